What follows belongs to an exercise in optimizing a design on an open flow for small area, a short achievable clock period and few clock cycles; a production flow would make more cautious choices.
Only simulation tests tie the RTL to the original design; equivalence was not proved.
Order is by start time. A run may have started before the one above it ended, and the first run may already hold edits.
The series may have gaps, and a smaller design here may also do less where the tests do not look.
Power figures rest on the tool's default switching activity, not on a simulated workload.

$ cat run.sh
#!/bin/bash
# synth_recipe.tcl (not shown) runs the flow's synth.tcl, then flattens the netlist and writes it again
# the make line also repeats each setting of config.mk as NAME=value (left out here)
make -C /OpenROAD-flow-scripts/flow DESIGN_CONFIG=/design/flow/config.mk WORK_HOME=/design/flow/orfs CLKGATE_MAP_FILE= SYNTH_SCRIPT=/design/flow/synth_recipe.tcl finish
$ cat config.mk
export PLATFORM = sky130hd
export DESIGN_NAME = ttl_cache_table
export DESIGN_NICKNAME = ttl_cache_table
export VERILOG_FILES = /design/flow/design.v
export SDC_FILE = /design/flow/constraint.sdc
export NUM_CORES = 4
export LEC_CHECK = 0
export CAP_MARGIN = 20
export CORE_MARGIN = 2
export CORE_UTILIZATION = 40
export SLEW_MARGIN = 20
$ cat constraint.sdc
create_clock -name core_clock -period 11.0 [get_ports {clk_i}]
set_input_delay 2.2000 -clock core_clock [delete_from_list [all_inputs] [get_ports {clk_i}]]
set_output_delay 2.2000 -clock core_clock [all_outputs]
set_load 0.01 [all_outputs]
$ cat design.v
package ttl_pkg;
  localparam int unsigned Entries  = 16;
  localparam int unsigned IdxW     = (Entries > 1) ? $clog2(Entries) : 1;
  localparam int unsigned CntW     = $clog2(Entries + 1);
  localparam int unsigned ClockW   = 42;
  localparam int unsigned KeyW     = 64;
  localparam int unsigned DataW    = 64;
  localparam int unsigned TtlW     = 32;
  localparam int unsigned LimW     = 42;
  localparam int unsigned FindCap  = 16;
  localparam int unsigned MsPerS   = 1000;
  localparam logic [2:0] ReqTick   = 3'd0;
  localparam logic [2:0] ReqAdd    = 3'd1;
  localparam logic [2:0] ReqRemove = 3'd2;
  localparam logic [2:0] ReqFind   = 3'd3;
  localparam logic [2:0] ReqFlush  = 3'd4;
  localparam logic [1:0] StatOk      = 2'd0;
  localparam logic [1:0] StatInvalid = 2'd1;
  localparam logic [1:0] StatNoSpace = 2'd2;
  localparam logic KindData    = 1'b0;
  localparam logic KindSummary = 1'b1;
  typedef struct packed {
    logic [2:0]       req_type;
    logic [KeyW-1:0]  lookup_key;
    logic [DataW-1:0] entry_data;
    logic [TtlW-1:0]  ttl_seconds;
    logic [4:0]       max_matches;
  } req_t;
  typedef struct packed {
    logic             result_kind;
    logic [DataW-1:0] match_data;
    logic [1:0]       status;
    logic [4:0]       found_count;
    logic             last;
  } rsp_t;
  typedef struct packed {
    logic             load;       
    logic             tick;       
    logic             flush;      
    logic             scan_clr;   
    logic             scan_step;  
    logic             write;      
  } ctl_t;
  typedef struct packed {
    logic             scan_done;  
    logic             emit;       
  } sts_t;
endpackage
module ttl_cache_table (
  input  logic                      clk_i,
  input  logic                      rst_ni,
  input  logic                      req_valid_i,
  output logic                      req_stall_o,
  input  logic [2:0]                req_type_i,
  input  logic [ttl_pkg::KeyW-1:0]  req_key_i,
  input  logic [ttl_pkg::DataW-1:0] req_data_i,
  input  logic [ttl_pkg::TtlW-1:0]  req_ttl_i,
  input  logic [4:0]                req_max_i,
  output logic                      rsp_valid_o,
  input  logic                      rsp_stall_i,
  output logic                      rsp_kind_o,
  output logic [ttl_pkg::DataW-1:0] rsp_data_o,
  output logic [1:0]                rsp_status_o,
  output logic [4:0]                rsp_count_o,
  output logic                      rsp_last_o
);
  localparam int N  = ttl_pkg::Entries;
  localparam int KW = ttl_pkg::KeyW;
  localparam int DW = ttl_pkg::DataW;
  localparam int TW = ttl_pkg::TtlW;
  localparam int CW = ttl_pkg::ClockW;
  logic          r_v;
  logic [2:0]    r_type;
  logic [KW-1:0] r_key;
  logic [DW-1:0] r_data;
  logic [TW-1:0] r_ttl;
  logic [4:0]    r_max;
  logic [KW-1:0] key_q  [N];
  logic [DW-1:0] dat_q  [N];
  logic [CW-1:0] last_q [N];
  logic [N-1:0]  old_q  [N];
  logic [N-1:0]  valid_q;
  logic [N-1:0]  born_q;
  logic [CW-1:0] now_q;
  logic          y_v;
  logic [N-1:0]  y_mask;
  logic [4:0]    y_bud;
  logic [1:0]    y_st;
  logic [4:0]    y_cnt;
  logic          o_v, o_kind;
  logic [DW-1:0] o_data;
  logic [1:0]    o_st;
  logic [4:0]    o_cnt;
  logic          s_v, s_kind;
  logic [DW-1:0] s_data;
  logic [1:0]    s_st;
  logic [4:0]    s_cnt;
  logic          y_has;
  logic [N-1:0]  y_sel;
  logic [DW-1:0] y_data;
  logic          y_emit;
  assign y_has  = (y_mask != '0) && (y_bud != '0);
  assign y_sel  = y_mask & (~y_mask + 1'b1);
  assign y_emit = y_v && !s_v;
  always_comb begin
    y_data = '0;
    for (int i = 0; i < N; i++) begin
      y_data = y_data | (dat_q[i] & {DW{y_sel[i]}});
    end
  end
  logic x_go;
  assign x_go        = r_v && (!y_v || (!s_v && !y_has));
  assign req_stall_o = r_v && !x_go;
  logic is_tick, is_add, is_rem, is_find, is_flush;
  assign is_tick  = r_type == ttl_pkg::ReqTick;
  assign is_add   = r_type == ttl_pkg::ReqAdd;
  assign is_rem   = r_type == ttl_pkg::ReqRemove;
  assign is_find  = r_type == ttl_pkg::ReqFind;
  assign is_flush = r_type == ttl_pkg::ReqFlush;
  logic [N-1:0] match;
  always_comb begin
    for (int i = 0; i < N; i++) begin
      match[i] = valid_q[i] && (key_q[i] == r_key);
    end
  end
  logic [4:0] nmatch;
  always_comb begin
    nmatch = '0;
    for (int i = 0; i < N; i++) nmatch = nmatch + 5'(match[i]);
  end
  logic [4:0] lim;
  assign lim = (r_max > 5'd16) ? 5'd16 : r_max;
  logic [N-1:0] freev, cand, vict;
  logic [N-1:0] free_sel, cand_sel;
  always_comb begin
    freev = ~valid_q;
    for (int j = 0; j < N; j++) cand[j] = (old_q[j] == '0);
  end
  assign free_sel = freev & (~freev + 1'b1);
  assign cand_sel = cand & (~cand + 1'b1);
  assign vict     = (freev != '0) ? free_sel : cand_sel;
  logic          do_add;
  logic [N-1:0]  we;
  logic [CW-1:0] new_last;
  assign do_add   = x_go && is_add && (r_ttl != '0);
  assign we       = do_add ? vict : '0;
  assign new_last = now_q + CW'(r_ttl) * CW'(ttl_pkg::MsPerS) - 1'b1;
  always_ff @(posedge clk_i or negedge rst_ni) begin
    if (!rst_ni) begin
      r_v <= 1'b0;
    end else if (!r_v || x_go) begin
      r_v <= req_valid_i;
    end
  end
  always_ff @(posedge clk_i) begin
    if (!r_v || x_go) begin
      r_type <= req_type_i;
      r_key  <= req_key_i;
      r_data <= req_data_i;
      r_ttl  <= req_ttl_i;
      r_max  <= req_max_i;
    end
  end
  always_ff @(posedge clk_i) begin
    for (int i = 0; i < N; i++) begin
      if (we[i]) begin
        key_q[i]  <= r_key;
        dat_q[i]  <= r_data;
        last_q[i] <= new_last;
        for (int j = 0; j < N; j++) begin
          if (j != i) old_q[i][j] <= !born_q[j];
        end
      end else begin
        for (int j = 0; j < N; j++) begin
          if (j != i && we[j]) old_q[i][j] <= 1'b0;
        end
      end
      old_q[i][i] <= 1'b0;
    end
  end
  always_ff @(posedge clk_i or negedge rst_ni) begin
    if (!rst_ni) begin
      valid_q <= '0;
      born_q  <= '0;
      now_q   <= '0;
    end else if (x_go) begin
      if (is_tick) begin
        now_q  <= now_q + 1'b1;
        born_q <= '0;
        for (int i = 0; i < N; i++) begin
          if (last_q[i] == now_q) valid_q[i] <= 1'b0;
        end
      end
      if (is_flush) valid_q <= '0;
      if (is_rem) valid_q <= valid_q & ~match;
      if (do_add) begin
        valid_q <= valid_q | vict;
        born_q  <= born_q | vict;
      end
    end
  end
  always_ff @(posedge clk_i or negedge rst_ni) begin
    if (!rst_ni) begin
      y_v <= 1'b0;
    end else if (x_go) begin
      y_v <= 1'b1;
    end else if (y_emit && !y_has) begin
      y_v <= 1'b0;
    end
  end
  always_ff @(posedge clk_i) begin
    if (x_go) begin
      y_mask <= '0;
      y_bud  <= '0;
      y_cnt  <= '0;
      y_st   <= ttl_pkg::StatOk;
      case (r_type)
        ttl_pkg::ReqTick, ttl_pkg::ReqRemove, ttl_pkg::ReqFlush: ;
        ttl_pkg::ReqAdd: begin
          if (r_ttl == '0) y_st <= ttl_pkg::StatInvalid;
        end
        ttl_pkg::ReqFind: begin
          if (r_max == '0) begin
            y_st <= ttl_pkg::StatInvalid;
          end else begin
            y_mask <= match;
            y_bud  <= lim;
            y_cnt  <= nmatch;
            y_st   <= (nmatch > lim) ? ttl_pkg::StatNoSpace : ttl_pkg::StatOk;
          end
        end
        default: y_st <= ttl_pkg::StatInvalid;
      endcase
    end else if (y_emit && y_has) begin
      y_mask <= y_mask & ~y_sel;
      y_bud  <= y_bud - 1'b1;
    end
  end
  logic          w_kind;
  logic [DW-1:0] w_data;
  logic [1:0]    w_st;
  logic [4:0]    w_cnt;
  assign w_kind = !y_has;
  assign w_data = y_has ? y_data : '0;
  assign w_st   = y_has ? ttl_pkg::StatOk : y_st;
  assign w_cnt  = y_has ? 5'd0 : y_cnt;
  logic o_free;
  assign o_free = !o_v || !rsp_stall_i;
  always_ff @(posedge clk_i or negedge rst_ni) begin
    if (!rst_ni) begin
      o_v <= 1'b0;
      s_v <= 1'b0;
    end else begin
      if (s_v) begin
        if (o_free) s_v <= 1'b0;
      end else if (y_emit) begin
        if (o_free) o_v <= 1'b1;
        else        s_v <= 1'b1;
      end else if (o_free) begin
        o_v <= 1'b0;
      end
    end
  end
  always_ff @(posedge clk_i) begin
    if (s_v) begin
      if (o_free) begin
        o_kind <= s_kind;
        o_data <= s_data;
        o_st   <= s_st;
        o_cnt  <= s_cnt;
      end
    end else if (y_emit) begin
      if (o_free) begin
        o_kind <= w_kind;
        o_data <= w_data;
        o_st   <= w_st;
        o_cnt  <= w_cnt;
      end else begin
        s_kind <= w_kind;
        s_data <= w_data;
        s_st   <= w_st;
        s_cnt  <= w_cnt;
      end
    end
  end
  assign rsp_valid_o  = o_v;
  assign rsp_kind_o   = o_kind;
  assign rsp_data_o   = o_data;
  assign rsp_status_o = o_st;
  assign rsp_count_o  = o_cnt;
  assign rsp_last_o   = o_kind;
endmodule
==> impl_metrics.tcl, run 1 <==
set metrics [dict create \
    critPathKind "reg2reg" \
    reg2reg_to "last_q[12][40]" \
    drive_above_1_share 0.0989 \
    dominantRegCellSynth "edfxtp_1" \
    cap_violations 0 \
    antenna_found_initial 24 \
    clk_path_buf_depth 4 \
    holdPathStages 1 \
    vias 79200 \
    wl_per_cell_microns 28.8 \
    ys_warn_count 5 \
    syn_inst 8876 \
    fp.dieH_microns 596 \
    drc_errors 0 \
    tritoncts "built" \
    maxSlewHeadroom 0.168 \
    dr.pass1.iters 8 \
    grt_first_pass_wirelength_mm 581 \
    rsz0062_at_grt "false" \
    root_buffer "clkbuf_16" \
    synth_area_per_cell_sq_um 15.8 \
    h-tree-depth 5 \
    finalCritPeriodShare 0.849 \
    syn_area_sq_um 140000 \
    synth_commonest_cells "edfxtp_1, xor2_1, xnor2_1" \
    min_period_ns 9.33 \
    final_nets 9820 \
    cts_buffers 357 \
    ys_seq_area_frac 0.720 \
    rr_worst_depth 26 \
    fin_setup_tns_ns 0 \
    grt.overflow.total 0 \
    hold_viol_final 0 \
    synth_seq_cells 3378 \
    synth.most_common_cell "edfxtp_1" \
    slew_viol_final 0 \
    endpoint "last_q[12][40]" \
    die_area_sq_um 356000 \
    syn2layout_area_growth_pct 14.7 \
    drt-vias-per-instance 5.57 \
    worst_hold_path_type "reg2reg" \
    clkSinkCount 3378 \
    rows 217 \
    clk_pin_slew_ns 0.06 \
    grt.total_usage 0.227 \
    design_area_sq_um 161000 \
    yosys.area.top_type "edfxtp_1" \
    synth_edf_count 3300 \
    postCtsHoldBufs 0 \
    cts_setup_buffers 0 \
    grt_max_degree 105 \
    ys_types 72 \
    drtAntennaViolNets 0 \
    cts_resized 0 \
    crit_path_start_kind "flop" \
    nFillCells 30000 \
    path_max_fanout 16 \
    reg2reg_from "r_ttl[0]" \
    cp-end-kind "flop" \
    worstPathRequired_ns 11.55 \
    drt_iter0_drc 9342 \
    synth_fp_nets 9368 \
    globalplace.congestion 0.857 \
    startpoint "r_ttl[0]" \
    regToRegSetupSlack_ns 1.67 \
    netlist_top_cells_area "edfxtp_1, xor2_1, xnor2_1, fa_1, nor4_1" \
    finalSetupViolCount 0 \
    skew_ns 0.123 \
    async_flop_share 0.0231 \
    worst_pin_slew_ns 1.24 \
    io_buffer_count 246 \
    num_io_pins 247 \
    outcome "no timing/DRC/antenna violations" \
    placed_cell_area_sq_um 150000 \
    dp_hpwl_mm 244 \
    clk_latency_ns 0.99 \
    die_w_microns 596 \
    synth_top_area_frac 0.706 \
    grt_pass1_vias 79000 \
    initial_core_util 0.402 \
    critPathArrivalTime_ns 9.88 \
    max_freq_ghz 0.107 \
    fp.coreArea_sq_um 349000 \
    wirelength_mm 410 \
]
## per-layer routing
metal | up-vias | global-route usage | part of all wire
li1 | 34000 | - | -
met1 | 41100 | 0.310 | 0.41
met2 | 3387 | 0.373 | 0.48
met3 | 695 | 0.0325 | 0.074
met4 | 4 | 0.0761 | 0.037
met5 | - | 0 | 0.000066
## layout by cell type (no fill, tap or decap), types with 11 or more instances in the layout
| cell type | count |
|---|---|
| nand2_1 | 350 |
| clkbuf_8 | 11 |
| dfrtp_1 | 70 |
| edfxtp_1 | 3300 |
| fa_1 | 129 |
| a221o_1 | 65 |
| nand2b_1 | 16 |
| bufinv_16 | 17 |
| a31oi_1 | 75 |
| nor4_1 | 380 |
| nor3_1 | 52 |
| clkinv_1 | 59 |
| nor2b_1 | 14 |
| clkdlybuf4s50_1 | 245 |
| a222oi_1 | 64 |
| and3_1 | 19 |
| a21o_1 | 38 |
| and2_1 | 31 |
| o21a_1 | 14 |
| o211ai_1 | 11 |
| inv_1 | 342 |
| nor2_1 | 376 |
| clkinv_2 | 59 |
| nand4_1 | 311 |
| mux2_2 | 72 |
| clkbuf_16 | 362 |
| o22ai_1 | 18 |
| o21ai_0 | 46 |
| xnor2_1 | 586 |
| a22oi_1 | 192 |
| ha_1 | 191 |
| buf_4 | 288 |
| clkbuf_1 | 106 |
| a21oi_1 | 143 |
| inv_8 | 18 |
| a221oi_1 | 65 |
| nand3_1 | 52 |
| xor2_1 | 1214 |
## how the worst min path moves through the flow
stage / startpoint / endpoint / slack [ns]
6_report: s_data[52] / o_data[52] / 0.46
5_1_grt: s_data[49] / o_data[49] / 0.51
4_1_cts: s_data[52] / o_data[52] / 0.47
3_5_place_dp: now_q[35] / now_q[35] / 0.53
3_3_place_gp: now_q[35] / now_q[35] / 0.51
2_1_floorplan: r_v / y_v / 0.51
## area by class of cell
cell class / instances / area, sq um / share of cell area
diodes: 7 / 17.5 / 0.000109
flip-flops and latches: 3378 / 101000 / 0.628
inverters: 359 / 1470 / 0.00913
multi-input cells: 4686 / 36600 / 0.228
clock inverters: 164 / 1470 / 0.00915
well taps: 4599 / 5750 / 0.0358
clock buffers: 479 / 9610 / 0.0597
repair buffers: 546 / 4880 / 0.0303
## state kept, by name, indices dropped and copies added, names as in the netlist, 3 cells and up
register	count
dat_q	1024
now_q	42
r_type	3
r_max	5
valid_q	16
o_data	64
last_q	672
r_ttl	32
y_cnt	5
s_cnt	5
y_bud	5
o_cnt	5
y_mask	16
r_key	64
s_data	64
old_q	240
key_q	1024
born_q	16
r_data	64
## logic make-up after synthesis
| family | Yosys count | synth area share |
|---|---|---|
| AND/OR/NAND/NOR | 1674 | 0.0613 |
| buffers and inverters | 812 | 0.0219 |
| multiplexers | 72 | 0.00578 |
| AO/OA/AOI/OAI | 809 | 0.0423 |
| flip-flops | 3378 | 0.720 |
| XOR/XNOR | 1811 | 0.113 |
| adder cells (fa/ha/maj) | 320 | 0.0354 |
## stage by stage
step | worst slack [ns] | std cells | hold slack (ns) | utilization
after floorplan | 3.28 | 8876 | 0.507 | -
after global placement | 1.67 | 13600 | 0.514 | 0.429
after detailed placement | 1.66 | 13600 | 0.526 | 0.429
after CTS | 1.58 | 14200 | 0.473 | 0.461
after global routing | 0.948 | 14200 | 0.513 | 0.461
final | 1.67 | 14200 | 0.464 | 0.461
## worst max-delay path, stage by stage (launching register included)
cell	delay, ns
edfxtp_1	0.48
fa_1	0.61
inv_1	0.07
fa_1	0.56
fa_1	0.43
fa_1	0.49
inv_1	0.04
ha_1	0.32
o21ai_0	0.14
o21a_1	0.22
o31ai_1	0.76
nand3_1	0.18
or3_1	0.43
a21boi_0	0.38
o21ai_0	0.13
nand2b_1	0.10
xnor2_1	0.08
ha_1	0.28
inv_1	0.04
ha_1	0.40
and3_1	0.21
nor3b_1	0.33
o211ai_1	0.24
a311oi_1	0.65
a21oi_1	0.28
o21bai_1	0.29
xor2_2	0.82
Testbench counts, summed over its fixed seeds: cycles 28,263.
Power of run 1 is not shown: default switching activity piles up to over one toggle a cycle in this logic, so the estimate is an artifact.
==> run 2, diff against run 1 <==
--- a/design.v
+++ b/design.v
@@ -70,3 +70,5 @@
   localparam int TW = ttl_pkg::TtlW;
-  localparam int CW = ttl_pkg::ClockW;
+  localparam int EW = KW + DW + TW + 10;   
+  localparam int WP = 4;                   
+  localparam int WS = N / WP;              
   logic          r_v;
@@ -77,5 +79,8 @@
   logic [4:0]    r_max;
-  logic [KW-1:0] key_q  [N];
-  logic [DW-1:0] dat_q  [N];
-  logic [CW-1:0] last_q [N];
+  logic          r_tz;     
+  logic [EW-1:0] cell_q [N];
+  logic [3:0]    rot_q;
+  logic          pb_v;
+  logic [3:0]    pb_slot;
+  logic [EW-1:0] pb_q;
   logic [N-1:0]  old_q  [N];
@@ -83,8 +88,12 @@
   logic [N-1:0]  born_q;
-  logic [CW-1:0] now_q;
+  logic [TW-1:0] sec_q;
+  logic [9:0]    ms_q;
+  logic [TW-1:0] psec_q;   
+  logic [9:0]    pms_q;
   logic          y_v;
   logic [N-1:0]  y_mask;
+  logic [N-1:0]  y_all;
   logic [4:0]    y_bud;
-  logic [1:0]    y_st;
-  logic [4:0]    y_cnt;
+  logic          y_inv;
+  logic          y_has;
   logic          o_v, o_kind;
@@ -97,7 +106,25 @@
   logic [4:0]    s_cnt;
-  logic          y_has;
-  logic [N-1:0]  y_sel;
+  logic [N-1:0] pb_oh;
+  always_comb begin
+    pb_oh = '0;
+    pb_oh[pb_slot] = pb_v;
+  end
+  logic [N-1:0] keq_c, teq_c, keq_s, teq_s;
+  logic         pb_keq;
+  always_comb begin
+    for (int p = 0; p < N; p++) begin
+      keq_c[p] = cell_q[p][EW-1 -: KW] == r_key;
+      teq_c[p] = cell_q[p][TW+9:0] == {sec_q, ms_q};
+    end
+    for (int s = 0; s < N; s++) begin
+      keq_s[s] = keq_c[4'(s + rot_q)];
+      teq_s[s] = teq_c[4'(s + rot_q)];
+    end
+  end
+  assign pb_keq = pb_q[EW-1 -: KW] == r_key;
+  logic [N-1:0]  y_sel, y_selc;
   logic [DW-1:0] y_data;
   logic          y_emit;
-  assign y_has  = (y_mask != '0) && (y_bud != '0);
+  logic [4:0]    y_cnt;
+  logic [1:0]    y_st;
   assign y_sel  = y_mask & (~y_mask + 1'b1);
@@ -105,10 +132,14 @@
   always_comb begin
-    y_data = '0;
-    for (int i = 0; i < N; i++) begin
-      y_data = y_data | (dat_q[i] & {DW{y_sel[i]}});
+    for (int p = 0; p < N; p++) y_selc[p] = y_sel[4'(p - rot_q)] && !pb_oh[4'(p - rot_q)];
+    y_data = ((y_sel & pb_oh) != '0) ? pb_q[EW-KW-1 -: DW] : '0;
+    for (int p = 0; p < N; p++) begin
+      y_data = y_data | (cell_q[p][EW-KW-1 -: DW] & {DW{y_selc[p]}});
     end
   end
-  logic x_go;
-  assign x_go        = r_v && (!y_v || (!s_v && !y_has));
-  assign req_stall_o = r_v && !x_go;
+  always_comb begin
+    y_cnt = '0;
+    for (int i = 0; i < N; i++) y_cnt = y_cnt + 5'(y_all[i]);
+  end
+  assign y_st = y_inv ? ttl_pkg::StatInvalid :
+                (y_mask != '0) ? ttl_pkg::StatNoSpace : ttl_pkg::StatOk;
   logic is_tick, is_add, is_rem, is_find, is_flush;
@@ -119,13 +150,10 @@
   assign is_flush = r_type == ttl_pkg::ReqFlush;
+  logic pb_wr;
+  assign pb_wr = pb_v && (4'(pb_slot + rot_q + 1'b1) % 4'(WS) == 4'd0);
+  logic x_go;
+  assign x_go        = r_v && (!y_v || (!s_v && !y_has)) &&
+                       !(is_add && pb_v && !pb_wr);
+  assign req_stall_o = r_v && !x_go;
   logic [N-1:0] match;
-  always_comb begin
-    for (int i = 0; i < N; i++) begin
-      match[i] = valid_q[i] && (key_q[i] == r_key);
-    end
-  end
-  logic [4:0] nmatch;
-  always_comb begin
-    nmatch = '0;
-    for (int i = 0; i < N; i++) nmatch = nmatch + 5'(match[i]);
-  end
+  assign match = valid_q & ((keq_s & ~pb_oh) | (pb_oh & {N{pb_keq}}));
   logic [4:0] lim;
@@ -134,2 +162,3 @@
   logic [N-1:0] free_sel, cand_sel;
+  logic [3:0]   vict_idx;
   always_comb begin
@@ -141,8 +170,14 @@
   assign vict     = (freev != '0) ? free_sel : cand_sel;
+  always_comb begin
+    vict_idx = '0;
+    for (int i = 0; i < N; i++) if (vict[i]) vict_idx = vict_idx | 4'(i);
+  end
   logic          do_add;
   logic [N-1:0]  we;
-  logic [CW-1:0] new_last;
-  assign do_add   = x_go && is_add && (r_ttl != '0);
+  logic [TW-1:0] new_lsec;
+  logic [9:0]    new_lms;
+  assign do_add   = x_go && is_add && !r_tz;
   assign we       = do_add ? vict : '0;
-  assign new_last = now_q + CW'(r_ttl) * CW'(ttl_pkg::MsPerS) - 1'b1;
+  assign new_lsec = psec_q + r_ttl;
+  assign new_lms  = pms_q;
   always_ff @(posedge clk_i or negedge rst_ni) begin
@@ -161,2 +196,28 @@
       r_max  <= req_max_i;
+      r_tz   <= req_ttl_i == '0;
+    end
+  end
+  always_ff @(posedge clk_i) begin
+    for (int p = 0; p < N; p++) begin
+      if (p % WS == 0 && pb_wr && 4'(pb_slot + rot_q + 1'b1) == 4'(p)) begin
+        cell_q[p] <= pb_q;
+      end else begin
+        cell_q[p] <= cell_q[(p + N - 1) % N];
+      end
+    end
+  end
+  always_ff @(posedge clk_i or negedge rst_ni) begin
+    if (!rst_ni) begin
+      rot_q <= '0;
+      pb_v  <= 1'b0;
+    end else begin
+      rot_q <= rot_q + 1'b1;
+      if (do_add)     pb_v <= 1'b1;
+      else if (pb_wr) pb_v <= 1'b0;
+    end
+  end
+  always_ff @(posedge clk_i) begin
+    if (do_add) begin
+      pb_slot <= vict_idx;
+      pb_q    <= {r_key, r_data, new_lsec, new_lms};
     end
@@ -166,5 +227,2 @@
       if (we[i]) begin
-        key_q[i]  <= r_key;
-        dat_q[i]  <= r_data;
-        last_q[i] <= new_last;
         for (int j = 0; j < N; j++) begin
@@ -184,10 +242,18 @@
       born_q  <= '0;
-      now_q   <= '0;
+      sec_q   <= '0;
+      ms_q    <= '0;
+      psec_q  <= '1;
+      pms_q   <= 10'd999;
     end else if (x_go) begin
       if (is_tick) begin
-        now_q  <= now_q + 1'b1;
-        born_q <= '0;
-        for (int i = 0; i < N; i++) begin
-          if (last_q[i] == now_q) valid_q[i] <= 1'b0;
+        if (ms_q == 10'd999) begin
+          ms_q  <= '0;
+          sec_q <= sec_q + 1'b1;
+        end else begin
+          ms_q  <= ms_q + 1'b1;
         end
+        psec_q  <= sec_q;
+        pms_q   <= ms_q;
+        born_q  <= '0;
+        valid_q <= valid_q & ~(teq_s & ~pb_oh);
       end
@@ -210,25 +276,12 @@
   end
+  logic x_find;
+  assign x_find = is_find && (r_max != '0);
   always_ff @(posedge clk_i) begin
     if (x_go) begin
-      y_mask <= '0;
-      y_bud  <= '0;
-      y_cnt  <= '0;
-      y_st   <= ttl_pkg::StatOk;
-      case (r_type)
-        ttl_pkg::ReqTick, ttl_pkg::ReqRemove, ttl_pkg::ReqFlush: ;
-        ttl_pkg::ReqAdd: begin
-          if (r_ttl == '0) y_st <= ttl_pkg::StatInvalid;
-        end
-        ttl_pkg::ReqFind: begin
-          if (r_max == '0) begin
-            y_st <= ttl_pkg::StatInvalid;
-          end else begin
-            y_mask <= match;
-            y_bud  <= lim;
-            y_cnt  <= nmatch;
-            y_st   <= (nmatch > lim) ? ttl_pkg::StatNoSpace : ttl_pkg::StatOk;
-          end
-        end
-        default: y_st <= ttl_pkg::StatInvalid;
-      endcase
+      y_mask <= x_find ? match : '0;
+      y_all  <= x_find ? match : '0;
+      y_bud  <= lim;
+      y_has  <= x_find && (match != '0);
+      y_inv  <= (is_add && r_tz) || (is_find && r_max == '0) ||
+                (r_type > ttl_pkg::ReqFlush);
     end else if (y_emit && y_has) begin
@@ -236,2 +289,3 @@
       y_bud  <= y_bud - 1'b1;
+      y_has  <= ((y_mask & ~y_sel) != '0) && (y_bud != 5'd1);
     end
--- a/config.mk
+++ b/config.mk
@@ -7,5 +7,7 @@
 export LEC_CHECK = 0
-export CAP_MARGIN = 20
+export ABC_CLOCK_PERIOD_IN_PS = 3000
+export CAP_MARGIN = 40
 export CORE_MARGIN = 2
-export CORE_UTILIZATION = 40
-export SLEW_MARGIN = 20
+export CORE_UTILIZATION = 55
+export SETUP_SLACK_MARGIN = 5
+export SLEW_MARGIN = 40
==> run 2 against run 1 <==
  * Critical path depth fell by 13
  * Critical path type unchanged
  * Highest routed layer unchanged
  * Critical endpoint is now o_data[52]
  * Register-to-register slack improved by 3.3 ns
  * Clock skew fell by 0.037 ns
==> impl_metrics.tcl, run 2 <==
set metrics [dict create \
    outcome "no timing/DRC/antenna violations" \
    cap_violations 0 \
    power.total_w 0.0330 \
    max_freq_ghz 0.166 \
    ys_types 90 \
    antenna_found_initial 18 \
    multi_input_area_sq_um 44000 \
    grt_pass1_vias 78800 \
    clockPowerShare 0.381 \
    drt_iter0_drc 7971 \
    cts_buffers 370 \
    syn_inst 9678 \
    dp_hpwl_mm 259 \
    synth.most_common_cell "dfxtp_1" \
    powerDensity_nw_per_um2 227 \
    wirelength_mm 386 \
    clk_path_buf_depth 4 \
    reg_top3 "cell_q x2720, old_q x240, pb_q x170" \
    design_area_sq_um 146000 \
    drc_errors 0 \
    ys_warn_count 3 \
    tritoncts "built" \
    dominantRegCellSynth "dfxtp_1" \
    comb_power_share 0.143 \
    synth_top_area_frac 0.430 \
    netlist_top_cells_area "dfxtp_1, edfxtp_1, xor2_1, mux2_2, xnor2_1" \
    nFillCells 17600 \
    async_flop_share 0.0346 \
    h-tree-depth 5 \
    maxSlewHeadroom 0.344 \
    worstPathRequired_ns 11.82 \
    critPathKind "reg2reg" \
    dr.pass1.iters 6 \
    synth_area_per_cell_sq_um 13.1 \
    synth_edf_count 766 \
    seq_area_sq_um 80700 \
    cp-end-kind "flop" \
    synth_fp_nets 9911 \
    ys_seq_area_frac 0.637 \
    clk_latency_ns 0.98 \
    io_buffer_count 246 \
    fp.coreArea_sq_um 229000 \
    num_io_pins 247 \
    globalplace.congestion 0.936 \
    ir_drop_v 0.000183 \
    skew_ns 0.0859 \
    grt.total_usage 0.322 \
    largest_reg_flops 2720 \
    wl_per_cell_microns 29.1 \
    slew_viol_final 0 \
    fin_setup_tns_ns 0 \
    critPathArrivalTime_ns 6.84 \
    grt_first_pass_wirelength_mm 555 \
    initial_core_util 0.552 \
    seqPwrFrac 0.476 \
    grt.overflow.total 0 \
    clk_pin_slew_ns 0.07 \
    syn2layout_area_growth_pct 15.1 \
    die_w_microns 484 \
    drive_above_1_share 0.172 \
    hold_viol_final 0 \
    yosys.area.top_type "dfxtp_1" \
    drtAntennaViolNets 0 \
    die_area_sq_um 234000 \
    vias 78100 \
    placed_cell_area_sq_um 133000 \
    final_nets 10200 \
    p_leak_nw 60.3 \
    fp.dieH_microns 484 \
    regMostFlops "cell_q" \
    worst_hold_path_type "reg2reg" \
    final_cell_mix "dfxtp_1, xor2_1, mux2_2" \
    synth_commonest_cells "dfxtp_1, xor2_1, mux2_2" \
    min_period_ns 6.03 \
    p_int_w 0.0241 \
    clkSinkCount 3611 \
    synth_seq_cells 3611 \
    syn_area_sq_um 127000 \
    root_buffer "clkbuf_16" \
    rows 176 \
    crit_path_start_kind "flop" \
    final_common_cell "dfxtp_1" \
    drt-vias-per-instance 5.89 \
    finalSetupViolCount 0 \
    path_max_fanout 36 \
    rsz0062_at_grt "true" \
    power.switching_w 0.00893 \
    finalCritPeriodShare 0.548 \
    worst_pin_slew_ns 0.957 \
    grt_max_degree 107 \
    swShare 0.270 \
]
==> run 2: cell count changes in the layout (fill, tap and decap cells not counted), moves of 96 or more <==
cell      previous run  this run
a22o_1               0       133
buf_4              288       138
dfxtp_1              0      2720
edfxtp_1          3300       766
fa_1               129        11
ha_1               191        49
inv_1              342        73
mux2_2              72       777
nand4_1            311       215
xnor2_1            586       458
xor2_1            1214      1380
==> run 2: metal layers <==
layer,share of wire,track usage
met5,0.000034,0
met4,0.038,0.110
met3,0.075,0.0559
met2,0.45,0.510
met1,0.43,0.449
==> run 2: logic make-up after synthesis <==
group	count (synthesis)	synth area share
AND/OR/NAND/NOR	1733	0.0709
AO/OA/AOI/OAI	883	0.0557
adder cells (fa/ha/maj)	62	0.00676
XOR/XNOR	1844	0.128
flip-flops	3611	0.637
multiplexers	890	0.0815
buffers and inverters	655	0.0206
==> run 2: final timing paths <==
kind | startpoint | to | slack, ns | depth (start not counted)
worst max-delay path | y_mask[1] | o_data[52] | 4.97 | 13
worst min-delay path | cell_q[6][102] | cell_q[7][102] | 0.27 | 0
worst max register to register | y_mask[1] | o_data[52] | 4.97 | 13
worst min register to register | cell_q[6][102] | cell_q[7][102] | 0.27 | 0
max in group asynchronous | rst_ni | s_v | 8.29 | 3
min in group asynchronous | rst_ni | psec_q[0] | 1.33 | 1
==> run 2: power by group through the flow <==
stage,Clock [W],Combinational (W),Sequential [W]
after floorplan,0,0.00302,0.0155
after global placement,0,0.00410,0.0162
after detailed placement,0,0.00457,0.0160
after CTS,0.0127,0.00467,0.0157
after global routing,0.0133,0.00503,0.0158
final,0.0126,0.00471,0.0157
==> run 2: through the flow <==
step	setup slack (ns)	util	cells	hold slack (ns)
floorplan	5.09	-	9678	0.330
CTS	5.02	0.634	13300	0.257
global route	4.93	0.635	13300	0.270
global placement	4.66	0.575	12500	0.333
detailed placement	4.60	0.580	12600	0.336
finish	4.97	0.635	13300	0.271
==> run 2: timing repair <==
| item | in CTS | in global routing |
|---|---|---|
| setup buffers | 3 | 13 |
| endpoints found under the setup margin | 51 | 15 |
| hold endpoints to repair | 0 | 0 |
| gates cloned | 4 | 1 |
| pin swaps | 2 | 4 |
| gates resized for setup | 10 | 11 |
| hold buffers | 0 | 0 |
==> run 2: layout make-up <==
type / count / area share
Tap cell: 3026 / 0.0260
Antenna cell: 5 / 0.0000859
Timing Repair Buffer: 467 / 0.0322
Sequential cell: 3611 / 0.554
Inverter: 82 / 0.00220
Multi-Input combinational cell: 5415 / 0.302
Clock buffer: 551 / 0.0757
Clock inverter: 117 / 0.00834
==> run 2: critical path: stages, from the launching register on <==
cell      delay [ns]
edfxtp_1        0.56
or4_1           0.73
nor4_1          0.64
o311ai_2        0.28
mux2_1          0.39
mux2i_1         0.73
mux4_4          0.47
buf_4           0.57
buf_4           0.60
a22o_1          0.22
a221oi_1        0.05
and4_1          0.21
a31oi_1         0.19
mux2_2          0.20
Testbench counts for the RTL of run 2, summed over its fixed seeds: cycles 29,288.
==> run 3, diff against run 2 <==
==> design.v (replaced) <==
package ttl_pkg;
  localparam int unsigned Entries  = 16;
  localparam int unsigned IdxW     = (Entries > 1) ? $clog2(Entries) : 1;
  localparam int unsigned CntW     = $clog2(Entries + 1);
  localparam int unsigned ClockW   = 42;
  localparam int unsigned KeyW     = 64;
  localparam int unsigned DataW    = 64;
  localparam int unsigned TtlW     = 32;
  localparam int unsigned LimW     = 42;
  localparam int unsigned FindCap  = 16;
  localparam int unsigned MsPerS   = 1000;
  localparam logic [2:0] ReqTick   = 3'd0;
  localparam logic [2:0] ReqAdd    = 3'd1;
  localparam logic [2:0] ReqRemove = 3'd2;
  localparam logic [2:0] ReqFind   = 3'd3;
  localparam logic [2:0] ReqFlush  = 3'd4;
  localparam logic [1:0] StatOk      = 2'd0;
  localparam logic [1:0] StatInvalid = 2'd1;
  localparam logic [1:0] StatNoSpace = 2'd2;
  localparam logic KindData    = 1'b0;
  localparam logic KindSummary = 1'b1;
  typedef struct packed {
    logic [2:0]       req_type;
    logic [KeyW-1:0]  lookup_key;
    logic [DataW-1:0] entry_data;
    logic [TtlW-1:0]  ttl_seconds;
    logic [4:0]       max_matches;
  } req_t;
  typedef struct packed {
    logic             result_kind;
    logic [DataW-1:0] match_data;
    logic [1:0]       status;
    logic [4:0]       found_count;
    logic             last;
  } rsp_t;
  typedef struct packed {
    logic             load;       
    logic             tick;       
    logic             flush;      
    logic             scan_clr;   
    logic             scan_step;  
    logic             write;      
  } ctl_t;
  typedef struct packed {
    logic             scan_done;  
    logic             emit;       
  } sts_t;
endpackage
module ttl_cache_table (
  input  logic                      clk_i,
  input  logic                      rst_ni,
  input  logic                      req_valid_i,
  output logic                      req_stall_o,
  input  logic [2:0]                req_type_i,
  input  logic [ttl_pkg::KeyW-1:0]  req_key_i,
  input  logic [ttl_pkg::DataW-1:0] req_data_i,
  input  logic [ttl_pkg::TtlW-1:0]  req_ttl_i,
  input  logic [4:0]                req_max_i,
  output logic                      rsp_valid_o,
  input  logic                      rsp_stall_i,
  output logic                      rsp_kind_o,
  output logic [ttl_pkg::DataW-1:0] rsp_data_o,
  output logic [1:0]                rsp_status_o,
  output logic [4:0]                rsp_count_o,
  output logic                      rsp_last_o
);
  localparam int N  = ttl_pkg::Entries;
  localparam int KW = ttl_pkg::KeyW;
  localparam int DW = ttl_pkg::DataW;
  localparam int TW = ttl_pkg::TtlW;
  localparam int EW = KW + DW + TW + 10;   
  localparam int WP = 4;                   
  localparam int WS = N / WP;              
  function automatic logic [N-1:0] wp_before(input int ws);
    logic [N-1:0] m;
    m = '0;
    for (int p = 0; p < N; p++) if (p % ws == 0) m[(p + N - 1) % N] = 1'b1;
    wp_before = m;
  endfunction
  localparam logic [N-1:0] WpBefore = wp_before(WS);
  function automatic logic [N-1:0] turn(input logic [N-1:0] x);
    turn = {x[N-2:0], x[N-1]};
  endfunction
  function automatic logic [N-1:0] first(input logic [N-1:0] x,
                                         input logic [N-1:0] ge);
    logic [N-1:0] hi;
    hi = x & ge;
    first = (hi != '0) ? (hi & (~hi + 1'b1)) : (x & (~x + 1'b1));
  endfunction
  logic          r_v;
  logic [2:0]    r_type;
  logic [KW-1:0] r_key;
  logic [DW-1:0] r_data;
  logic [TW-1:0] r_ttl;
  logic [4:0]    r_max;
  logic          r_tz;     
  logic          r_add;    
  logic          stall_q;  
  logic [EW-1:0] cell_q [N];
  logic [3:0]    rot_q;
  logic [N-1:0]  ge_q;     
  logic          pb_v;
  logic [N-1:0]  pb_oh;    
  logic [EW-1:0] pb_q;
  logic [N-1:0]  old_q  [N];
  logic [N-1:0]  valid_q;
  logic [N-1:0]  born_q;
  logic [TW-1:0] sec_q;
  logic [9:0]    ms_q;
  logic [TW-1:0] psec_q;   
  logic [9:0]    pms_q;
  logic          y_v;
  logic [N-1:0]  y_mask;
  logic [N-1:0]  y_all;
  logic [4:0]    y_bud;
  logic          y_inv;
  logic          y_has;
  logic          o_v, o_kind;
  logic [DW-1:0] o_data;
  logic [1:0]    o_st;
  logic [4:0]    o_cnt;
  logic          s_v, s_kind;
  logic [N-1:0]  s_oh;     
  logic [1:0]    s_st;
  logic [4:0]    s_cnt;
  logic [N-1:0] ge_n;
  always_comb begin
    for (int p = 0; p < N; p++) ge_n[p] = 4'(p) >= 4'(rot_q + 1'b1);
  end
  logic [N-1:0] pbm;
  assign pbm = pb_oh & {N{pb_v}};
  logic [N-1:0] keq, teq;
  logic         pb_keq;
  always_comb begin
    for (int p = 0; p < N; p++) begin
      keq[p] = cell_q[p][EW-1 -: KW] == r_key;
      teq[p] = cell_q[p][TW+9:0] == {sec_q, ms_q};
    end
  end
  assign pb_keq = pb_q[EW-1 -: KW] == r_key;
  logic [N-1:0]  y_oh;
  logic          y_emit;
  logic [4:0]    y_cnt;
  logic [1:0]    y_st;
  assign y_oh   = first(y_mask, ge_q);
  assign y_emit = y_v && !s_v;
  always_comb begin
    y_cnt = '0;
    for (int i = 0; i < N; i++) y_cnt = y_cnt + 5'(y_all[i]);
  end
  assign y_st = y_inv ? ttl_pkg::StatInvalid :
                (y_mask != '0) ? ttl_pkg::StatNoSpace : ttl_pkg::StatOk;
  logic is_tick, is_add, is_rem, is_find, is_flush;
  assign is_tick  = r_type == ttl_pkg::ReqTick;
  assign is_add   = r_type == ttl_pkg::ReqAdd;
  assign is_rem   = r_type == ttl_pkg::ReqRemove;
  assign is_find  = r_type == ttl_pkg::ReqFind;
  assign is_flush = r_type == ttl_pkg::ReqFlush;
  logic pb_wr;
  assign pb_wr = (pbm & WpBefore) != '0;
  logic x_go;
  assign x_go        = r_v && !stall_q;
  assign req_stall_o = stall_q;
  logic [N-1:0] match;
  assign match = valid_q & ((keq & ~pbm) | (pbm & {N{pb_keq}}));
  logic [4:0] lim;
  assign lim = (r_max > 5'd16) ? 5'd16 : r_max;
  logic [N-1:0] cand, vict;
  always_comb begin
    for (int p = 0; p < N; p++) cand[p] = (old_q[p] == '0);
  end
  assign vict = (valid_q != '1) ? first(~valid_q, ge_q) : first(cand, ge_q);
  logic          do_add;
  logic [N-1:0]  we;
  assign do_add = x_go && r_add && !r_tz;
  assign we     = do_add ? vict : '0;
  logic r_load, r_v_n, r_add_n;
  assign r_load  = !r_v || x_go;
  assign r_v_n   = r_load ? req_valid_i : r_v;
  assign r_add_n = r_load ? (req_type_i == ttl_pkg::ReqAdd) : r_add;
  always_ff @(posedge clk_i or negedge rst_ni) begin
    if (!rst_ni) begin
      r_v <= 1'b0;
    end else begin
      r_v <= r_v_n;
    end
  end
  always_ff @(posedge clk_i) begin
    if (!r_v || x_go) begin
      r_type <= req_type_i;
      r_key  <= req_key_i;
      r_data <= req_data_i;
      r_ttl  <= req_ttl_i;
      r_max  <= req_max_i;
      r_tz   <= req_ttl_i == '0;
      r_add  <= r_add_n;
    end
  end
  always_ff @(posedge clk_i) begin
    for (int p = 0; p < N; p++) begin
      if (p % WS == 0 && pbm[(p + N - 1) % N]) begin
        cell_q[p] <= pb_q;
      end else begin
        cell_q[p] <= cell_q[(p + N - 1) % N];
      end
    end
  end
  logic         pb_v_n, pb_busy_n;
  logic [N-1:0] pb_oh_n;
  assign pb_v_n    = do_add || (pb_v && !pb_wr);
  assign pb_oh_n   = turn(do_add ? vict : pb_oh);
  assign pb_busy_n = pb_v_n && ((pb_oh_n & WpBefore) == '0);
  always_ff @(posedge clk_i or negedge rst_ni) begin
    if (!rst_ni) begin
      rot_q <= '0;
      ge_q  <= '1;
      pb_v  <= 1'b0;
    end else begin
      rot_q <= rot_q + 1'b1;
      ge_q  <= ge_n;
      pb_v  <= pb_v_n;
    end
  end
  always_ff @(posedge clk_i) begin
    pb_oh <= pb_oh_n;
    if (do_add) begin
      pb_q <= {r_key, r_data, psec_q + r_ttl, pms_q};
    end
  end
  logic [N-1:0] old_n [N];
  always_comb begin
    for (int p = 0; p < N; p++) begin
      for (int q = 0; q < N; q++) begin
        if (we[p])      old_n[p][q] = (p != q) && !born_q[q];
        else if (we[q]) old_n[p][q] = 1'b0;
        else            old_n[p][q] = old_q[p][q];
      end
    end
  end
  always_ff @(posedge clk_i) begin
    for (int p = 0; p < N; p++) begin
      old_q[(p + 1) % N] <= turn(old_n[p]);
    end
  end
  logic [N-1:0] valid_n, born_n;
  always_comb begin
    valid_n = valid_q;
    born_n  = born_q;
    if (x_go) begin
      if (is_tick) begin
        born_n  = '0;
        valid_n = valid_q & ~(teq & ~pbm);
      end
      if (is_flush) valid_n = '0;
      if (is_rem) valid_n = valid_q & ~match;
      if (do_add) begin
        valid_n = valid_q | vict;
        born_n  = born_q | vict;
      end
    end
  end
  always_ff @(posedge clk_i or negedge rst_ni) begin
    if (!rst_ni) begin
      valid_q <= '0;
      born_q  <= '0;
    end else begin
      valid_q <= turn(valid_n);
      born_q  <= turn(born_n);
    end
  end
  always_ff @(posedge clk_i or negedge rst_ni) begin
    if (!rst_ni) begin
      sec_q  <= '0;
      ms_q   <= '0;
      psec_q <= '1;
      pms_q  <= 10'd999;
    end else if (x_go && is_tick) begin
      if (ms_q == 10'd999) begin
        ms_q  <= '0;
        sec_q <= sec_q + 1'b1;
      end else begin
        ms_q  <= ms_q + 1'b1;
      end
      psec_q <= sec_q;
      pms_q  <= ms_q;
    end
  end
  logic x_find;
  assign x_find = is_find && (r_max != '0);
  logic y_v_n, y_has_n;
  always_comb begin
    y_v_n   = y_v;
    y_has_n = y_has;
    if (x_go) begin
      y_v_n   = 1'b1;
      y_has_n = x_find && (match != '0);
    end else if (y_emit) begin
      if (y_has) y_has_n = ((y_mask & ~y_oh) != '0) && (y_bud != 5'd1);
      else       y_v_n   = 1'b0;
    end
  end
  always_ff @(posedge clk_i or negedge rst_ni) begin
    if (!rst_ni) begin
      y_v <= 1'b0;
    end else begin
      y_v <= y_v_n;
    end
  end
  always_ff @(posedge clk_i) begin
    y_has <= y_has_n;
    if (x_go) begin
      y_mask <= turn(x_find ? match : '0);
      y_all  <= x_find ? match : '0;
      y_bud  <= lim;
      y_inv  <= (is_add && r_tz) || (is_find && r_max == '0) ||
                (r_type > ttl_pkg::ReqFlush);
    end else if (y_emit && y_has) begin
      y_mask <= turn(y_mask & ~y_oh);
      y_bud  <= y_bud - 1'b1;
    end else begin
      y_mask <= turn(y_mask);
    end
  end
  logic          d_kind;
  logic [N-1:0]  d_oh;
  logic [1:0]    d_st;
  logic [4:0]    d_cnt;
  logic [DW-1:0] d_data;
  assign d_kind = s_v ? s_kind : !y_has;
  assign d_oh   = s_v ? s_oh   : y_oh;
  assign d_st   = s_v ? s_st   : y_st;
  assign d_cnt  = s_v ? s_cnt  : y_cnt;
  always_comb begin
    d_data = '0;
    for (int p = 0; p < N; p++) begin
      d_data = d_data | (cell_q[p][EW-KW-1 -: DW] & {DW{d_oh[p] && !pbm[p]}});
    end
    if ((d_oh & pbm) != '0) d_data = pb_q[EW-KW-1 -: DW];
  end
  logic o_free, s_load, s_v_n, stall_n;
  assign o_free  = !o_v || !rsp_stall_i;
  assign s_load  = !s_v && y_emit && !o_free;
  assign s_v_n   = s_v ? !o_free : s_load;
  assign stall_n = r_v_n && ((y_v_n && (s_v_n || y_has_n)) ||
                             (r_add_n && pb_busy_n));
  always_ff @(posedge clk_i or negedge rst_ni) begin
    if (!rst_ni) begin
      o_v     <= 1'b0;
      s_v     <= 1'b0;
      stall_q <= 1'b0;
    end else begin
      s_v     <= s_v_n;
      stall_q <= stall_n;
      if (s_v) begin
        ;
      end else if (y_emit) begin
        if (o_free) o_v <= 1'b1;
      end else if (o_free) begin
        o_v <= 1'b0;
      end
    end
  end
  always_ff @(posedge clk_i) begin
    if (o_free && (s_v || y_emit)) begin
      o_kind <= d_kind;
      o_data <= d_kind ? '0 : d_data;
      o_st   <= d_kind ? d_st : ttl_pkg::StatOk;
      o_cnt  <= d_kind ? d_cnt : 5'd0;
    end
    s_oh <= turn(s_load ? y_oh : s_oh);
    if (s_load) begin
      s_kind <= !y_has;
      s_st   <= y_st;
      s_cnt  <= y_cnt;
    end
  end
  assign rsp_valid_o  = o_v;
  assign rsp_kind_o   = o_kind;
  assign rsp_data_o   = o_data;
  assign rsp_status_o = o_st;
  assign rsp_count_o  = o_cnt;
  assign rsp_last_o   = o_kind;
endmodule
==> flow/run.sh (new file) <==
#!/bin/bash
set -euo pipefail
cd "$(dirname "$0")/.."
cat >> config.mk <<'EOC'
export SETUP_SLACK_MARGIN = 7.0
export BUFFER_PORTS_ARGS = -buffer_cell sky130_fd_sc_hd__buf_4
EOC
bash standard.sh > make.log 2>&1
==> standard.sh (new file) <==
#!/bin/bash
# synth_recipe.tcl (not shown) runs the flow's synth.tcl, then flattens the netlist and writes it again
# the make line also repeats each setting of config.mk as NAME=value (left out here)
make -C /OpenROAD-flow-scripts/flow DESIGN_CONFIG=/design/flow/config.mk WORK_HOME=/design/flow/orfs CLKGATE_MAP_FILE= SYNTH_SCRIPT=/design/flow/synth_recipe.tcl "${@:-finish}"
--- a/config.mk
+++ b/config.mk
@@ -11,3 +11,4 @@
 export CORE_UTILIZATION = 55
-export SETUP_SLACK_MARGIN = 5
 export SLEW_MARGIN = 40
+export SETUP_SLACK_MARGIN = 7.0
+export BUFFER_PORTS_ARGS = -buffer_cell sky130_fd_sc_hd__buf_4
removed: run.sh
==> run 3 against run 2 <==
  * Clock power barely moved
  * Clock skew rose by 0.0071 ns
  * Area after synthesis fell by 2.6%
  * Maximum frequency rose by 45%
  * Sequential share of layout area fell by 0.99 points
  * Synthesized cell count rose by 10%
  * Critical path type unchanged
  * Largest cell class unchanged
  * Highest routed layer unchanged
==> impl_metrics.tcl, run 3 <==
set metrics [dict create \
    finalCritPeriodShare 0.378 \
    drc_errors 0 \
    dp_hpwl_mm 343 \
    synth_area_per_cell_sq_um 11.5 \
    synth_edf_count 442 \
    startpoint "r_key[61]" \
    async_flop_share 0.0391 \
    path_cells "buf_4 -> xnor2_1 -> nand4_1 -> nor4_1 -> nand4_1 -> o32ai_4 -> a222oi_1 -> nand4_1 -> or4b_2 -> a311oi_1 -> o21ai_0" \
    p_leak_nw 55.8 \
    grt_max_degree 128 \
    grt_pass1_vias 87000 \
    grt.overflow.total 0 \
    reg2reg_from "r_key[61]" \
    cts_buffers 371 \
    multi_input_area_sq_um 43900 \
    seq_area_sq_um 77400 \
    ys_seq_area_frac 0.628 \
    dr.pass1.iters 9 \
    cap_violations 0 \
    num_io_pins 247 \
    synth_comb_area_leader "XOR/XNOR gates" \
    rr_worst_depth 11 \
    finalSetupViolCount 0 \
    reg2reg_to "stall_q" \
    io_buffer_count 246 \
    antenna_found_initial 37 \
    synth_top_area_frac 0.491 \
    path_max_fanout 17 \
    largest_reg_flops 2720 \
    ys_warn_count 4 \
    cp_common_cell "nand4_1" \
    crit_cells 11 \
    powerDensity_nw_per_um2 221 \
    synth.most_common_cell "dfxtp_1" \
    die_area_sq_um 228000 \
    synth_fp_nets 10900 \
    synth_compound_gate_area_share 0.0831 \
    ys_types 96 \
    rsz0062_at_grt "false" \
    crit_path_start_kind "flop" \
    ir_drop_v 0.000184 \
    grt.total_usage 0.422 \
    critical_path_buf_inv_count 1 \
    clk_path_buf_depth 4 \
    dominantRegCellSynth "dfxtp_1" \
    muxShareOfSynthArea 0.0313 \
    min_period_ns 4.16 \
    initial_core_util 0.554 \
    crit_family "simple AND/OR/NAND/NOR gates" \
    worst_pin_slew_ns 0.971 \
    syn_inst 10700 \
    cp-end-kind "flop" \
    synth_commonest_cells "dfxtp_1, nand2_1, xnor2_1" \
    syn2layout_area_growth_pct 15.5 \
    grt_first_pass_wirelength_mm 678 \
    fp.coreArea_sq_um 223000 \
    critPathKind "reg2reg" \
    synthAdderAreaFrac 0.00615 \
    syn_area_sq_um 123000 \
    maxSlewHeadroom 0.346 \
    synth_seq_cells 3608 \
    skew_ns 0.0930 \
    drt-vias-per-instance 6.30 \
    worstPathRequired_ns 11.85 \
    worst_hold_path_type "reg2reg" \
    wl_per_cell_microns 34.9 \
    fin_setup_tns_ns 0 \
    yosys.area.top_type "dfxtp_1" \
    h-tree-depth 5 \
    vias 89700 \
    reg_top3 "cell_q x2720, old_q x256, pb_q x170" \
    nFillCells 17400 \
    tritoncts "built" \
    max_freq_ghz 0.240 \
    post-route-util 0.640 \
    outcome "no timing/DRC/antenna violations" \
    drtAntennaViolNets 0 \
    final_cell_mix "dfxtp_1, nand2_1, xnor2_1" \
    clkSinkCount 3608 \
    final_common_cell "dfxtp_1" \
    clk_latency_ns 1.01 \
    drt_iter0_drc 12200 \
    critPathArrivalTime_ns 5.01 \
    wirelength_mm 498 \
    drive_above_1_share 0.151 \
    netlist_top_cells_area "dfxtp_1, edfxtp_1, xnor2_1, nand2_1, mux2_2" \
    die_w_microns 478 \
    synth_simple_gate_area_frac 0.113 \
    root_buffer "clkbuf_16" \
    hold_viol_final 0 \
    synth_xor_area_frac 0.113 \
    clk_pin_slew_ns 0.07 \
    globalplace.congestion 1.03 \
    endpoint "stall_q" \
    regToRegSetupSlack_ns 6.84 \
    regMostFlops "cell_q" \
    slew_viol_final 0 \
    worstHoldStart "cell_q[1][106]" \
    fp.dieH_microns 478 \
    critPathSlowestCell "nor4_1" \
    rows 173 \
    final_nets 11200 \
    critical-path-max-stage-delay_ns 0.85 \
]
[run 3: changes by cell type in the layout (fill, tap and decap cells not counted), moves of 206 or more]
cell / previous run / this run
xnor2_1: 458 / 1166
edfxtp_1: 766 / 442
dfxtp_1: 2720 / 3025
nand3_1: 96 / 333
buf_4: 138 / 466
o21ai_0: 42 / 316
nor2_1: 357 / 151
nand2_1: 363 / 1394
nand4_1: 215 / 423
mux2_2: 777 / 340
clkdlybuf4s50_1: 245 / 0
xor2_1: 1380 / 400
[run 3: routing by layer]
| metal | track usage | vias to the layer above | wire length, microns |
|---|---|---|---|
| li1 | - | 38100 | - |
| met1 | 0.558 | 44100 | 193000 |
| met2 | 0.619 | 6017 | 212000 |
| met3 | 0.0894 | 1464 | 50600 |
| met4 | 0.295 | 6 | 42100 |
| met5 | 0 | - | 52 |
[run 3: area by class of cell]
class / instances / area share
tap: 2975 / 0.0261
multi-input combinational: 6276 / 0.308
sequential: 3608 / 0.544
antenna: 20 / 0.000351
timing repair buffer: 519 / 0.0306
clock inverter: 110 / 0.00848
inverter: 190 / 0.00544
clock buffer: 547 / 0.0773
[run 3: cell families (layout without fill, tap and decap cells)]
family / after synthesis / count (layout)
flip-flops: 3608 / 3608
AO/OA/AOI/OAI: 1388 / 1391
other: 0 / 20
multiplexers: 343 / 343
AND/OR/NAND/NOR: 2891 / 2895
XOR/XNOR: 1593 / 1593
buffers and inverters: 813 / 1366
adder cells (fa/ha/maj): 54 / 54
[run 3: timing repair]
action	4_1_cts	5_1_grt
setup buffers	32	28
endpoints found under the hold margin	0	0
gates resized for setup	62	53
setup endpoints to repair	101	191
cloned	6	6
hold buffers	0	0
pin swaps	11	17
[run 3: worst min-delay path by stage]
stage / slack [ns] / depth (start not counted) / endpoint
after floorplan: 0.33 / 0 / cell_q[11][103]
after global placement: 0.33 / 0 / cell_q[13][59]
after detailed placement: 0.33 / 0 / cell_q[2][82]
after CTS: 0.29 / 0 / cell_q[7][63]
after global routing: 0.30 / 0 / cell_q[2][161]
final: 0.29 / 0 / cell_q[2][106]
[run 3: power by group]
group / internal, W / switching, W / leakage (nW)
clock: 0.00742 / 0.00529 / 6.03
sequential: 0.0145 / 0.000974 / 30.6
combinational: 0.00120 / 0.00203 / 19.1
total: 0.0232 / 0.00830 / 55.8
[run 3: stage by stage]
step	hold WS, ns	setup slack [ns]	total power, W	cells	instance area (sq um)
6_report	0.291	6.84	0.0315	14200	142000
4_1_cts	0.290	6.97	0.0312	14200	142000
3_5_place_dp	0.335	5.61	0.0187	13500	129000
2_1_floorplan	0.330	7.15	0.0170	10700	123000
5_1_grt	0.295	7.00	0.0321	14200	142000
3_3_place_gp	0.332	5.41	0.0187	13500	128000
Testbench counts for the RTL of run 3, summed over its fixed seeds: cycles 29,288.
==> run 4, diff against run 3 <==
--- a/design.v
+++ b/design.v
@@ -107,2 +107,4 @@
   logic [N-1:0]  born_q;
+  logic [N-1:0]  sm_q, nm_q;   
+  logic          pb_sm, pb_nm;
   logic [TW-1:0] sec_q;
@@ -136,3 +138,3 @@
       keq[p] = cell_q[p][EW-1 -: KW] == r_key;
-      teq[p] = cell_q[p][TW+9:0] == {sec_q, ms_q};
+      teq[p] = sm_q[p] && cell_q[p][9:0] == ms_q;
     end
@@ -207,2 +209,32 @@
   end
+  logic          sec_inc, scan_eq, pb_sm_n;
+  logic [TW-1:0] new_lsec, sec_p1;
+  logic [N-1:0]  sm_n, nm_n;
+  assign sec_inc  = x_go && is_tick && ms_q == 10'd999;
+  assign sec_p1   = sec_q + 1'b1;
+  assign new_lsec = psec_q + r_ttl;
+  assign scan_eq  = cell_q[0][TW+9:10] == sec_p1;
+  assign pb_sm_n  = sec_inc ? pb_nm : pb_sm;
+  always_comb begin
+    sm_n = sec_inc ? nm_q : sm_q;
+    nm_n = nm_q;
+    nm_n[0] = scan_eq;
+  end
+  always_ff @(posedge clk_i) begin
+    for (int p = 0; p < N; p++) begin
+      if (p % WS == 0 && pbm[(p + N - 1) % N]) begin
+        sm_q[p] <= pb_sm_n;
+        nm_q[p] <= pb_nm;
+      end else begin
+        sm_q[p] <= sm_n[(p + N - 1) % N];
+        nm_q[p] <= nm_n[(p + N - 1) % N];
+      end
+    end
+    if (do_add) begin
+      pb_sm <= new_lsec == sec_q;
+      pb_nm <= new_lsec == sec_p1;
+    end else begin
+      pb_sm <= pb_sm_n;
+    end
+  end
   logic         pb_v_n, pb_busy_n;
@@ -226,3 +258,3 @@
     if (do_add) begin
-      pb_q <= {r_key, r_data, psec_q + r_ttl, pms_q};
+      pb_q <= {r_key, r_data, new_lsec, pms_q};
     end
@@ -279,3 +311,3 @@
         ms_q  <= '0;
-        sec_q <= sec_q + 1'b1;
+        sec_q <= sec_p1;
       end else begin
==> run 4 against run 3 <==
  * Global-route usage decreased by 2.3 points
  * Setup slack gained 0.047 ns
  * Maximum frequency grew 1.2%
==> impl_metrics.tcl, run 4 <==
set metrics [dict create \
    muxShareOfSynthArea 0.0329 \
    min_period_ns 4.11 \
    final_cell_mix "dfxtp_1, nand2_1, xnor2_1" \
    hold_viol_final 0 \
    drtAntennaViolNets 0 \
    globalplace.congestion 1.08 \
    regToRegSetupSlack_ns 6.89 \
    finalSetupViolCount 0 \
    grt_first_pass_wirelength_mm 637 \
    synth_area_per_cell_sq_um 11.6 \
    postCtsHoldBufs 0 \
    synth_seq_cells 3642 \
    drc_errors 0 \
    fin_setup_tns_ns 0 \
    critPathKind "reg2reg" \
    cp-end-kind "flop" \
    drt-vias-per-instance 6.29 \
    fp.coreArea_sq_um 220000 \
    endpoint "stall_q" \
    ys_types 95 \
    io_buffer_count 246 \
    dp.cells 13200 \
    clk_path_buf_depth 4 \
    netlist_top_cells_area "dfxtp_1, edfxtp_1, xnor2_1, nand2_1, mux2_2" \
    worst_pin_slew_ns 0.989 \
    dr.pass1.iters 10 \
    synthAdderAreaFrac 0.00625 \
    final_nets 11000 \
    p_leak_nw 55.0 \
    max_freq_ghz 0.243 \
    outcome "no timing/DRC/antenna violations" \
    synth_comb_area_leader "simple AND/OR/NAND/NOR gates" \
    rows 172 \
    synth_edf_count 443 \
    tritoncts "built" \
    initial_core_util 0.553 \
    synth_commonest_cells "dfxtp_1, nand2_1, xnor2_1" \
    wl_per_cell_microns 33.3 \
    root_buffer "clkbuf_16" \
    grt_pass1_vias 84500 \
    worst_hold_path_type "reg2reg" \
    drive_above_1_share 0.153 \
    maxSlewHeadroom 0.340 \
    syn2layout_area_growth_pct 15.6 \
    reg2reg_from "r_key[32]" \
    startpoint "r_key[32]" \
    path_max_fanout 16 \
    ys_seq_area_frac 0.644 \
    reg_top3 "cell_q x2720, old_q x256, pb_q x170" \
    grt.total_usage 0.399 \
    final_common_cell "dfxtp_1" \
    fp.dieH_microns 474 \
    finalNonFillerCells 13900 \
    slew_viol_final 0 \
    vias 87500 \
    finalCritPeriodShare 0.374 \
    wirelength_mm 463 \
    regMostFlops "cell_q" \
    synth.most_common_cell "dfxtp_1" \
    clk_latency_ns 0.99 \
    syn_area_sq_um 121000 \
    reg2reg_to "stall_q" \
    post-route-util 0.639 \
    clkSinkCount 3642 \
    ir_drop_v 0.000183 \
    async_flop_share 0.0387 \
    num_io_pins 247 \
    yosys.area.top_type "dfxtp_1" \
    synth_compound_gate_area_share 0.0887 \
    powerDensity_nw_per_um2 225 \
    clk_pin_slew_ns 0.06 \
    syn_inst 10500 \
    synth_fp_nets 10700 \
    dp_hpwl_mm 313 \
    cap_violations 0 \
    die_w_microns 474 \
    rsz0062_at_grt "true" \
    critPathArrivalTime_ns 4.95 \
    drt_iter0_drc 12600 \
    ys_warn_count 4 \
    antenna_found_initial 36 \
    grt_max_degree 114 \
    cts_buffers 368 \
    die_area_sq_um 224000 \
    crit_path_start_kind "flop" \
    synth_top_area_frac 0.504 \
    dominantRegCellSynth "dfxtp_1" \
    skew_ns 0.0895 \
    grt.overflow.total 0 \
    worstPathRequired_ns 11.83 \
    synth_simple_gate_area_frac 0.117 \
    largest_reg_flops 2720 \
    rr_worst_depth 14 \
    h-tree-depth 5 \
    synth_xor_area_frac 0.0859 \
]
## run 4: cell types whose count changed in the layout (fill, tap and decap cells not counted), moves of 36 or more
cell	previous run	this run
a22oi_1	126	87
a21oi_1	107	147
nand4_1	423	326
nor4_1	249	200
xor2_1	400	260
xnor2_1	1166	893
a222oi_1	70	168
a221oi_1	166	41
a211oi_1	17	53
o21ai_1	20	64
nand2_1	1394	1536
o21ai_0	316	279
## run 4: how the worst min path moves through the flow
stage                        from             end  slack [ns]  cells past startpoint
floorplan           cell_q[9][10]  cell_q[10][10]        0.31                      0
global placement    cell_q[9][31]  cell_q[10][31]        0.31                      0
detailed placement  cell_q[8][30]   cell_q[9][30]        0.31                      0
CTS                 cell_q[4][19]   cell_q[5][19]        0.29                      0
global route        cell_q[4][19]   cell_q[5][19]        0.29                      0
finish              cell_q[4][19]   cell_q[5][19]        0.30                      0
## run 4: metal layers
metal,track usage,up-vias,wire length [microns]
met5,0.00324,-,344
met4,0.220,32,31400
met3,0.0936,1298,50300
met2,0.589,5632,196000
met1,0.541,43200,185000
li1,-,37300,-
## run 4: what timing repair did
action | 4_1_cts | 5_1_grt
pin swaps | 14 | 15
setup buffers | 15 | 21
setup endpoints to repair | 380 | 300
resized for setup | 84 | 70
cloned | 5 | 8
## run 4: cells by family after synthesis
| kind of cell | count (synthesis) |
|---|---|
| mux | 355 |
| buf+inv | 793 |
| xor+xnor | 1178 |
| simple gates | 3018 |
| compound gates | 1438 |
| flops | 3642 |
| fa+ha+maj | 54 |
## run 4: through the flow
| step | power, W | instance area, sq um | hold WS [ns] | setup slack, ns |
|---|---|---|---|---|
| after CTS | 0.0313 | 140000 | 0.291 | 6.98 |
| after global placement | 0.0187 | 126000 | 0.310 | 5.32 |
| final | 0.0315 | 140000 | 0.299 | 6.89 |
| after global routing | 0.0322 | 140000 | 0.291 | 6.87 |
| after floorplan | 0.0170 | 121000 | 0.310 | 7.15 |
| after detailed placement | 0.0187 | 127000 | 0.312 | 5.86 |
## run 4: final cells by class
type	instances	area [sq um]
Inverter	174	691
Multi-Input combinational cell	6050	41200
Clock inverter	135	1520
Tap cell	2871	3590
Fill cell	17200	79200
Antenna cell	11	27.5
Timing Repair Buffer	500	4290
Clock buffer	527	10900
Sequential cell	3642	78100
## run 4: power by group
| group | switching (W) | total [W] | internal, W |
|---|---|---|---|
| Sequential | 0.00105 | 0.0157 | 0.0146 |
| Clock | 0.00525 | 0.0128 | 0.00755 |
| Combinational | 0.00189 | 0.00302 | 0.00113 |
| Total | 0.00818 | 0.0315 | 0.0233 |
## run 4: worst max-delay path: stages (launching register included)
cell	delay (ns)
edfxtp_1	0.38
buf_6	0.25
buf_6	0.29
xnor2_1	0.17
nand4_1	0.35
nor4_2	0.37
nand4_1	0.12
buf_4	0.34
o22ai_1	0.35
buf_4	0.26
a22oi_1	0.11
nand4_1	0.14
o311ai_0	0.23
a311oi_1	0.40
o21bai_1	0.16
Testbench counts for the RTL of run 4, summed over its fixed seeds: cycles 29,288.
==> run 5, diff against run 4 <==
--- a/design.v
+++ b/design.v
@@ -86,4 +86,13 @@
     logic [N-1:0] hi;
-    hi = x & ge;
-    first = (hi != '0) ? (hi & (~hi + 1'b1)) : (x & (~x + 1'b1));
+    logic [N:0]   phi, px;
+    hi     = x & ge;
+    phi[0] = 1'b0;
+    px[0]  = 1'b0;
+    for (int p = 0; p < N; p++) begin
+      phi[p + 1] = phi[p] | hi[p];
+      px[p + 1]  = px[p] | x[p];
+    end
+    for (int p = 0; p < N; p++) begin
+      first[p] = x[p] && (ge[p] ? !phi[p] : (!phi[N] && !px[p]));
+    end
   endfunction
@@ -97,2 +106,4 @@
   logic          r_add;    
+  logic          r_t1;     
+  logic          r_t2;     
   logic          stall_q;  
@@ -176,3 +187,3 @@
   logic [N-1:0]  we;
-  assign do_add = x_go && r_add && !r_tz;
+  assign do_add = r_add && !stall_q;
   assign we     = do_add ? vict : '0;
@@ -181,8 +192,11 @@
   assign r_v_n   = r_load ? req_valid_i : r_v;
-  assign r_add_n = r_load ? (req_type_i == ttl_pkg::ReqAdd) : r_add;
+  assign r_add_n = r_load ? (req_valid_i && req_type_i == ttl_pkg::ReqAdd &&
+                             req_ttl_i != '0) : r_add;
   always_ff @(posedge clk_i or negedge rst_ni) begin
     if (!rst_ni) begin
-      r_v <= 1'b0;
+      r_v   <= 1'b0;
+      r_add <= 1'b0;
     end else begin
-      r_v <= r_v_n;
+      r_v   <= r_v_n;
+      r_add <= r_add_n;
     end
@@ -197,3 +211,4 @@
       r_tz   <= req_ttl_i == '0;
-      r_add  <= r_add_n;
+      r_t1   <= req_ttl_i == 32'd1;
+      r_t2   <= req_ttl_i == 32'd2;
     end
@@ -233,4 +248,4 @@
     if (do_add) begin
-      pb_sm <= new_lsec == sec_q;
-      pb_nm <= new_lsec == sec_p1;
+      pb_sm <= ms_q == 10'd0 && r_t1;
+      pb_nm <= (ms_q == 10'd0) ? r_t2 : r_t1;
     end else begin
@@ -356,3 +371,3 @@
   logic          d_kind;
-  logic [N-1:0]  d_oh;
+  logic [N-1:0]  d_oh, d_sel;
   logic [1:0]    d_st;
@@ -365,7 +380,7 @@
   always_comb begin
-    d_data = '0;
+    d_sel  = d_oh & {N{!d_kind}};
+    d_data = pb_q[EW-KW-1 -: DW] & {DW{(d_sel & pbm) != '0}};
     for (int p = 0; p < N; p++) begin
-      d_data = d_data | (cell_q[p][EW-KW-1 -: DW] & {DW{d_oh[p] && !pbm[p]}});
+      d_data = d_data | (cell_q[p][EW-KW-1 -: DW] & {DW{d_sel[p] && !pbm[p]}});
     end
-    if ((d_oh & pbm) != '0) d_data = pb_q[EW-KW-1 -: DW];
   end
@@ -397,3 +412,3 @@
       o_kind <= d_kind;
-      o_data <= d_kind ? '0 : d_data;
+      o_data <= d_data;
       o_st   <= d_kind ? d_st : ttl_pkg::StatOk;
--- a/flow/run.sh
+++ b/flow/run.sh
@@ -4,3 +4,3 @@
 cat >> config.mk <<'EOC'
-export SETUP_SLACK_MARGIN = 7.0
+export SETUP_SLACK_MARGIN = 7.3
 export BUFFER_PORTS_ARGS = -buffer_cell sky130_fd_sc_hd__buf_4
--- a/config.mk
+++ b/config.mk
@@ -12,3 +12,3 @@
 export SLEW_MARGIN = 40
-export SETUP_SLACK_MARGIN = 7.0
+export SETUP_SLACK_MARGIN = 7.3
 export BUFFER_PORTS_ARGS = -buffer_cell sky130_fd_sc_hd__buf_4
==> run 5 against run 4 <==
  * Setup slack improved by 0.15 ns
  * Combinational power fell by 17%
  * Register-to-register slack improved by 0.15 ns
  * Core utilization rose by 0.42 points
  * Final area fell by 0.42%
  * Highest routed layer unchanged
  * Hold slack got worse by 0.026 ns
  * Cell count fell by 0.58%
  * Non-clock buffer count fell by 12
  * Die area fell by 0.91%
  * Wire length fell by 2.8%
  * Still clean
  * Sequential share of layout area rose by 0.29 points
==> impl_metrics.tcl, run 5 <==
set metrics [dict create \
    finalCritPeriodShare 0.361 \
    initial_core_util 0.554 \
    critPathSlowestCell "nand4_1" \
    critPathArrivalTime_ns 4.84 \
    synth_edf_count 444 \
    regMostFlops "cell_q" \
    critical-path-max-stage-delay_ns 0.56 \
    grt.total_usage 0.393 \
    syn_area_sq_um 120000 \
    clkSinkCount 3644 \
    regToRegSetupSlack_ns 7.03 \
    vias 85200 \
    power.switching_w 0.00774 \
    clk_latency_ns 0.99 \
    globalplace.congestion 1.12 \
    maxSlewHeadroom 0.298 \
    async_flop_share 0.0390 \
    ir_drop_v 0.000186 \
    fp.dieH_microns 472 \
    cp_common_cell "nand4_1" \
    p_int_w 0.0229 \
    reg2reg_to "stall_q" \
    fin_setup_tns_ns 0 \
    tritoncts "built" \
    synth_simple_gate_area_frac 0.118 \
    largest_reg_flops 2720 \
    swShare 0.253 \
    cts_buffers 369 \
    power.total_w 0.0306 \
    finalSetupViolCount 0 \
    cp-end-kind "flop" \
    max_freq_ghz 0.252 \
    rr_worst_depth 12 \
    critPathKind "reg2reg" \
    min_period_ns 3.97 \
    synth_top_area_frac 0.509 \
    synth_compound_gate_area_share 0.0797 \
    dr.pass1.iters 9 \
    worst_pin_slew_ns 1.04 \
    num_io_pins 247 \
    h-tree-depth 5 \
    hold_viol_final 0 \
    antenna_found_initial 26 \
    grt.overflow.total 0 \
    drc_errors 0 \
    reg_top3 "cell_q x2720, old_q x256, pb_q x170" \
    muxShareOfSynthArea 0.0325 \
    startpoint "r_key[11]" \
    clockPowerShare 0.413 \
    syn2layout_area_growth_pct 16.2 \
    ys_types 87 \
    clk_pin_slew_ns 0.06 \
    skew_ns 0.0941 \
    worstHoldStart "cell_q[10][12]" \
    syn_inst 10400 \
    wirelength_mm 450 \
    path_cells "buf_6 -> xnor2_4 -> nand4_1 -> nor4_1 -> nand4_1 -> o32ai_2 -> buf_4 -> a22oi_1 -> nand4_1 -> o311ai_1 -> o211ai_1 -> a32o_1" \
    powerDensity_nw_per_um2 219 \
    grt_busiest_layer "met2" \
    synth_xor_area_frac 0.0878 \
    synth_fp_nets 10600 \
    p_leak_nw 55.3 \
    final_cell_mix "dfxtp_1, nand2_1, xnor2_1" \
    outcome "no timing/DRC/antenna violations" \
    drt_iter0_drc 11000 \
    worst_hold_path_type "reg2reg" \
    post-place-ws_ns 5.71 \
    die_w_microns 472 \
    synthAdderAreaFrac 0.00641 \
    crit_path_start_kind "flop" \
    nFillCells 16800 \
    dp_hpwl_mm 306 \
    die_area_sq_um 222000 \
    synth.most_common_cell "dfxtp_1" \
    rsz0062_at_grt "true" \
    synth_comb_area_leader "simple AND/OR/NAND/NOR gates" \
    use_met3 0.0878 \
    slew_viol_final 0 \
    grt_max_degree 89 \
    cap_violations 0 \
    root_buffer "clkbuf_16" \
    drive_above_1_share 0.154 \
    clk_path_buf_depth 4 \
    final_common_cell "dfxtp_1" \
    ys_warn_count 4 \
    worstPathRequired_ns 11.88 \
    seqPwrFrac 0.505 \
    hold_end "cell_q[11][12]" \
    path_max_fanout 19 \
    fp.coreArea_sq_um 217000 \
    wl_per_cell_microns 32.5 \
    holdPathStages 0 \
    worst_slack_ns 7.03 \
    final_nets 10900 \
    drtAntennaViolNets 0 \
    multi_input_area_sq_um 40600 \
    grt_pass1_vias 82100 \
    rows 171 \
    met1_usage 0.524 \
    synth_seq_cells 3644 \
    ys_seq_area_frac 0.650 \
    comb_power_share 0.082 \
    synth_area_per_cell_sq_um 11.5 \
    grt_first_pass_wirelength_mm 621 \
    io_buffer_count 246 \
    yosys.area.top_type "dfxtp_1" \
    seq_area_sq_um 78200 \
    dominantRegCellSynth "dfxtp_1" \
    synth_commonest_cells "dfxtp_1, nand2_1, xnor2_1" \
    drt-vias-per-instance 6.16 \
    reg2reg_from "r_key[11]" \
    grtUsageMet2 0.583 \
    netlist_top_cells_area "dfxtp_1, edfxtp_1, xnor2_1, nand2_1, mux2_2" \
]
-- run 5: changes by cell type after synthesis, sizes merged, moves of 51 or more --
cell and delta:
nor2 -51, a221o +58, nand3 +200, a22oi +58, o21ai +60, a211o +63
a211oi -77, a222oi -91, a32oi -67, xnor2 +63, o31ai +81
-- run 5: cell type report --
class,count,share of cell area
sequential,3644,0.560
multi-input combinational,6018,0.291
clock buffer,539,0.0786
timing repair buffer,488,0.0319
tap,2854,0.0256
clock inverter,124,0.00914
inverter,151,0.00418
antenna,11,0.000197
-- run 5: what timing repair did --
action,4_1_cts,5_1_grt
hold buffers,0,0
endpoints found under the setup margin,237,308
pin swaps,31,23
gates cloned,4,2
setup buffers,27,27
resized for setup,200,72
-- run 5: power by group through the flow --
stage	sequential [W]	combinational, W	clock [W]
2_1_floorplan	0.0153	0.00125	0
3_3_place_gp	0.0157	0.00228	0
3_5_place_dp	0.0157	0.00230	0
4_1_cts	0.0154	0.00239	0.0127
5_1_grt	0.0155	0.00255	0.0132
6_report	0.0155	0.00251	0.0127
-- run 5: through the flow --
| stage | hold slack (ns) | cells | utilization | instance area (sq um) |
|---|---|---|---|---|
| global placement | 0.310 | 13100 | 0.575 | 125000 |
| finish | 0.273 | 13800 | 0.643 | 140000 |
| global route | 0.282 | 13800 | 0.643 | 140000 |
| CTS | 0.275 | 13800 | 0.641 | 139000 |
| detailed placement | 0.312 | 13100 | 0.578 | 125000 |
| floorplan | 0.310 | 10400 | - | 120000 |
-- run 5: kinds of logic after synthesis --
family	Yosys count
buffers and inverters	761
AND/OR/NAND/NOR	3045
flip-flops	3644
adder cells (fa/ha/maj)	55
multiplexers	348
AO/OA/AOI/OAI	1359
XOR/XNOR	1206
-- run 5: how the worst max path moves through the flow --
stage,end,slack [ns]
final,stall_q,7.03
after global routing,rsp_data_o[6],7.12
after CTS,rsp_data_o[4],7.10
after detailed placement,stall_q,5.71
after global placement,stall_q,5.70
after floorplan,o_cnt[0],7.17
-- run 5: layer usage --
metal	vias up	share of wire
met2	5164	0.43
met3	1170	0.10
li1	36900	-
met4	10	0.073
met1	42000	0.40
met5	-	0.00015
-- run 5: worst max-delay path: cells and delay by family, from the launching register on --
family / cells / cell delay [ns]
AND/OR/NAND/NOR: 4 / 1.49
AO/OA/AOI/OAI: 5 / 1.17
buffers and inverters: 2 / 0.49
flip-flops: 1 / 0.37
XOR/XNOR: 1 / 0.30
Testbench counts for the RTL of run 5, summed over its fixed seeds: cycles 29,288.
==> run 6, diff against run 5 <==
--- a/design.v
+++ b/design.v
@@ -144,11 +144,34 @@
   assign pbm = pb_oh & {N{pb_v}};
-  logic [N-1:0] keq, teq;
-  logic         pb_keq;
+  logic r_load, r_v_n, r_add_n, do_add;
+  logic [N-1:0] keq, teq, keq_n, keq_h;
+  logic         pb_keq, pb_keq_n, in_pb, in_r;
+  logic [N-1:0] in_c;
   always_comb begin
     for (int p = 0; p < N; p++) begin
-      keq[p] = cell_q[p][EW-1 -: KW] == r_key;
-      teq[p] = sm_q[p] && cell_q[p][9:0] == ms_q;
+      teq[p]  = sm_q[p] && cell_q[p][9:0] == ms_q;
+      in_c[p] = cell_q[p][EW-1 -: KW] == req_key_i;
+    end
+  end
+  assign in_pb = pb_q[EW-1 -: KW] == req_key_i;
+  assign in_r  = r_key == req_key_i;
+  always_comb begin
+    for (int p = 0; p < N; p++) begin
+      if (p % WS == 0 && pbm[(p + N - 1) % N]) begin
+        keq_n[p] = in_pb;
+        keq_h[p] = pb_keq;
+      end else begin
+        keq_n[p] = in_c[(p + N - 1) % N];
+        keq_h[p] = keq[(p + N - 1) % N];
+      end
+    end
+  end
+  assign pb_keq_n = do_add ? in_r : in_pb;
+  always_ff @(posedge clk_i) begin
+    if (r_load) begin
+      keq    <= keq_n;
+      pb_keq <= pb_keq_n;
+    end else begin
+      keq    <= keq_h;
     end
   end
-  assign pb_keq = pb_q[EW-1 -: KW] == r_key;
   logic [N-1:0]  y_oh;
@@ -185,3 +208,2 @@
   assign vict = (valid_q != '1) ? first(~valid_q, ge_q) : first(cand, ge_q);
-  logic          do_add;
   logic [N-1:0]  we;
@@ -189,3 +211,2 @@
   assign we     = do_add ? vict : '0;
-  logic r_load, r_v_n, r_add_n;
   assign r_load  = !r_v || x_go;
@@ -409,4 +430,9 @@
   end
-  always_ff @(posedge clk_i) begin
-    if (o_free && (s_v || y_emit)) begin
+  always_ff @(posedge clk_i or negedge rst_ni) begin
+    if (!rst_ni) begin
+      o_kind <= 1'b0;
+      o_data <= '0;
+      o_st   <= '0;
+      o_cnt  <= '0;
+    end else if (o_free && (s_v || y_emit)) begin
       o_kind <= d_kind;
@@ -416,2 +442,4 @@
     end
+  end
+  always_ff @(posedge clk_i) begin
     s_oh <= turn(s_load ? y_oh : s_oh);
==> run 6 against run 5 <==
  * Via count grew 9.1%
  * First-iteration DRC count grew 16%
  * Count of clock-buffer cells in the layout grew 20
  * Register-to-register slack gained 0.30 ns
  * Still clean
  * Global-route usage grew 3.2 points
  * Die area grew 1.5%
  * Clock skew shrank 0.019 ns
  * Largest cell class unchanged
  * Non-clock buffer count grew 44
==> impl_metrics.tcl, run 6 <==
set metrics [dict create \
    cts_buffers 372 \
    wirelength_mm 493 \
    hold_viol_final 0 \
    root_buffer "clkbuf_16" \
    ir_drop_v 0.000155 \
    ys_seq_area_frac 0.640 \
    grt.overflow.total 0 \
    reg2reg_to "stall_q" \
    grt.total_usage 0.425 \
    whs_ns 0.284 \
    syn_area_sq_um 122000 \
    synth_commonest_cells "dfxtp_1, nand2_1, xnor2_1" \
    hold_end "cell_q[2][28]" \
    synth_fp_nets 11400 \
    crit_path_start_kind "flop" \
    clkSinkCount 3661 \
    synth_comb_area_leader "simple AND/OR/NAND/NOR gates" \
    critPathSlowestCell "dfrtp_2" \
    reg_top3 "cell_q x2720, old_q x256, pb_q x170" \
    worst_hold_path_type "reg2reg" \
    critPathKind "reg2out" \
    critical-path-max-stage-delay_ns 0.41 \
    regToRegSetupSlack_ns 7.33 \
    grt_max_degree 79 \
    syn_inst 11200 \
    worst_slack_ns 7.15 \
    final_nets 11600 \
    antenna_found_initial 48 \
    die_area_sq_um 226000 \
    synth.most_common_cell "dfxtp_1" \
    worst_pin_slew_ns 1.11 \
    synth_edf_count 373 \
    netlist_top_cells_area "dfxtp_1, edfxtp_1, nand2_1, xnor2_1, xor2_1" \
    cp-end-kind "output port" \
    max_freq_ghz 0.260 \
    drtAntennaViolNets 0 \
    clk_latency_ns 0.98 \
    initial_core_util 0.555 \
    synth_top_area_frac 0.504 \
    path_max_fanout 2 \
    vias 92900 \
    synth_xor_area_frac 0.0817 \
    dr.pass1.iters 10 \
    post-place-ws_ns 6.13 \
    final_common_cell "dfxtp_1" \
    grt_pass1_vias 89000 \
    ys_warn_count 4 \
    reg2reg_from "pb_keq" \
    path_cells "buf_12 -> buf_6" \
    ys_types 92 \
    drt_iter0_drc 12700 \
    worstPathRequired_ns 8.80 \
    rows 172 \
    rsz0062_at_grt "true" \
    rr_worst_depth 9 \
    regMostFlops "cell_q" \
    fin_setup_tns_ns 0 \
    die_w_microns 475 \
    drive_above_1_share 0.131 \
    powerDensity_nw_per_um2 220 \
    worstHoldStart "cell_q[1][28]" \
    power.total_w 0.0311 \
    postCtsHoldBufs 0 \
    cap_violations 0 \
    clk_pin_slew_ns 0.06 \
    dominantRegCellSynth "dfxtp_1" \
    synthAdderAreaFrac 0.00631 \
    post-route-util 0.643 \
    num_io_pins 247 \
    final_cell_mix "dfxtp_1, nand2_1, xnor2_1" \
    synth_seq_cells 3661 \
    io_buffer_count 246 \
    min_period_ns 3.85 \
    drc_errors 0 \
    fp.dieH_microns 475 \
    outcome "no timing/DRC/antenna violations" \
    critPathArrivalTime_ns 1.65 \
    clk_path_buf_depth 4 \
    dp_hpwl_mm 319 \
    p_leak_nw 56.9 \
    holdPathStages 0 \
    skew_ns 0.0756 \
    muxShareOfSynthArea 0.0176 \
    synth_compound_gate_area_share 0.0945 \
    syn2layout_area_growth_pct 15.9 \
    maxSlewHeadroom 0.258 \
    async_flop_share 0.0585 \
    largest_reg_flops 2720 \
    synth_area_per_cell_sq_um 10.9 \
    globalplace.congestion 1.05 \
    grt_first_pass_wirelength_mm 676 \
    fp.coreArea_sq_um 220000 \
    wl_per_cell_microns 33.5 \
    yosys.area.top_type "dfxtp_1" \
    slew_viol_final 0 \
    finalSetupViolCount 0 \
    tritoncts "built" \
    h-tree-depth 5 \
    synth_simple_gate_area_frac 0.132 \
    finalCritPeriodShare 0.350 \
    drt-vias-per-instance 6.32 \
]
==> run 6: cell count changes in the layout (fill, tap and decap cells not counted), moves of 72 or more <==
cell      change
nand3_1     -121
a221oi_1     +88
a31oi_1      +91
nor4_1       +73
o21ai_1     -130
nand2_1     +508
o21ai_0     +291
mux2_2      -169
xor2_1      +285
xnor2_1     -313
o31ai_1      -72
==> run 6: routing by layer <==
| metal | vias to the layer above | part of all wire | global-route usage |
|---|---|---|---|
| met2 | 6632 | 0.42 | 0.616 |
| met5 | - | 0.00044 | 0 |
| met4 | 28 | 0.075 | 0.276 |
| li1 | 39300 | - | - |
| met1 | 45300 | 0.38 | 0.545 |
| met3 | 1699 | 0.12 | 0.136 |
==> run 6: logic make-up (layout without fill, tap and decap cells) <==
logic type | after synthesis | in the layout
AO/OA/AOI/OAI | 1696 | 1700
XOR/XNOR | 1139 | 1139
adder cells (fa/ha/maj) | 55 | 55
buffers and inverters | 872 | 1413
flip-flops | 3661 | 3661
multiplexers | 193 | 193
other | 0 | 51
AND/OR/NAND/NOR | 3537 | 3539
==> run 6: worst max path at each step <==
stage,start,endpoint,cells past startpoint
after floorplan,stall_q,keq[11],9
after global placement,req_key_i[3],pb_keq,8
after detailed placement,req_key_i[7],pb_keq,7
after CTS,o_data[3],rsp_data_o[3],2
after global routing,o_data[3],rsp_data_o[3],2
final,o_data[3],rsp_data_o[3],2
==> run 6: worst max-delay path, delay by kind of cell (launching register included) <==
family / cells / cell delay [ns]
flip-flops: 1 / 0.41
buffers and inverters: 2 / 0.27
==> run 6: cell type report <==
type | count | area, sq um
fillers | 17200 | 78700
flip-flops and latches | 3661 | 78200
multi-input cells | 6626 | 41500
clock buffers | 559 | 11200
repair buffers | 532 | 4820
well taps | 2958 | 3700
clock inverters | 110 | 1050
inverters | 212 | 850
diodes | 51 | 128
==> run 6: what timing repair did <==
action                     4_1_cts  5_1_grt
gates cloned                     4        5
gates resized for setup        156       74
setup buffers                   55       37
pin swaps                       18       11
setup endpoints to repair      248      269
==> run 6: per-stage QoR <==
step | std cells | instance area [sq um]
after floorplan | 11200 | 122000
after global placement | 13900 | 127000
after detailed placement | 13900 | 127000
after CTS | 14600 | 141000
after global routing | 14700 | 141000
final | 14700 | 141000
==> run 6: where the power goes <==
| part | switching, W | leakage, nW | internal, W |
|---|---|---|---|
| clock network | 0.00530 | 6.06 | 0.00737 |
| logic | 0.00161 | 19.5 | 0.00113 |
| registers | 0.00103 | 31.3 | 0.0147 |
| total | 0.00794 | 56.9 | 0.0232 |
Testbench counts for the RTL of run 6, summed over its fixed seeds: cycles 29,288.
==> run 7, diff against run 6 <==
--- a/design.v
+++ b/design.v
@@ -144,34 +144,11 @@
   assign pbm = pb_oh & {N{pb_v}};
-  logic r_load, r_v_n, r_add_n, do_add;
-  logic [N-1:0] keq, teq, keq_n, keq_h;
-  logic         pb_keq, pb_keq_n, in_pb, in_r;
-  logic [N-1:0] in_c;
+  logic [N-1:0] keq, teq;
+  logic         pb_keq;
   always_comb begin
     for (int p = 0; p < N; p++) begin
-      teq[p]  = sm_q[p] && cell_q[p][9:0] == ms_q;
-      in_c[p] = cell_q[p][EW-1 -: KW] == req_key_i;
-    end
-  end
-  assign in_pb = pb_q[EW-1 -: KW] == req_key_i;
-  assign in_r  = r_key == req_key_i;
-  always_comb begin
-    for (int p = 0; p < N; p++) begin
-      if (p % WS == 0 && pbm[(p + N - 1) % N]) begin
-        keq_n[p] = in_pb;
-        keq_h[p] = pb_keq;
-      end else begin
-        keq_n[p] = in_c[(p + N - 1) % N];
-        keq_h[p] = keq[(p + N - 1) % N];
-      end
-    end
-  end
-  assign pb_keq_n = do_add ? in_r : in_pb;
-  always_ff @(posedge clk_i) begin
-    if (r_load) begin
-      keq    <= keq_n;
-      pb_keq <= pb_keq_n;
-    end else begin
-      keq    <= keq_h;
+      keq[p] = cell_q[p][EW-1 -: KW] == r_key;
+      teq[p] = sm_q[p] && cell_q[p][9:0] == ms_q;
     end
   end
+  assign pb_keq = pb_q[EW-1 -: KW] == r_key;
   logic [N-1:0]  y_oh;
@@ -208,2 +185,3 @@
   assign vict = (valid_q != '1) ? first(~valid_q, ge_q) : first(cand, ge_q);
+  logic          do_add;
   logic [N-1:0]  we;
@@ -211,2 +189,3 @@
   assign we     = do_add ? vict : '0;
+  logic r_load, r_v_n, r_add_n;
   assign r_load  = !r_v || x_go;
@@ -430,9 +409,4 @@
   end
-  always_ff @(posedge clk_i or negedge rst_ni) begin
-    if (!rst_ni) begin
-      o_kind <= 1'b0;
-      o_data <= '0;
-      o_st   <= '0;
-      o_cnt  <= '0;
-    end else if (o_free && (s_v || y_emit)) begin
+  always_ff @(posedge clk_i) begin
+    if (o_free && (s_v || y_emit)) begin
       o_kind <= d_kind;
@@ -442,4 +416,2 @@
     end
-  end
-  always_ff @(posedge clk_i) begin
     s_oh <= turn(s_load ? y_oh : s_oh);
--- a/config.mk
+++ b/config.mk
@@ -11,2 +11,4 @@
 export CORE_UTILIZATION = 55
+export CTS_CLUSTER_DIAMETER = 80
+export CTS_CLUSTER_SIZE = 24
 export SLEW_MARGIN = 40
==> run 7 against run 6 <==
  * Area after synthesis down 1.5%
  * Clock skew down 0.025 ns
  * Critical path depth up 11
  * Register-to-register slack worse by 0.18 ns
  * Synthesized cell count down 6.6%
  * Hold slack better by 0.037 ns
  * Wire length down 9.8%
  * Largest power group unchanged
==> impl_metrics.tcl, run 7 <==
set metrics [dict create \
    finalSetupViolCount 0 \
    power.switching_w 0.00685 \
    wl_per_cell_microns 32.9 \
    ys_seq_area_frac 0.650 \
    cp-end-kind "flop" \
    rows 171 \
    final_cell_mix "dfxtp_1, nand2_1, xnor2_1" \
    crit_path_start_kind "flop" \
    clockPowerShare 0.297 \
    critical-path-max-stage-delay_ns 0.52 \
    critPathKind "reg2reg" \
    startpoint "r_key[12]" \
    fp.coreArea_sq_um 217000 \
    clkSinkCount 3644 \
    reg_top3 "cell_q x2720, old_q x256, pb_q x170" \
    min_period_ns 3.85 \
    slew_viol_final 0 \
    antenna_found_initial 29 \
    worst_pin_slew_ns 0.993 \
    drc_errors 0 \
    worstPathRequired_ns 11.82 \
    design_area_sq_um 133000 \
    clk_pin_slew_ns 0.10 \
    skew_ns 0.0503 \
    drtAntennaViolNets 0 \
    drt_iter0_drc 11400 \
    maxSlewHeadroom 0.333 \
    worstHoldStart "cell_q[2][12]" \
    critPathArrivalTime_ns 4.66 \
    finalCritPeriodShare 0.350 \
    rr_worst_depth 13 \
    largest_reg_flops 2720 \
    synth_top_area_frac 0.509 \
    post-place-ws_ns 5.71 \
    netlist_top_cells_area "dfxtp_1, edfxtp_1, xnor2_1, nand2_1, mux2_2" \
    synth_commonest_cells "dfxtp_1, nand2_1, xnor2_1" \
    tritoncts "built" \
    die_area_sq_um 222000 \
    synth_area_per_cell_sq_um 11.5 \
    grt_max_degree 89 \
    synth_edf_count 444 \
    final_nets 10800 \
    p_leak_nw 52.2 \
    seqPwrFrac 0.604 \
    powerDensity_nw_per_um2 192 \
    initial_core_util 0.554 \
    dominantRegCellSynth "dfxtp_1" \
    comb_power_share 0.099 \
    reg2reg_to "stall_q" \
    drt-vias-per-instance 6.19 \
    fp.dieH_microns 472 \
    synth_fp_nets 10600 \
    grt_pass1_vias 79600 \
    regToRegSetupSlack_ns 7.15 \
    num_io_pins 247 \
    grt_first_pass_wirelength_mm 613 \
    syn2layout_area_growth_pct 11.0 \
    power.total_w 0.0256 \
    clk_latency_ns 0.92 \
    hold_viol_final 0 \
    path_cells "buf_4 -> buf_4 -> xnor2_1 -> nand4_1 -> nor4_4 -> nand4_1 -> o22ai_1 -> buf_4 -> a22oi_1 -> nand4_1 -> o311ai_2 -> o211ai_1 -> a32o_1" \
    dp_hpwl_mm 306 \
    async_flop_share 0.0390 \
    rsz0062_at_grt "true" \
    holdPathStages 0 \
    swShare 0.268 \
    globalplace.congestion 1.12 \
    critPathSlowestCell "xnor2_1" \
    cts_buffers 177 \
    cap_violations 0 \
    wirelength_mm 445 \
    vias 83700 \
    ir_drop_v 0.000145 \
    drive_above_1_share 0.132 \
    dr.pass1.iters 13 \
    synth.most_common_cell "dfxtp_1" \
    worst_hold_path_type "reg2reg" \
    placed_cell_area_sq_um 125000 \
    final_common_cell "dfxtp_1" \
    syn_area_sq_um 120000 \
    worst_slack_ns 7.15 \
    hold_end "cell_q[3][12]" \
    root_buffer "clkbuf_16" \
    grt.overflow.total 0 \
    yosys.area.top_type "dfxtp_1" \
    ys_types 87 \
    max_freq_ghz 0.260 \
    io_buffer_count 246 \
    die_w_microns 472 \
    outcome "no timing/DRC/antenna violations" \
    ys_warn_count 4 \
    fin_setup_tns_ns 0 \
    h-tree-depth 4 \
    grt.total_usage 0.389 \
    regMostFlops "cell_q" \
    reg2reg_from "r_key[12]" \
    nFillCells 17400 \
    p_int_w 0.0187 \
    syn_inst 10400 \
    path_max_fanout 12 \
    synth_seq_cells 3644 \
    clk_path_buf_depth 3 \
]
## run 7: cell families (layout without fill, tap and decap cells)
kind of cell / Yosys count / in the layout / share of synthesized area
DFF: 3644 / 3644 / 0.650
and+or+nand+nor: 3045 / 3047 / 0.118
adders and majority gates: 55 / 55 / 0.00641
other: 0 / 9 / 0
AOI/OAI and AO/OA: 1359 / 1362 / 0.0797
xor gates and xnor gates: 1206 / 1206 / 0.0878
muxes: 348 / 348 / 0.0325
buffers and inverters: 761 / 998 / 0.0256
## run 7: metrics by stage
stage	instances	hold slack, ns	utilization
detailed placement	13100	0.312	0.578
CTS	13400	0.319	0.609
global route	13500	0.325	0.615
global placement	13100	0.310	0.575
floorplan	10400	0.310	-
finish	13500	0.321	0.615
## run 7: power groups by stage
stage                     logic (W)  registers, W  clock network, W
after global placement      0.00228        0.0157                 0
after detailed placement    0.00230        0.0157                 0
after CTS                   0.00239        0.0154           0.00762
after global routing        0.00259        0.0155           0.00809
after floorplan             0.00125        0.0153                 0
final                       0.00254        0.0154           0.00758
## run 7: how the worst max path moves through the flow
| stage | to | slack (ns) | cells after the start |
|---|---|---|---|
| 3_5_place_dp | stall_q | 5.71 | 10 |
| 2_1_floorplan | o_cnt[0] | 7.17 | 1 |
| 3_3_place_gp | stall_q | 5.70 | 11 |
| 4_1_cts | rsp_data_o[4] | 7.10 | 1 |
| 5_1_grt | rsp_data_o[4] | 7.13 | 1 |
| 6_report | stall_q | 7.15 | 13 |
## run 7: area by class of cell
type                    instances  area (sq um)  share of cell area
multi-input cells            6018         40900               0.306
flip-flops and latches       3644         78200               0.586
clock inverters                29           409             0.00306
diodes                          9          22.5            0.000169
repair buffers                531          4830              0.0362
inverters                     151           603             0.00452
clock buffers                 287          5000              0.0374
well taps                    2854          3570              0.0268
## run 7: metal layers
| metal | routed length, microns | GRT usage |
|---|---|---|
| met1 | 178000 | 0.528 |
| met2 | 190000 | 0.579 |
| met3 | 45600 | 0.0826 |
| met4 | 31000 | 0.219 |
| met5 | 141 | 0 |
## run 7: repair_timing
action / CTS / global route
cloned: 5 / 3
hold buffers: 0 / 0
resized for setup: 194 / 125
setup buffers: 32 / 63
pin swaps: 30 / 39
setup endpoints to repair: 225 / 247
## run 7: critical path, delay by kind of cell, from the launching register on
| family | cells | cell delay, ns |
|---|---|---|
| AND/OR/NAND/NOR | 4 | 1.12 |
| flip-flops | 1 | 0.38 |
| buffers and inverters | 3 | 0.80 |
| XOR/XNOR | 1 | 0.52 |
| AO/OA/AOI/OAI | 5 | 0.90 |
Testbench counts for the RTL of run 7, summed over its fixed seeds: cycles 29,288.

-- port drivers added, routing unchanged --
How much do the figures lean on ideal ports? The routed layouts below were timed once more, with nothing changed but the port constraints. Step 1, drivers: a clkbuf_16 drives clk_i and a buf_2 each remaining input, both assumed. Step 2 also shifts input and output timing later by t, the mid clock arrival at the registers, as if the neighbouring blocks saw the same clock. a / b / c = ideal ports / drivers / drivers and shift; a / b = the first two.
| run | shift t [ns] | setup WS [ns] | latest minus earliest clock arrival (ns) | cell pins on the clock port's net |
|---|---|---|---|---|
| run 1 | 1.032 | 1.666 / 1.666 / 1.666 | 0.123 / 0.123 | 1 |
| run 2 | 1.033 | 4.975 / 4.975 / 4.975 | 0.087 / 0.088 | 1 |
| run 3 | 1.063 | 6.838 / 6.838 / 6.838 | 0.096 / 0.096 | 1 |
| run 4 | 1.046 | 6.885 / 6.885 / 6.685 | 0.092 / 0.092 | 1 |
| run 5 | 1.040 | 7.034 / 7.034 / 6.433 | 0.100 / 0.100 | 1 |
| run 6 | 1.046 | 7.152 / 7.050 / 6.163 | 0.084 / 0.085 | 1 |
| run 7 | 0.992 | 7.152 / 7.058 / 6.567 | 0.057 / 0.056 | 1 |
After both steps setup and hold are still met in every run listed. The setup slack of run 6, which loses most, moves by -0.102 ns with the drivers and by -0.989 ns with both steps.
